Context: an optimization exercise on an open-source flow, tuned for small area. The choices shown serve that exercise and are no tape-out recipe. Function was checked by simulation only, so behaviour that the tests miss may differ from the original. The runs stand in the order in which they began. Some may have run side by side, so a run need not build on the results above it, and the first need not be the original design. Not every run is shown, and edits may drop behaviour that the tests do not exercise. Power and IR drop assume default switching activity. The flow treats the clock pin as an ideal source, which a real chip does not have.

==> design.v <==
module dm_bus_responder #(
  parameter int unsigned DEPTH_WORDS = 64,
  parameter int unsigned WAIT_CYCLES = 2,
  parameter logic [31:0] BASE_ADDR   = 32'h0000_0000
) (
  input  logic        clk,
  input  logic        rst,
  input  logic        req,
  input  logic        we,
  input  logic [31:0] addr,
  input  logic [31:0] wdata,
  input  logic [3:0]  be,
  output logic [31:0] rdata,
  output logic        ready,
  output logic        err,
  output logic        busy
);
  localparam int NP = 32;   
  logic [1:0]  st_q;
  logic        p_q;                  
  logic [63:0] valid_q;
  logic [31:0] rdata_q;
  logic [5:0]  idx_q;
  logic        we_q, err_q;
  logic [3:0]  be_q;
  logic [31:0] wd_q;
  logic [NP-1:0][31:0] sa_q, sb_q;
  logic idle, s1, s2;
  assign idle = (st_q == 2'b00);
  assign s1   = (st_q == 2'b01);
  assign s2   = (st_q == 2'b11);
  logic accept;
  assign accept = idle & req;
  logic [5:0] idx_d;
  logic       we_d, err_d;
  logic [3:0] be_d;
  logic       err_in;
  assign err_in = (addr[1:0] != 2'b00) || (addr[31:8] != 24'd0);
  assign idx_d  = idle ? addr[7:2] : idx_q;
  assign we_d   = idle ? we        : we_q;
  assign err_d  = idle ? err_in    : err_q;
  assign be_d   = idle ? be        : be_q;
  always_ff @(posedge clk) begin
    idx_q <= idx_d;
    we_q  <= we_d;
    err_q <= err_d;
    be_q  <= be_d;
    wd_q  <= wdata;
  end
  logic valid_sel;
  assign valid_sel = valid_q[idx_d];
  logic [NP-1:0] pdec;
  always_comb begin
    for (int m = 0; m < NP; m++) pdec[m] = (idx_d[5:1] == 5'(m));
  end
  logic x, in_a;
  assign x    = idx_d[0];
  assign in_a = (x == p_q);
  logic wr_cyc;
  assign wr_cyc = we_d & ~err_d & (accept | s1);
  logic [3:0] gen;                   
  always_comb begin
    for (int b = 0; b < 4; b++) gen[b] = wr_cyc & (be_d[b] | ~valid_sel);
  end
  logic [31:0] col;
  always_comb begin
    for (int i = 0; i < 32; i++) col[i] = idle | ((wd_q[i] & be_q[i/8]) ^ p_q);
  end
  always_ff @(posedge clk) begin
    for (int m = 0; m < NP; m++) begin
      for (int i = 0; i < 32; i++) begin
        sa_q[m][i] <= ~((pdec[m] & gen[i/8] & ~in_a & col[i]) | sb_q[m][i]);
        sb_q[m][i] <= ~((pdec[m] & gen[i/8] &  in_a & col[i]) | sa_q[m][i]);
      end
    end
  end
  logic load_ok, cap;
  assign load_ok = ~we_q & ~err_q & valid_sel;
  assign cap     = (s1 | s2) & in_a & load_ok;
  logic [31:0] rd;
  always_comb begin
    rd = '0;
    for (int m = 0; m < NP; m++) rd = rd | (sa_q[m] & {32{pdec[m]}});
  end
  always_ff @(posedge clk or negedge rst) begin
    if (!rst) begin
      st_q    <= 2'b00;
      p_q     <= 1'b0;
      valid_q <= '0;
      rdata_q <= '0;
    end else begin
      p_q <= ~p_q;
      case (st_q)
        2'b00:   st_q <= req ? 2'b01 : 2'b00;
        2'b01:   st_q <= 2'b11;
        2'b11:   st_q <= 2'b10;
        default: st_q <= 2'b00;
      endcase
      if (s1 & we_q & ~err_q) valid_q[idx_q] <= 1'b1;
      if (cap)     rdata_q <= rd ^ {32{p_q}};
      else if (!s2) rdata_q <= '0;
    end
  end
  assign rdata = rdata_q;
  assign ready = (st_q == 2'b10);
  assign err   = ready & err_q;
  assign busy  = (st_q != 2'b00);
endmodule
==> run.sh <==
#!/bin/bash
# synth_recipe.tcl (not shown) runs the flow's synth.tcl, then flattens the netlist and writes it again
# the make line also repeats each setting of config.mk as NAME=value (left out here)
make -C /OpenROAD-flow-scripts/flow DESIGN_CONFIG=/design/flow/config.mk WORK_HOME=/design/flow/orfs CLKGATE_MAP_FILE= SYNTH_SCRIPT=/design/flow/synth_recipe.tcl finish
==> config.mk <==
export PLATFORM = sky130hd
export DESIGN_NAME = dm_bus_responder
export DESIGN_NICKNAME = dm_bus_responder
export VERILOG_FILES = /design/flow/design.v
export SDC_FILE = /design/flow/constraint.sdc
export NUM_CORES = 4
export LEC_CHECK = 0
export CAP_MARGIN = 20
export CORE_MARGIN = 2
export CORE_UTILIZATION = 40
export SLEW_MARGIN = 20
==> constraint.sdc <==
create_clock -name core_clock -period 8.0 [get_ports {clk}]
set_input_delay 1.6000 -clock core_clock [delete_from_list [all_inputs] [get_ports {clk}]]
set_output_delay 1.6000 -clock core_clock [all_outputs]
set_load 0.01 [all_outputs]
==> results of run 1 <==
-- state kept, by name, indices dropped and copies added, names as in the netlist --
signal and count:
err_q 1, wd_q 32, st_q 2, valid_q 64
p_q 1, we_q 1, rdata_q 32, idx_q 6
be_q 4, sb_q 1024, sa_q 1024
-- stage by stage --
stage,std cells,hold slack (ps)
after detailed placement,8260,368
final,8654,365
after global routing,8652,371
after CTS,8651,367
after global placement,8258,365
after floorplan,6419,365
-- area by class of cell --
cell class | instances | area [sq um] | area share [%]
clock inverter | 73 | 1040 | 1.28
clock buffer | 318 | 6190 | 7.65
timing repair buffer | 335 | 3470 | 4.29
sequential | 2191 | 44400 | 54.8
inverter | 14 | 62.6 | 0.0773
tap | 2325 | 2910 | 3.60
antenna | 3 | 7.51 | 0.00928
multi-input combinational | 3395 | 22900 | 28.3
-- cells in the mapped netlist, types with 20 or more instances --
| library cell | instances |
|---|---|
| nor3_1 | 27 |
| a32oi_1 | 28 |
| a222oi_1 | 20 |
| a21oi_1 | 77 |
| buf_1 | 33 |
| nand3_1 | 98 |
| mux2i_1 | 26 |
| a22o_1 | 52 |
| a22oi_1 | 292 |
| and3_1 | 43 |
| a31oi_1 | 2051 |
| clkbuf_1 | 465 |
| nor2_1 | 30 |
| nand3b_1 | 28 |
| buf_2 | 228 |
| nand4_1 | 110 |
| o21bai_1 | 63 |
| buf_4 | 89 |
| o21ai_0 | 85 |
| xnor2_1 | 23 |
| dfxtp_1 | 2092 |
| a221oi_1 | 27 |
| nand2_1 | 77 |
| nor4_1 | 32 |
| dfrtp_1 | 99 |
-- worst register-to-register path: cells and delay by family (launching register included) --
family	cells	cell delay, ps
and+or+nand+nor	3	1840
AOI/OAI and AO/OA	4	1010
buffers and inverters	3	1830
DFF	1	950
-- power by group through the flow --
| stage | logic [W] | registers (W) | clock network (W) |
|---|---|---|---|
| floorplan | 0.00267 | 0.0113 | 0 |
| global placement | 0.00498 | 0.0114 | 0 |
| detailed placement | 0.00507 | 0.0114 | 0 |
| CTS | 0.00507 | 0.0111 | 0.0104 |
| global route | 0.00532 | 0.0112 | 0.0109 |
| finish | 0.00524 | 0.0111 | 0.0104 |
-- how the worst max path moves through the flow --
stage               startpoint           to  slack (ps)  cells past startpoint
floorplan              addr[2]    sa_q[344]        3730                     12
global placement       addr[6]  rdata_q[17]        1780                      9
detailed placement     addr[5]  rdata_q[17]        1770                      9
CTS                    st_q[1]  rdata_q[25]        2390                     10
global route           st_q[1]  rdata_q[18]        2040                     10
finish                 st_q[1]  rdata_q[25]        2270                     10
-- per-layer routing --
metal / GRT usage, % / part of all wire [%] / vias to the layer above
li1: - / - / 24500
met1: 35.0 / 44 / 28400
met2: 38.8 / 45 / 2525
met3: 4.00 / 8.1 / 388
met4: 8.46 / 3.3 / 2
met5: 0 / 0.0086 / -
-- kinds of logic after synthesis --
group	synth area share, %
simple gates	4.15
mux	0.562
fa+ha+maj	0.0712
compound gates	26.5
flops	63.1
xor+xnor	0.299
buf+inv	5.36
==> results.txt, run 1 <==
outcome=complete, no violations; reg2reg start=st_q[1]; Buf/Inv on CP=3; RSZ-0062 raised after global routing=no; endpoints failing setup=0; Clk pin slew, worst setup/hold paths=60 ps; Slew Viols, Final=0; first-pass GRT wire length=345000 um; number of routed nets with antenna violations=0; largest net degree at the start of global routing=124; initial antenna violation count=4; total CTS buffers=209; share of cells above drive strength 1=10.7%; Synth-to-Final Area Change=15.1%; fin crit period=5730 ps; Crit-path slowest cell=dfrtp_1; later-pin clock latency in the skew report=850 ps; Arr. time, crit path=6470 ps; crit-path max cell delay=950 ps; pwr/cell area=331 mW/mm^2; sw power=0.00882 W; Fmax=175 MHz; CP Launch Type=register; Die Height=423 um; sw frac=33.0%; worst reg-to-reg path cell count=10; post-synthesis cell type count=81; most common cell after layout, fill and taps aside=dfxtp_1; fin area=0.0809 sq mm; Pint=0.0179 W; total power=0.0267 W; Post-DP Area=0.0737 sq mm; share of the synthesized area in the top cell type=59.6%; FFs w/ async S/R, synth=4.52%; Setup CP Type=register to register; Slew headroom=22.4%; worst slack, placed=1770 ps; post-synthesis register bit count=2191; crit-path most repeated cell=buf_4; Root Buffer Master=clkbuf_16; # DRC=0; total gr overflow=0; max-cap violation count=0; fin crit share=71.6%; internal reg-to-reg setup slack=2270 ps; vias in the first global route=51.6k; Syn Nets=6495; final core utilization=46.4%; share of power burned in registers=41.7%; final hold violation count=0; P_leak=29.2 nW; initial cell density of the core=40.4%; hpwl dp=129000 um; cts hold-fix bufs=0; drt first-iter violations=6982; router iterations before antenna repair=6; largest cells by area after synthesis=dfxtp_1 (60%), a31oi_1 (18%), dfrtp_1 (3.5%); clk sinks=2191; gpl congestion=0.824; Setup TNS=0 ps; Net count, final=6222; worst setup margin=2270 ps; wire per inst=26.8 um; CP cell instances=nor2_4 > inv_6 > buf_4 > a31o_2 > a2111oi_0 > o221ai_1 > or2_1 > nand3_2 > buf_4 > o31ai_1; crit path max fanout=28; combinational group share of total power=19.6%; WL final=232000 um; maximum VDD drop=292 uV; Cell Area, Synth=0.0703 sq mm; CTS tree=done; Mean Syn Cell Area=11.0 sq um; Clock Power Share=38.7%; synthesized instance count=6419; drt via density=6.45; number of port buffers=106; RR Endpoint=rdata_q[25]; crit-path leading delay family=simple AND/OR/NAND/NOR gates; EDFF count, synth=0; Worst EP required=8750 ps; Synth warnings=1; Hold Path Class=register to register; die footprint=0.179 sq mm; CTS Buffer Depth=3; Worst setup EP type=register; Slew @ Worst Pin=1150 ps; hold depth=1; routed vias=55.8k; # fillers=15.8k; GRT Util Overall=24.9%; htree depth=4; sequential-to-total area share from yosys stat=63.1%; Core Rows=153; Die X=423 um; postcts setup bufs=0; most frequent cells in the layout=dfxtp_1 (2092), a31oi_1 (2049), a22oi_1 (290); Core ar.=0.174 sq mm; Resize count post-CTS=0; io pins=107; Top FF cell, synth=dfxtp_1; HP Start=sb_q[52]; hold endpoint=sa_q[52]; Yosys top cell by area=dfxtp_1; Final Skew=29.7 ps
==> run 2, diff against run 1 <==
--- a/config.mk
+++ b/config.mk
@@ -7,5 +7,7 @@
 export LEC_CHECK = 0
 export CAP_MARGIN = 20
 export CORE_MARGIN = 2
-export CORE_UTILIZATION = 40
+export CORE_UTILIZATION = 70
+export CTS_BUF_LIST = sky130_fd_sc_hd__clkbuf_4
+export PLACE_DENSITY = 0.8
 export SLEW_MARGIN = 20
==> results.txt, run 2 <==
post-synthesis cell type count=81 (unchanged); gpl congestion=0.886 (was 0.824); share of the synthesized area in the top cell type=59.6% (unchanged); most frequent cells in the layout=dfxtp_1 (2092), a31oi_1 (2049), clkbuf_4 (778) (was dfxtp_1 (2092), a31oi_1 (2049), a22oi_1 (290)); routed vias=59.1k (was 55.8k); Slew Viols, Final=0 (unchanged); Arr. time, crit path=4360 ps (was 6470 ps); drt via density=7.29 (was 6.45); final core utilization=78.8% (was 46.4%); CTS tree=done (unchanged); FFs w/ async S/R, synth=4.52% (unchanged); clk sinks=2191 (unchanged); Die X=321 um (was 423 um); Synth-to-Final Area Change=12.0% (was 15.1%); Cell Area, Synth=0.0703 sq mm (unchanged); CP Launch Type=register (unchanged); die footprint=0.103 sq mm (was 0.179 sq mm); RSZ-0062 raised after global routing=no (unchanged); biggest regs=sa_q (1024), sb_q (1024), valid_q (64) (unchanged); most common cell after layout, fill and taps aside=dfxtp_1 (unchanged); Clk pin slew, worst setup/hold paths=70 ps (was 60 ps); EDFF count, synth=0 (unchanged); Die Height=321 um (was 423 um); crit path max fanout=29 (was 28); pwr/cell area=324 mW/mm^2 (was 331 mW/mm^2); Slew @ Worst Pin=1220 ps (was 1150 ps); Syn Nets=6495 (unchanged); initial cell density of the core=70.4% (was 40.4%); fin area=0.0787 sq mm (was 0.0809 sq mm); Fmax=168 MHz (was 175 MHz); CTS Buffer Depth=4 (was 3); P_leak=29.4 nW (was 29.2 nW); cts hold-fix bufs=0 (unchanged); largest net degree at the start of global routing=212 (was 124); vias in the first global route=55.5k (was 51.6k); Mean Syn Cell Area=11.0 sq um (unchanged); top post-synthesis cells by count=dfxtp_1 (2092), a31oi_1 (2051), clkbuf_1 (465) (unchanged); total gr overflow=0 (unchanged); drt first-iter violations=9801 (was 6982); Synth warnings=1 (unchanged); router iterations before antenna repair=10 (was 6); share of cells above drive strength 1=16.7% (was 10.7%); first-pass GRT wire length=326000 um (was 345000 um); max-cap violation count=0 (unchanged); outcome=complete, no violations (unchanged); Setup TNS=0 ps (unchanged); Slew headroom=18.6% (was 22.4%); most numerous cell in the Yosys netlist=dfxtp_1 (unchanged); io pins=107 (unchanged); sequential-to-total area share from yosys stat=63.1% (unchanged); number of routed nets with antenna violations=0 (unchanged); hpwl dp=116000 um (was 129000 um); WL final=218000 um (was 232000 um); total CTS buffers=541 (was 209); Setup CP Type=register to output pin (was register to register); Yosys top cell by area=dfxtp_1 (unchanged); htree depth=6 (was 4); maximum VDD drop=298 uV (was 292 uV); Core ar.=0.0999 sq mm (was 0.174 sq mm); Root Buffer Master=clkbuf_4 (was clkbuf_16); final hold violation count=0 (unchanged); postcts setup bufs=0 (unchanged); Hold Path Class=register to register (unchanged); Fin Hold WS=320 ps (was 365 ps); total power=0.0255 W (was 0.0267 W); largest cells by area after synthesis=dfxtp_1 (60%), a31oi_1 (18%), dfrtp_1 (3.5%) (unchanged); later-pin clock latency in the skew report=1310 ps (was 850 ps); fin crit period=5960 ps (was 5730 ps); Worst setup EP type=output pin (was register); Final Skew=98.5 ps (was 29.7 ps); Net count, final=6521 (was 6222); Core Rows=116 (was 153); # DRC=0 (unchanged); Top FF cell, synth=dfxtp_1 (unchanged); synthesized instance count=6419 (unchanged); initial antenna violation count=7 (was 4); endpoints failing setup=0 (unchanged); post-synthesis register bit count=2191 (unchanged); fin crit share=74.5% (was 71.6%); Worst EP required=6400 ps (was 8750 ps); Post-DP Area=0.0720 sq mm (was 0.0737 sq mm); wire per inst=26.8 um (about the same); Resize count post-CTS=0 (unchanged); GRT Util Overall=40.7% (was 24.9%); number of port buffers=106 (unchanged)
==> run 2: cell counts after synthesis <==
Identical to the previous run, type by type.
==> run 2: cell type report <==
cell class,count,area (sq um)
Clock inverter,122,881
Sequential cell,2191,44400
Inverter,14,60.1
Clock buffer,778,5840
Fill cell,6295,21100
Timing Repair Buffer,302,3100
Multi-Input combinational cell,3395,22800
Antenna cell,5,12.5
Tap cell,1298,1620
==> run 2: cells by family after synthesis <==
family	share of synthesized area (%)
adders and majority gates	0.0712
DFF	63.1
muxes	0.562
buffers and inverters	5.36
and+or+nand+nor	4.15
xor gates and xnor gates	0.299
AOI/OAI and AO/OA	26.5
==> run 2: report_power, final <==
part	total [W]	internal [W]	leakage (nW)	switching, W
Combinational	0.00505	0.000813	4.90	0.00424
Clock	0.00932	0.00491	3.99	0.00441
Sequential	0.0111	0.0110	20.5	0.000157
==> run 2: final timing paths <==
path	slack, ps	cells past startpoint	endpoint	startpoint
max reg2reg	2350	11	sa_q[187]	st_q[1]
min in group asynchronous	390	1	rdata_q[21]	rst
max in group asynchronous	6220	2	rdata_q[20]	rst
max	2040	4	busy	st_q[0]
min reg2reg	320	1	sa_q[712]	sb_q[712]
min	320	1	sa_q[712]	sb_q[712]
==> run 2: layer usage <==
metal | global-route usage, % | vias up | share of wire, %
met4 | 20.8 | 8 | 4.8
li1 | - | 25300 | -
met5 | 0 | - | 0.031
met1 | 55.0 | 28800 | 38
met2 | 60.8 | 4244 | 44
met3 | 10.6 | 738 | 13
==> run 2: critical path, cell delays in order (launching register included) <==
cell,delay (ps)
dfrtp_1,900
nor2_4,210
inv_4,660
buf_4,620
clkdlybuf4s50_1,650
==> run 2: metrics by stage <==
step,setup slack [ps],instances
after floorplan,3730,6419
after global placement,1840,7199
after detailed placement,1730,7199
after CTS,2060,8099
after global routing,1970,8104
final,2040,8105
==> run 3, diff against run 2 <==
--- a/design.v
+++ b/design.v
@@ -62,21 +62,26 @@
   always_comb begin
     for (int b = 0; b < 4; b++) gen[b] = wr_cyc & (be_d[b] | ~valid_sel);
   end
-  logic [31:0] col;
+  logic [31:0] col, col_a, col_b;
   always_comb begin
-    for (int i = 0; i < 32; i++) col[i] = idle | ((wd_q[i] & be_q[i/8]) ^ p_q);
+    for (int i = 0; i < 32; i++) begin
+      col[i]   = idle | ((wd_q[i] & be_q[i/8]) ^ p_q);
+      col_a[i] = col[i] & gen[i/8] & ~in_a;
+      col_b[i] = col[i] & gen[i/8] &  in_a;
+    end
+  end
+  logic [NP-1:0][31:0] sa_d, sb_d;
+  for (genvar m = 0; m < NP; m++) begin : g_pair
+    dm_bit_update u_a (.sel(pdec[m]), .col(col_a), .q(sb_q[m]), .d(sa_d[m]));
+    dm_bit_update u_b (.sel(pdec[m]), .col(col_b), .q(sa_q[m]), .d(sb_d[m]));
   end
   always_ff @(posedge clk) begin
-    for (int m = 0; m < NP; m++) begin
-      for (int i = 0; i < 32; i++) begin
-        sa_q[m][i] <= ~((pdec[m] & gen[i/8] & ~in_a & col[i]) | sb_q[m][i]);
-        sb_q[m][i] <= ~((pdec[m] & gen[i/8] &  in_a & col[i]) | sa_q[m][i]);
-      end
-    end
+    sa_q <= sa_d;
+    sb_q <= sb_d;
   end
-  logic load_ok, cap;
-  assign load_ok = ~we_q & ~err_q & valid_sel;
-  assign cap     = (s1 | s2) & in_a & load_ok;
+  logic cap, out_en;
+  assign cap    = (s1 | s2) & in_a;
+  assign out_en = ready & ~we_q & ~err_q & valid_sel;
   logic [31:0] rd;
   always_comb begin
     rd = '0;
@@ -87,7 +92,6 @@
       st_q    <= 2'b00;
       p_q     <= 1'b0;
       valid_q <= '0;
-      rdata_q <= '0;
     end else begin
       p_q <= ~p_q;
       case (st_q)
@@ -97,12 +101,21 @@
         default: st_q <= 2'b00;
       endcase
       if (s1 & we_q & ~err_q) valid_q[idx_q] <= 1'b1;
-      if (cap)     rdata_q <= rd ^ {32{p_q}};
-      else if (!s2) rdata_q <= '0;
     end
   end
-  assign rdata = rdata_q;
+  always_ff @(posedge clk) begin
+    if (cap) rdata_q <= rd ^ {32{p_q}};
+  end
+  assign rdata = rdata_q & {32{out_en}};
   assign ready = (st_q == 2'b10);
   assign err   = ready & err_q;
   assign busy  = (st_q != 2'b00);
 endmodule
+module dm_bit_update (
+  input  logic        sel,
+  input  logic [31:0] col,
+  input  logic [31:0] q,
+  output logic [31:0] d
+);
+  assign d = ~(({32{sel}} & col) | q);
+endmodule
--- a/config.mk
+++ b/config.mk
@@ -8,6 +8,8 @@
 export CAP_MARGIN = 20
 export CORE_MARGIN = 2
 export CORE_UTILIZATION = 70
-export CTS_BUF_LIST = sky130_fd_sc_hd__clkbuf_4
+export CTS_CLUSTER_DIAMETER = 80
+export CTS_CLUSTER_SIZE = 30
 export PLACE_DENSITY = 0.8
 export SLEW_MARGIN = 20
+export SYNTH_HIERARCHICAL = 1
==> results.txt, run 3 <==
Top FF cell, synth=dfxtp_1 (unchanged); Core ar.=0.0978 sq mm (was 0.0999 sq mm); number of port buffers=106 (unchanged); Yosys top cell by area=dfxtp_1 (unchanged); Synth-to-Final Area Change=4.88% (was 12.0%); crit-path most repeated cell=clkdlybuf4s50_1; Fmax=140 MHz (was 168 MHz); FFs w/ async S/R, synth=3.06% (was 4.52%); WL final=197000 um (was 218000 um); postcts setup bufs=0 (unchanged); post-synthesis compound-gate area fraction=21.7% (was 26.5%); Mean Syn Cell Area=10.8 sq um (was 11.0 sq um); RR Endpoint=rdata_q[6] (was sa_q[187]); sw frac=33.6% (was 34.5%); gpl congestion=0.914 (was 0.886); Root Buffer Master=clkbuf_16 (was clkbuf_4); # fillers=6898 (was 6295); Pint=0.0144 W (was 0.0167 W); vias in the first global route=49.1k (was 55.5k); sequential-to-total area share from yosys stat=64.7% (was 63.1%); Hold Path Class=register to register (unchanged); Die X=318 um (was 321 um); total CTS buffers=83 (was 541); maximum VDD drop=319 uV (was 298 uV); first-pass GRT wire length=295000 um (was 326000 um); GRT Util Overall=37.5% (was 40.7%); CP Launch Type=input pin (was register); biggest regs=sa_q (1024), sb_q (1024), valid_q (64) (unchanged); drt first-iter violations=7760 (was 9801); drt via density=6.92 (was 7.29); Slew headroom=23.6% (was 18.6%); Buf/Inv on CP=4 (was 3); combinational group share of total power=21.6% (was 19.8%); share of cells above drive strength 1=5.39% (was 16.7%); max-cap violation count=0 (unchanged); Worst Setup EP=rdata[30] (was busy); Core Rows=115 (was 116); Die Height=318 um (was 321 um); Arr. time, crit path=5520 ps (was 4360 ps); die footprint=0.101 sq mm (was 0.103 sq mm); internal reg-to-reg setup slack=2450 ps (was 2350 ps); Setup TNS=0 ps (unchanged); hpwl dp=111000 um (was 116000 um); Syn Nets=6432 (was 6495); final hold violation count=0 (unchanged); later-pin clock latency in the skew report=730 ps (was 1310 ps); post-synthesis xor/xnor area fraction=0.458% (was 0.299%); most frequent cells in the layout=dfxtp_1 (2092), a21oi_1 (2084), nand4_1 (390) (was dfxtp_1 (2092), a31oi_1 (2049), clkbuf_4 (778)); Synth warnings=7 (was 1); CP Launch Point=addr[3] (was st_q[0]); EDFF count, synth=32 (was 0); io pins=107 (unchanged); initial antenna violation count=1 (was 7); sw power=0.00729 W (was 0.00881 W); Cell Area, Synth=0.0688 sq mm (was 0.0703 sq mm); most numerous cell in the Yosys netlist=dfxtp_1 (unchanged); total gr overflow=0 (unchanged); fin area=0.0722 sq mm (was 0.0787 sq mm); most common cell after layout, fill and taps aside=dfxtp_1 (unchanged); largest cells by area after synthesis=dfxtp_1 (61%), a21oi_1 (15%), nand4_1 (3.5%) (was dfxtp_1 (60%), a31oi_1 (18%), dfrtp_1 (3.5%)); largest net degree at the start of global routing=96 (was 212); post-synthesis register bit count=2191 (unchanged); crit-path leading delay family=buffers and inverters (unchanged); Setup CP Type=input pin to output pin (was register to output pin); share of power burned in registers=54.3% (was 43.7%); CP cell instances=clkdlybuf4s50_1 > or4_1 > o31a_1 > a21oi_1 > o41ai_1 > and3_1 > a221oi_4 > buf_8 > buf_4 > and2_1 > clkdlybuf4s50_1 (was nor2_4 > inv_4 > buf_4 > clkdlybuf4s50_1); P_leak=26.7 nW (was 29.4 nW); crit-path max cell delay=740 ps (was 900 ps); Crit-path slowest cell=a221oi_4 (was dfrtp_1); CTS Buffer Depth=3 (was 4); Worst setup EP type=output pin (unchanged); fin crit period=7120 ps (was 5960 ps); multiplexer share of the synthesized area=0.0964% (was 0.562%); number of routed nets with antenna violations=0 (unchanged); htree depth=3 (was 6); CTS tree=done (unchanged); endpoints failing setup=0 (unchanged); Worst EP required=6400 ps (about the same); reg2reg start=st_q[0] (was st_q[1]); area share of fa/ha/maj cells after synthesis=0.0727% (was 0.0712%); crit path max fanout=17 (was 29); outcome=complete, no violations (unchanged); router iterations before antenna repair=8 (was 10); RSZ-0062 raised after global routing=no (unchanged); routed vias=52.4k (was 59.1k); Post-DP Area=0.0698 sq mm (was 0.0720 sq mm); Resize count post-CTS=0 (unchanged); initial cell density of the core=70.3% (was 70.4%); largest family of logic cells by synthesized area=compound AO/OA/AOI/OAI gates (unchanged); clk sinks=2191 (unchanged); Final Skew=32.7 ps (was 98.5 ps); # DRC=0 (unchanged); Worst path depth=11 (was 4); fin crit share=89.0% (was 74.5%); pwr/cell area=301 mW/mm^2 (was 324 mW/mm^2); post-synthesis cell type count=61 (was 81); Slew @ Worst Pin=1150 ps (was 1220 ps); synthesized instance count=6356 (was 6419); simple-gate share of the synthesized area=7.82% (was 4.15%); worst reg-to-reg path cell count=11 (unchanged); wire per inst=26.1 um (was 26.8 um); Clk pin slew, worst setup/hold paths=110 ps (was 70 ps); top post-synthesis cells by count=dfxtp_1 (2092), a21oi_1 (2084), nand4_1 (390) (was dfxtp_1 (2092), a31oi_1 (2051), clkbuf_1 (465)); Slew Viols, Final=0 (unchanged); cts hold-fix bufs=0 (unchanged); Net count, final=6325 (was 6521); share of the synthesized area in the top cell type=60.9% (was 59.6%); Clock Power Share=24.1% (was 36.5%)
run 3: cells by family (layout without fill, tap and decap cells):
kind of cell	Yosys count	count (layout)
multiplexers	6	6
XOR/XNOR	36	36
adder cells (fa/ha/maj)	4	4
other	0	5
AND/OR/NAND/NOR	939	939
flip-flops	2191	2191
AO/OA/AOI/OAI	2693	2693
buffers and inverters	487	416
run 3: stage by stage:
stage               setup slack, ps  total power [W]  hold WS [ps]  utilization, %  cells
floorplan                      2530           0.0147           365               -   6356
global placement                676           0.0163           365            71.3   7448
detailed placement              898           0.0164           368            71.3   7450
CTS                             893           0.0214           361            73.7   7571
global route                    716           0.0222           370            73.7   7572
finish                          882           0.0217           361            73.8   7577
run 3: power by group through the flow:
stage	registers [W]	logic (W)	clock network, W
floorplan	0.0118	0.00290	0
global placement	0.0120	0.00433	0
detailed placement	0.0120	0.00441	0
CTS	0.0118	0.00442	0.00524
global route	0.0118	0.00476	0.00563
finish	0.0118	0.00468	0.00524
run 3: worst min path at each step:
stage / startpoint / endpoint / slack, ps / cells after the start
global placement: sb_q[241] / sa_q[241] / 370 / 1
floorplan: sb_q[0] / sa_q[0] / 370 / 1
CTS: sb_q[963] / sa_q[963] / 360 / 1
detailed placement: sb_q[201] / sa_q[201] / 370 / 1
finish: sb_q[200] / sa_q[200] / 360 / 1
global route: sb_q[141] / sa_q[141] / 370 / 1
run 3: cell type report:
class,instances,area (sq um),share of cell area (%)
multi-input combinational,3678,21100,29.3
tap,1287,1610,2.23
clock inverter,8,90.1,0.125
timing repair buffer,282,2530,3.50
sequential,2191,44500,61.7
clock buffer,113,2230,3.09
inverter,13,53.8,0.0746
antenna,5,12.5,0.0173
run 3: modules after synthesis (local to each module, per instance):
module	cells inside	flops+latches	area, sq um
dm_bit_update	35	0	194
dm_bus_responder	4116	2191	56400
run 3: layer usage:
layer | vias up | wire, um | track usage, %
li1 | 23000 | - | -
met1 | 25700 | 78900 | 52.1
met2 | 3192 | 87500 | 57.3
met3 | 528 | 21600 | 7.13
met4 | 2 | 9320 | 17.1
met5 | - | 161 | 0
==> run 4, diff against run 3 <==
==> flow/run.sh (new file) <==
#!/bin/bash
# Own flow: the standard layout (standard.sh) with three knobs changed
# through ORFS environment variables:
#  - CTS without dummy loads, with larger sink clusters (fewer clock buffers);
#  - port buffers use buf_1 instead of the default cell;
#  - power recovery (downsizing of non-critical gates) after global route.
# Synthesis is the standard one, unchanged.
set -euo pipefail
export CTS_ARGS="-sink_clustering_enable -repair_clock_nets -dont_use_dummy_load -sink_clustering_size 30 -sink_clustering_max_diameter 80"
export BUFFER_PORTS_ARGS="-buffer_cell sky130_fd_sc_hd__buf_1"
export RECOVER_POWER=100
bash standard.sh > standard.log 2>&1
==> standard.sh (new file) <==
#!/bin/bash
# synth_recipe.tcl (not shown) runs the flow's synth.tcl, then flattens the netlist and writes it again
# the make line also repeats each setting of config.mk as NAME=value (left out here)
make -C /OpenROAD-flow-scripts/flow DESIGN_CONFIG=/design/flow/config.mk WORK_HOME=/design/flow/orfs CLKGATE_MAP_FILE= SYNTH_SCRIPT=/design/flow/synth_recipe.tcl "${@:-finish}"
removed: run.sh
==> results.txt, run 4 <==
later-pin clock latency in the skew report=710 ps (was 730 ps); Arr. time, crit path=7800 ps (was 5520 ps); Final Skew=80.7 ps (was 32.7 ps); M1 WL=78300 um (was 78900 um); Cell Area, Synth=0.0688 sq mm (unchanged); initial antenna violation count=3 (was 1); Mean Syn Cell Area=10.8 sq um (unchanged); largest cells by area after synthesis=dfxtp_1 (61%), a21oi_1 (15%), nand4_1 (3.5%) (unchanged); most common cell after layout, fill and taps aside=dfxtp_1 (unchanged); gpl congestion=0.904 (was 0.914); met3 wire length=21300 um (was 21600 um); Synth-to-Final Area Change=3.23% (was 4.88%); initial cell density of the core=70.3% (unchanged); number of routed nets with antenna violations=0 (unchanged); Worst setup EP type=register (was output pin); largest net degree at the start of global routing=147 (was 96); hpwl dp=110000 um (was 111000 um); biggest regs=sa_q (1024), sb_q (1024), valid_q (64) (unchanged); Die Height=318 um (unchanged); post-synthesis register bit count=2191 (unchanged); EDFF count, synth=32 (unchanged); Die X=318 um (unchanged); internal reg-to-reg setup slack=620 ps (was 2450 ps); share of the synthesized area in the top cell type=60.9% (unchanged); router iterations before antenna repair=6 (was 8); most numerous cell in the Yosys netlist=dfxtp_1 (unchanged); drt first-iter violations=8388 (was 7760); endpoints failing setup=0 (unchanged); Setup TNS=0 ps (unchanged); RSZ-0062 raised after global routing=no (unchanged); crit path max fanout=53 (was 17); outcome=failed layout checks (was complete, no violations); Setup CP Type=register to register (was input pin to output pin); cts hold-fix bufs=0 (unchanged); GRT Util Overall=37.2% (was 37.5%); sequential-to-total area share from yosys stat=64.7% (unchanged); io pins=107 (unchanged); # DRC=0 (unchanged); RR Endpoint=rdata_q[21] (was rdata_q[6]); pwr/cell area=302 mW/mm^2 (was 301 mW/mm^2); P_leak=26.2 nW (was 26.7 nW); top post-synthesis cells by count=dfxtp_1 (2092), a21oi_1 (2084), nand4_1 (390) (unchanged); CP Launch Type=register (was input pin); synthesized instance count=6356 (unchanged); worst reg-to-reg path cell count=10 (was 11); hold depth=1 (unchanged); Failed Checks=max-capacitance violations, max-slew violations; post-synthesis cell type count=61 (unchanged); total CTS buffers=83 (unchanged); Net count, final=6318 (was 6325); Syn Nets=6432 (unchanged); Synth warnings=7 (unchanged); Core ar.=0.0978 sq mm (unchanged); htree depth=3 (unchanged); Core Rows=115 (unchanged); fin crit share=92.3% (was 89.0%); first-pass GRT wire length=292000 um (was 295000 um); max-cap violation count=8 (was 0); total power=0.0214 W (was 0.0217 W); WL final=196000 um (was 197000 um); Root Buffer Master=clkbuf_16 (unchanged); reg2reg start=st_q[0] (unchanged); share of cells above drive strength 1=4.98% (was 5.39%); CTS Buffer Depth=3 (unchanged); Worst EP required=8420 ps (was 6400 ps); Yosys top cell by area=dfxtp_1 (unchanged); number of port buffers=106 (unchanged); top layer in use=met4 (was met5); final hold violation count=0 (unchanged); Fmax=135 MHz (was 140 MHz); CTS tree=done (unchanged); die footprint=0.101 sq mm (unchanged); postcts setup bufs=0 (unchanged); hold endpoint=sa_q[769] (was sa_q[200]); routed vias=52.3k (was 52.4k); Clk pin slew, worst setup/hold paths=120 ps (was 110 ps); Slew @ Worst Pin=3440 ps (was 1150 ps); most frequent cells in the layout=dfxtp_1 (2092), a21oi_1 (2085), nand4_1 (390) (was dfxtp_1 (2092), a21oi_1 (2084), nand4_1 (390)); fin crit period=7380 ps (was 7120 ps); Top FF cell, synth=dfxtp_1 (unchanged); Met2 Routed Length=86300 um (was 87500 um); Slew headroom=-130% (was 23.6%); clk sinks=2191 (unchanged); maximum VDD drop=430 uV (was 319 uV); Hold Path Class=register to register (unchanged); # fillers=6996 (was 6898); wire per inst=26.0 um (was 26.1 um); Resize count post-CTS=0 (unchanged); HP Start=sb_q[769] (was sb_q[200]); total gr overflow=0 (unchanged); drt via density=6.95 (was 6.92); FFs w/ async S/R, synth=3.06% (unchanged); Slew Viols, Final=286 (was 0); vias in the first global route=48.9k (was 49.1k)
[run 4: cell counts after synthesis]
Identical to the previous run, type by type.
[run 4: per-stage QoR]
| step | instances | util (%) | area (sq um) | hold WS, ps | setup WS, ps |
|---|---|---|---|---|---|
| after floorplan | 6356 | - | 68800 | 365 | 2530 |
| after detailed placement | 7444 | 70.7 | 69200 | 368 | 1500 |
| final | 7530 | 72.6 | 71000 | 332 | 617 |
| after CTS | 7527 | 72.8 | 71200 | 334 | 1450 |
| after global routing | 7530 | 72.6 | 71000 | 337 | 612 |
| after global placement | 7443 | 70.7 | 69100 | 365 | 1350 |
[run 4: worst max-delay path by stage]
stage	from	end	slack, ps	cells past startpoint
6_report	st_q[0]	rdata_q[21]	620	10
5_1_grt	st_q[0]	rdata_q[21]	610	10
4_1_cts	st_q[0]	rdata[24]	1450	11
3_5_place_dp	addr[2]	rdata[24]	1500	12
3_3_place_gp	addr[2]	rdata[30]	1350	11
2_1_floorplan	addr[2]	sb_q[1003]	2530	10
[run 4: layout make-up]
type	count	area, sq um	area share (%)
antenna	3	7.51	0.0106
inverter	13	53.8	0.0757
clock buffer	83	2080	2.92
sequential	2191	44500	62.7
multi-input combinational	3678	21100	29.7
timing repair buffer	275	1670	2.36
tap	1287	1610	2.27
[run 4: kinds of logic after synthesis]
logic type      synth area share [%]
buf+inv                         5.13
fa+ha+maj                     0.0727
xor+xnor                       0.458
flops                           64.7
simple gates                    7.82
compound gates                  21.7
mux                           0.0964
[run 4: layer usage]
| metal | vias up | GRT usage, % |
|---|---|---|
| met5 | - | 0 |
| met4 | 0 | 18.5 |
| met3 | 567 | 6.90 |
| met2 | 3194 | 56.3 |
| met1 | 25600 | 51.6 |
| li1 | 23000 | - |
[run 4: power by group]
part / internal [W] / total (W) / switching, W
Clock: 0.00188 / 0.00503 / 0.00315
Sequential: 0.0115 / 0.0118 / 0.000301
Combinational: 0.000937 / 0.00465 / 0.00371
[run 4: Yosys stat by module, one instance, submodules excluded]
module | cells | cell area, sq um | flip-flops and latches | copies in the design
dm_bit_update | 35 | 194 | 0 | 64
dm_bus_responder | 4116 | 56400 | 2191 | 1
[run 4: critical path, cell delays in order, from the launching register on]
cell and delay, ps:
dfrtp_1 840, nor2_1 440, inv_1 310, clkbuf_1 2240, a31o_4 1160, and3_4 810, buf_4 560, a22oi_1 270
nand4_1 200, nor4_1 80, xnor2_1 120
==> run 5, diff against run 4 <==
==> design.v (replaced) <==
module dm_bus_responder #(
  parameter int unsigned DEPTH_WORDS = 64,
  parameter int unsigned WAIT_CYCLES = 2,
  parameter logic [31:0] BASE_ADDR   = 32'h0000_0000
) (
  input  logic        clk,
  input  logic        rst,
  input  logic        req,
  input  logic        we,
  input  logic [31:0] addr,
  input  logic [31:0] wdata,
  input  logic [3:0]  be,
  output logic [31:0] rdata,
  output logic        ready,
  output logic        err,
  output logic        busy
);
  localparam int NR = 11;   
  logic [1:0]    st_q;
  logic [1:0]    c_q;                  
  logic [2:0]    t_q;                  
  logic [NR-1:0] valid_q;
  logic [31:0]   dat_q;
  logic [5:0]  idx_q;
  logic        we_q, err_q;
  logic [3:0]  be_q;
  logic [NR-2:0][5:0][31:0] m_q;
  logic [3:0][31:0]         n_q;       
  logic idle;
  assign idle  = (st_q == 2'b00);
  assign ready = (st_q == 2'b10);
  assign busy  = ~idle;
  logic accept;
  assign accept = idle & req;
  logic [5:0] idx_d;
  logic       we_d, err_d;
  logic [3:0] be_d;
  logic       err_in;
  assign err_in = (addr[1:0] != 2'b00) || (addr[31:8] != 24'd0);
  assign idx_d  = idle ? addr[7:2] : idx_q;
  assign we_d   = idle ? we        : we_q;
  assign err_d  = idle ? err_in    : err_q;
  assign be_d   = idle ? be        : be_q;
  always_ff @(posedge clk) begin
    idx_q <= idx_d;
    we_q  <= we_d;
    err_q <= err_d;
    be_q  <= be_d;
  end
  logic [NR-1:0] rsel;
  logic [2:0]    slot;
  always_comb begin
    case (idx_d)
      6'd0: begin rsel = 11'd1 << 0; slot = 3'd0; end
      6'd1: begin rsel = 11'd1 << 0; slot = 3'd1; end
      6'd2: begin rsel = 11'd1 << 0; slot = 3'd2; end
      6'd3: begin rsel = 11'd1 << 0; slot = 3'd3; end
      6'd4: begin rsel = 11'd1 << 0; slot = 3'd4; end
      6'd5: begin rsel = 11'd1 << 0; slot = 3'd5; end
      6'd6: begin rsel = 11'd1 << 1; slot = 3'd0; end
      6'd7: begin rsel = 11'd1 << 1; slot = 3'd1; end
      6'd8: begin rsel = 11'd1 << 1; slot = 3'd2; end
      6'd9: begin rsel = 11'd1 << 1; slot = 3'd3; end
      6'd10: begin rsel = 11'd1 << 1; slot = 3'd4; end
      6'd11: begin rsel = 11'd1 << 1; slot = 3'd5; end
      6'd12: begin rsel = 11'd1 << 2; slot = 3'd0; end
      6'd13: begin rsel = 11'd1 << 2; slot = 3'd1; end
      6'd14: begin rsel = 11'd1 << 2; slot = 3'd2; end
      6'd15: begin rsel = 11'd1 << 2; slot = 3'd3; end
      6'd16: begin rsel = 11'd1 << 2; slot = 3'd4; end
      6'd17: begin rsel = 11'd1 << 2; slot = 3'd5; end
      6'd18: begin rsel = 11'd1 << 3; slot = 3'd0; end
      6'd19: begin rsel = 11'd1 << 3; slot = 3'd1; end
      6'd20: begin rsel = 11'd1 << 3; slot = 3'd2; end
      6'd21: begin rsel = 11'd1 << 3; slot = 3'd3; end
      6'd22: begin rsel = 11'd1 << 3; slot = 3'd4; end
      6'd23: begin rsel = 11'd1 << 3; slot = 3'd5; end
      6'd24: begin rsel = 11'd1 << 4; slot = 3'd0; end
      6'd25: begin rsel = 11'd1 << 4; slot = 3'd1; end
      6'd26: begin rsel = 11'd1 << 4; slot = 3'd2; end
      6'd27: begin rsel = 11'd1 << 4; slot = 3'd3; end
      6'd28: begin rsel = 11'd1 << 4; slot = 3'd4; end
      6'd29: begin rsel = 11'd1 << 4; slot = 3'd5; end
      6'd30: begin rsel = 11'd1 << 5; slot = 3'd0; end
      6'd31: begin rsel = 11'd1 << 5; slot = 3'd1; end
      6'd32: begin rsel = 11'd1 << 5; slot = 3'd2; end
      6'd33: begin rsel = 11'd1 << 5; slot = 3'd3; end
      6'd34: begin rsel = 11'd1 << 5; slot = 3'd4; end
      6'd35: begin rsel = 11'd1 << 5; slot = 3'd5; end
      6'd36: begin rsel = 11'd1 << 6; slot = 3'd0; end
      6'd37: begin rsel = 11'd1 << 6; slot = 3'd1; end
      6'd38: begin rsel = 11'd1 << 6; slot = 3'd2; end
      6'd39: begin rsel = 11'd1 << 6; slot = 3'd3; end
      6'd40: begin rsel = 11'd1 << 6; slot = 3'd4; end
      6'd41: begin rsel = 11'd1 << 6; slot = 3'd5; end
      6'd42: begin rsel = 11'd1 << 7; slot = 3'd0; end
      6'd43: begin rsel = 11'd1 << 7; slot = 3'd1; end
      6'd44: begin rsel = 11'd1 << 7; slot = 3'd2; end
      6'd45: begin rsel = 11'd1 << 7; slot = 3'd3; end
      6'd46: begin rsel = 11'd1 << 7; slot = 3'd4; end
      6'd47: begin rsel = 11'd1 << 7; slot = 3'd5; end
      6'd48: begin rsel = 11'd1 << 8; slot = 3'd0; end
      6'd49: begin rsel = 11'd1 << 8; slot = 3'd1; end
      6'd50: begin rsel = 11'd1 << 8; slot = 3'd2; end
      6'd51: begin rsel = 11'd1 << 8; slot = 3'd3; end
      6'd52: begin rsel = 11'd1 << 8; slot = 3'd4; end
      6'd53: begin rsel = 11'd1 << 8; slot = 3'd5; end
      6'd54: begin rsel = 11'd1 << 9; slot = 3'd0; end
      6'd55: begin rsel = 11'd1 << 9; slot = 3'd1; end
      6'd56: begin rsel = 11'd1 << 9; slot = 3'd2; end
      6'd57: begin rsel = 11'd1 << 9; slot = 3'd3; end
      6'd58: begin rsel = 11'd1 << 9; slot = 3'd4; end
      6'd59: begin rsel = 11'd1 << 9; slot = 3'd5; end
      6'd60: begin rsel = 11'd1 << 10; slot = 3'd0; end
      6'd61: begin rsel = 11'd1 << 10; slot = 3'd1; end
      6'd62: begin rsel = 11'd1 << 10; slot = 3'd2; end
      6'd63: begin rsel = 11'd1 << 10; slot = 3'd3; end
      default: begin rsel = '0; slot = 3'd0; end
    endcase
  end
  logic r4;                            
  assign r4 = rsel[NR-1];
  logic [2:0] pos6, pos;
  always_comb begin
    case ({slot, t_q})
      {3'd0, 3'd0}: pos6 = 3'd0;
      {3'd0, 3'd1}: pos6 = 3'd1;
      {3'd0, 3'd2}: pos6 = 3'd2;
      {3'd0, 3'd3}: pos6 = 3'd3;
      {3'd0, 3'd4}: pos6 = 3'd4;
      {3'd0, 3'd5}: pos6 = 3'd5;
      {3'd1, 3'd0}: pos6 = 3'd1;
      {3'd1, 3'd1}: pos6 = 3'd2;
      {3'd1, 3'd2}: pos6 = 3'd3;
      {3'd1, 3'd3}: pos6 = 3'd4;
      {3'd1, 3'd4}: pos6 = 3'd5;
      {3'd1, 3'd5}: pos6 = 3'd0;
      {3'd2, 3'd0}: pos6 = 3'd2;
      {3'd2, 3'd1}: pos6 = 3'd3;
      {3'd2, 3'd2}: pos6 = 3'd4;
      {3'd2, 3'd3}: pos6 = 3'd5;
      {3'd2, 3'd4}: pos6 = 3'd0;
      {3'd2, 3'd5}: pos6 = 3'd1;
      {3'd3, 3'd0}: pos6 = 3'd3;
      {3'd3, 3'd1}: pos6 = 3'd4;
      {3'd3, 3'd2}: pos6 = 3'd5;
      {3'd3, 3'd3}: pos6 = 3'd0;
      {3'd3, 3'd4}: pos6 = 3'd1;
      {3'd3, 3'd5}: pos6 = 3'd2;
      {3'd4, 3'd0}: pos6 = 3'd4;
      {3'd4, 3'd1}: pos6 = 3'd5;
      {3'd4, 3'd2}: pos6 = 3'd0;
      {3'd4, 3'd3}: pos6 = 3'd1;
      {3'd4, 3'd4}: pos6 = 3'd2;
      {3'd4, 3'd5}: pos6 = 3'd3;
      {3'd5, 3'd0}: pos6 = 3'd5;
      {3'd5, 3'd1}: pos6 = 3'd0;
      {3'd5, 3'd2}: pos6 = 3'd1;
      {3'd5, 3'd3}: pos6 = 3'd2;
      {3'd5, 3'd4}: pos6 = 3'd3;
      {3'd5, 3'd5}: pos6 = 3'd4;
      default: pos6 = 3'd0;
    endcase
  end
  assign pos = r4 ? {1'b0, slot[1:0] + c_q} : pos6;
  logic       in_odd;
  logic [2:0] dst;                     
  assign in_odd = pos[0];
  assign dst[0] = in_odd & (r4 ? (pos == 3'd3) : (pos == 3'd5));
  assign dst[1] = in_odd & (pos == 3'd1);
  assign dst[2] = in_odd & ~r4 & (pos == 3'd3);
  logic tap_a, tap_b;
  assign tap_a = (pos == 3'd1);
  assign tap_b = r4 ? (pos == 3'd3) : (pos == 3'd4);
  logic pol_odd, pol_even, pol_even1;
  assign pol_odd   = ~(c_q[1] ^ c_q[0]);
  assign pol_even  = c_q[1];
  assign pol_even1 = c_q[1] ^ c_q[0];
  logic vr;                            
  assign vr = |(rsel & valid_q);
  logic wr, set_ph;
  assign wr     = we_d & ~err_d & (accept | busy);
  assign set_ph = st_q[1];
  logic [31:0] tcol;                   
  logic        zcol;                   
  always_comb begin
    for (int i = 0; i < 32; i++)
      tcol[i] = wr & (be_d[i/8] | ~vr) &
                (~set_ph | ((dat_q[i] & be_q[i/8]) == pol_even1));
  end
  assign zcol = wr & ~vr & ~pol_even1;
  logic [2:0][31:0] col;
  always_comb begin
    for (int k = 0; k < 3; k++) col[k] = dst[k] ? tcol : {32{zcol}};
  end
  logic [NR-2:0][2:0][31:0] m_g;
  logic [1:0][31:0]         n_g;
  for (genvar r = 0; r < NR - 1; r++) begin : g_ring
    for (genvar k = 0; k < 3; k++) begin : g_even
      dm_bit_update u_bits (.sel(rsel[r]), .col(col[k]), .q(m_q[r][(2 * k + 5) % 6]), .d(m_g[r][k]));
    end
  end
  for (genvar k = 0; k < 2; k++) begin : g_even4
    dm_bit_update u_bits (.sel(r4), .col(col[k]), .q(n_q[(2 * k + 3) % 4]), .d(n_g[k]));
  end
  always_ff @(posedge clk) begin
    for (int r = 0; r < NR - 1; r++) begin
      for (int k = 0; k < 3; k++) begin
        m_q[r][2 * k]     <= m_g[r][k];
        m_q[r][2 * k + 1] <= m_q[r][2 * k];
      end
    end
    for (int k = 0; k < 2; k++) begin
      n_q[2 * k]     <= n_g[k];
      n_q[2 * k + 1] <= n_q[2 * k];
    end
  end
  logic [31:0] rd;
  always_comb begin
    rd = ({32{r4 & tap_a}} & n_q[1]) | ({32{r4 & tap_b}} & n_q[3]);
    for (int r = 0; r < NR - 1; r++)
      rd = rd | ({32{rsel[r] & tap_a}} & m_q[r][1]) | ({32{rsel[r] & tap_b}} & m_q[r][4]);
  end
  logic pol_rd;
  assign pol_rd = (tap_b & ~r4) ? pol_even : pol_odd;
  always_ff @(posedge clk) begin
    if (we_d) begin
      if (idle) dat_q <= wdata;
    end else if (tap_a | tap_b) begin
      dat_q <= rd ^ {32{pol_rd}};
    end
  end
  always_ff @(posedge clk or negedge rst) begin
    if (!rst) begin
      st_q    <= 2'b00;
      c_q     <= 2'd0;
      t_q     <= 3'd0;
      valid_q <= '0;
    end else begin
      c_q <= c_q + 2'd1;
      t_q <= (t_q == 3'd5) ? 3'd0 : t_q + 3'd1;
      case (st_q)
        2'b00:   st_q <= req ? 2'b01 : 2'b00;
        2'b01:   st_q <= 2'b11;
        2'b11:   st_q <= 2'b10;
        default: st_q <= 2'b00;
      endcase
      if (ready & we_q & ~err_q) valid_q <= valid_q | rsel;
    end
  end
  assign rdata = dat_q & {32{ready & ~we_q & ~err_q & vr}};
  assign err   = ready & err_q;
endmodule
module dm_bit_update (
  input  logic        sel,
  input  logic [31:0] col,
  input  logic [31:0] q,
  output logic [31:0] d
);
  assign d = ~(({32{sel}} & col) | q);
endmodule
==> run.sh (new file) <==
#!/bin/bash
# synth_recipe.tcl (not shown) runs the flow's synth.tcl, then flattens the netlist and writes it again
# the make line also repeats each setting of config.mk as NAME=value (left out here)
make -C /OpenROAD-flow-scripts/flow DESIGN_CONFIG=/design/flow/config.mk WORK_HOME=/design/flow/orfs CLKGATE_MAP_FILE= SYNTH_SCRIPT=/design/flow/synth_recipe.tcl finish
removed: flow/run.sh
removed: standard.sh
==> results.txt, run 5 <==
largest cells by area after synthesis=dfxtp_1 (72%), a21oi_1 (9.0%), a222oi_1 (2.4%) (was dfxtp_1 (61%), a21oi_1 (15%), nand4_1 (3.5%)); Synth-to-Final Area Change=6.56% (was 3.23%); Resize count post-CTS=0 (unchanged); synthesized instance count=4522 (was 6356); share of the synthesized area in the top cell type=71.6% (was 60.9%); RSZ-0062 raised after global routing=no (unchanged); crit-path leading delay family=simple AND/OR/NAND/NOR gates (was buffers and inverters); Post-DP Area=0.0591 sq mm (was 0.0692 sq mm); CTS tree=done (unchanged); Root Buffer Master=clkbuf_16 (unchanged); Fmax=142 MHz (was 135 MHz); Mean Syn Cell Area=12.7 sq um (was 10.8 sq um); Slew Viols, Final=0 (was 286); # DRC=0 (unchanged); post-synthesis cell type count=93 (was 61); initial antenna violation count=8 (was 3); # fillers=5218 (was 6996); total CTS buffers=81 (was 83); pwr/cell area=396 mW/mm^2 (was 302 mW/mm^2); Crit-path slowest cell=clkdlybuf4s50_1 (was clkbuf_1); worst slack, placed=1020 ps (was 1500 ps); wire per inst=25.0 um (was 26.0 um); Worst setup EP type=output pin (was register); sequential-to-total area share from yosys stat=74.0% (was 64.7%); Slew @ Worst Pin=1210 ps (was 3440 ps); endpoints failing setup=0 (unchanged); crit-path most repeated cell=clkdlybuf4s50_1; EDFF count, synth=32 (unchanged); Syn Nets=4605 (was 6432); cts hold-fix bufs=0 (unchanged); Buf/Inv on CP=4 (was 3); max reg flops=1920; most frequent cells in the layout=dfxtp_1 (2060), a21oi_1 (1040), nand2_1 (175) (was dfxtp_1 (2092), a21oi_1 (2085), nand4_1 (390)); io pins=107 (unchanged); CTS Buffer Depth=3 (unchanged); hpwl dp=82500 um (was 110000 um); CP cell instances=clkdlybuf4s50_1 > mux2i_1 > inv_1 > ha_1 > nor3_1 > and2_4 > a222oi_1 > nand4_1 > nor4b_2 > buf_12 > and2_1 > clkdlybuf4s50_1 (was nor2_1 > inv_1 > clkbuf_1 > a31o_4 > and3_4 > buf_4 > a22oi_1 > nand4_1 > nor4_1 > xnor2_1); die footprint=0.0846 sq mm (was 0.101 sq mm); gpl congestion=0.924 (was 0.904); router iterations before antenna repair=8 (was 6); share of cells above drive strength 1=6.23% (was 4.98%); routed vias=36.3k (was 52.3k); Core Rows=105 (was 115); number of port buffers=106 (unchanged); Net count, final=4599 (was 6318); Cell Area, Synth=0.0576 sq mm (was 0.0688 sq mm); Worst EP required=6400 ps (was 8420 ps); Slew headroom=18.9% (was -130%); largest net degree at the start of global routing=162 (was 147); drt first-iter violations=4333 (was 8388); most numerous cell in the Yosys netlist=dfxtp_1 (unchanged); number of routed nets with antenna violations=0 (unchanged); Arr. time, crit path=5450 ps (was 7800 ps); final core utilization=75.0% (was 72.6%); later-pin clock latency in the skew report=680 ps (was 710 ps); Top FF cell, synth=dfxtp_1 (unchanged); postcts setup bufs=0 (unchanged); initial cell density of the core=70.4% (was 70.3%); max-cap violation count=0 (was 8); Die Height=291 um (was 318 um); maximum VDD drop=624 uV (was 430 uV); fin area=0.0614 sq mm (was 0.0710 sq mm); Setup CP Type=input pin to output pin (was register to register); crit path max fanout=27 (was 53); crit-path max cell delay=550 ps (was 2240 ps); total gr overflow=0 (unchanged); Final Skew=32.0 ps (was 80.7 ps); most common cell after layout, fill and taps aside=dfxtp_1 (unchanged); Clk pin slew, worst setup/hold paths=110 ps (was 120 ps); Setup TNS=0 ps (unchanged); htree depth=3 (unchanged); FFs w/ async S/R, synth=0.853% (was 3.06%); top post-synthesis cells by count=dfxtp_1 (2060), a21oi_1 (1041), nand2_1 (177) (was dfxtp_1 (2092), a21oi_1 (2084), nand4_1 (390)); fin crit share=88.1% (was 92.3%); drt via density=6.47 (was 6.95); final hold violation count=0 (unchanged); vias in the first global route=34.9k (was 48.9k); Synth warnings=7 (unchanged); biggest regs=m_q (1920), n_q (128), dat_q (32) (was sa_q (1024), sb_q (1024), valid_q (64)); P_leak=25.7 nW (was 26.2 nW); register name with the most flops=m_q; Die X=291 um (was 318 um); outcome=complete, no violations (was failed layout checks); Fin Hold WS=314 ps (was 332 ps); WL final=141000 um (was 196000 um); fin crit period=7050 ps (was 7380 ps); clk sinks=2110 (was 2191); internal reg-to-reg setup slack=2110 ps (was 620 ps); worst setup margin=951 ps (was 617 ps); Core ar.=0.0818 sq mm (was 0.0978 sq mm); post-synthesis register bit count=2110 (was 2191); Yosys top cell by area=dfxtp_1 (unchanged); CP Launch Type=input pin (was register); GRT Util Overall=32.4% (was 37.2%); first-pass GRT wire length=210000 um (was 292000 um); Hold Path Class=register to register (unchanged)
==> run 5: cells by family after synthesis <==
kind of cell,count (synthesis),synth area share (%)
AOI/OAI and AO/OA,1560,17.0
muxes,20,0.354
adders and majority gates,11,0.239
and+or+nand+nor,500,4.58
buffers and inverters,284,3.22
DFF,2110,74.0
xor gates and xnor gates,37,0.562
==> run 5: per-module statistics from Yosys (local to each module, per instance) <==
module	cell area, sq um	times used	flip-flops and latches	cells inside
dm_bit_update	194	32	0	35
dm_bus_responder	51400	1	2110	3402
==> run 5: layout make-up <==
| class | instances | area (sq um) | area share (%) |
|---|---|---|---|
| Clock inverter | 7 | 81.3 | 0.132 |
| Tap cell | 1070 | 1340 | 2.18 |
| Clock buffer | 106 | 2210 | 3.59 |
| Multi-Input combinational cell | 2128 | 13400 | 21.8 |
| Inverter | 28 | 105 | 0.171 |
| Antenna cell | 2 | 5.00 | 0.00815 |
| Sequential cell | 2110 | 42700 | 69.5 |
| Timing Repair Buffer | 167 | 1660 | 2.70 |
==> run 5: power breakdown <==
group	switching [W]	total [W]	internal [W]	leakage, nW
registers	0.000225	0.0110	0.0108	17.6
clock network	0.00300	0.00498	0.00198	1.11
logic	0.00606	0.00828	0.00222	7.07
total	0.00929	0.0243	0.0150	25.7
==> run 5: per-layer routing <==
layer / GRT usage, % / share of wire (%)
met1: 47.4 / 43
met2: 49.0 / 44
met3: 6.60 / 10
met4: 9.97 / 3.3
met5: 0 / 0.024
==> run 5: final timing paths <==
check / startpoint / end / cells past startpoint
min in group asynchronous: rst / c_q[0] / 1
worst max register to register: st_q[0] / dat_q[9] / 14
worst min register to register: m_q[397] / m_q[429] / 0
worst max-delay path: addr[4] / rdata[3] / 12
worst min-delay path: m_q[397] / m_q[429] / 0
max in group asynchronous: rst / st_q[1] / 1
==> run 5: per-stage QoR <==
stage / cells / total power, W
floorplan: 4522 / 0.0160
global placement: 5501 / 0.0189
detailed placement: 5503 / 0.0191
CTS: 5616 / 0.0239
global route: 5616 / 0.0248
finish: 5618 / 0.0243
==> run 6, diff against run 5 <==
==> flow/run.sh (new file) <==
#!/bin/bash
# Own flow: the standard layout (standard.sh) with three knobs changed
# through ORFS environment variables:
#  - CTS without dummy loads, with larger sink clusters (fewer clock buffers);
#  - port buffers use buf_1 instead of the default cell;

# Synthesis is the standard one, unchanged.
set -euo pipefail
export CTS_ARGS="-sink_clustering_enable -repair_clock_nets -dont_use_dummy_load -sink_clustering_size 30 -sink_clustering_max_diameter 80"
export BUFFER_PORTS_ARGS="-buffer_cell sky130_fd_sc_hd__buf_1"
bash standard.sh > standard.log 2>&1
==> standard.sh (new file) <==
#!/bin/bash
# synth_recipe.tcl (not shown) runs the flow's synth.tcl, then flattens the netlist and writes it again
# the make line also repeats each setting of config.mk as NAME=value (left out here)
make -C /OpenROAD-flow-scripts/flow DESIGN_CONFIG=/design/flow/config.mk WORK_HOME=/design/flow/orfs CLKGATE_MAP_FILE= SYNTH_SCRIPT=/design/flow/synth_recipe.tcl "${@:-finish}"
removed: run.sh
==> results.txt, run 6 <==
number of routed nets with antenna violations=0 (unchanged); io pins=107 (unchanged); fin crit share=86.5% (was 88.1%); # DRC=0 (unchanged); FFs w/ async S/R, synth=0.853% (unchanged); most numerous cell in the Yosys netlist=dfxtp_1 (unchanged); Core Rows=105 (unchanged); number of port buffers=106 (unchanged); router iterations before antenna repair=6 (was 8); post-synthesis cell type count=93 (unchanged); Synth warnings=7 (unchanged); M1 WL=58900 um (was 60400 um); biggest regs=m_q (1920), n_q (128), dat_q (32) (unchanged); Slew headroom=16.6% (was 18.9%); CP Launch Type=register (was input pin); most frequent cells in the layout=dfxtp_1 (2060), a21oi_1 (1040), nand2_1 (175) (unchanged); Die Height=291 um (unchanged); Met2 Routed Length=59100 um (was 61500 um); first-pass GRT wire length=208000 um (was 210000 um); Worst setup EP type=output pin (unchanged); Top FF cell, synth=dfxtp_1 (unchanged); EDFF count, synth=32 (unchanged); fin crit period=6920 ps (was 7050 ps); drt via density=6.44 (was 6.47); max-cap violation count=0 (unchanged); Fmax=144 MHz (was 142 MHz); pwr/cell area=396 mW/mm^2 (about the same); gpl congestion=0.925 (was 0.924); drt first-iter violations=4325 (was 4333); Slew Viols, Final=0 (unchanged); Mean Syn Cell Area=12.7 sq um (unchanged); RSZ-0062 raised after global routing=no (unchanged); GRT Util Overall=31.9% (was 32.4%); Root Buffer Master=clkbuf_16 (unchanged); routed vias=36.0k (was 36.3k); reg2reg start=st_q[0] (unchanged); Core ar.=0.0818 sq mm (unchanged); total gr overflow=0 (unchanged); htree depth=3 (unchanged); CP Launch Point=st_q[0] (was addr[4]); Setup TNS=0 ps (unchanged); Slew @ Worst Pin=1250 ps (was 1210 ps); post-synthesis register bit count=2110 (unchanged); internal reg-to-reg setup slack=1950 ps (was 2110 ps); final hold violation count=0 (unchanged); hold depth=0 (unchanged); share of the synthesized area in the top cell type=71.6% (unchanged); synthesized instance count=4522 (unchanged); hpwl dp=81800 um (was 82500 um); Arr. time, crit path=5320 ps (was 5450 ps); P_leak=25.4 nW (was 25.7 nW); outcome=complete, no violations (unchanged); vias in the first global route=34.6k (was 34.9k); largest net degree at the start of global routing=160 (was 162); Worst Setup EP=rdata[14] (was rdata[3]); HP Start=m_q[832] (was m_q[397]); die footprint=0.0846 sq mm (unchanged); largest cells by area after synthesis=dfxtp_1 (72%), a21oi_1 (9.0%), a222oi_1 (2.4%) (unchanged); Hold Path Class=register to register (unchanged); cts hold-fix bufs=0 (unchanged); Cell Area, Synth=0.0576 sq mm (unchanged); share of cells above drive strength 1=6.19% (was 6.23%); Fin Hold WS=293 ps (was 314 ps); RR Endpoint=dat_q[20] (was dat_q[9]); register name with the most flops=m_q (unchanged); Net count, final=4605 (was 4599); met3 wire length=14600 um (was 14200 um); endpoints failing setup=0 (unchanged); Yosys top cell by area=dfxtp_1 (unchanged); Synth-to-Final Area Change=4.89% (was 6.56%); CTS Buffer Depth=3 (unchanged); Final Skew=66.5 ps (was 32.0 ps); later-pin clock latency in the skew report=690 ps (was 680 ps); most common cell after layout, fill and taps aside=dfxtp_1 (unchanged); top post-synthesis cells by count=dfxtp_1 (2060), a21oi_1 (1041), nand2_1 (177) (unchanged); maximum VDD drop=730 uV (was 624 uV); wire per inst=24.7 um (was 25.0 um); max reg flops=1920 (unchanged); worst reg-to-reg path cell count=15 (was 14); top layer in use=met5 (unchanged); Syn Nets=4605 (unchanged); initial antenna violation count=3 (was 8); Die X=291 um (unchanged); Setup CP Type=register to output pin (was input pin to output pin); WL final=138000 um (was 141000 um); crit path max fanout=27 (unchanged); Clk pin slew, worst setup/hold paths=100 ps (was 110 ps); Worst EP required=6400 ps (about the same); Resize count post-CTS=0 (unchanged); postcts setup bufs=0 (unchanged); clk sinks=2110 (unchanged); initial cell density of the core=70.4% (unchanged); CTS tree=done (unchanged); total CTS buffers=80 (was 81); sequential-to-total area share from yosys stat=74.0% (unchanged)
-- run 6: cell counts after synthesis --
No cell type changed its count.
-- run 6: cell type report --
class                   instances  area [sq um]
flip-flops and latches       2110         42700
diodes                          3          7.51
fillers                      5285         21400
clock buffers                  80          2000
inverters                      28           105
well taps                    1070          1340
repair buffers                174           978
multi-input cells            2128         13400
-- run 6: kinds of logic (layout without fill, tap and decap cells) --
kind of cell	Yosys count	in the layout	share of synthesized area [%]
xor+xnor	37	37	0.562
compound gates	1560	1560	17.0
fa+ha+maj	11	11	0.239
other cells	0	3	0
flops	2110	2110	74.0
buf+inv	284	282	3.22
mux	20	20	0.354
simple gates	500	500	4.58
-- run 6: worst min-delay path by stage --
stage                      to  slack [ps]
global placement     m_q[673]         310
detailed placement  m_q[1831]         310
finish               m_q[864]         290
floorplan           m_q[1000]         310
global route         m_q[608]         300
CTS                  m_q[608]         300
-- run 6: critical path, cell delays in order (launching register included) --
cell and delay (ps):
dfrtp_1 790, nor2_2 40, buf_4 230, inv_2 330, nand2_1 100, nand2_1 200
inv_1 120, ha_1 300, nor2_4 660, a222oi_1 190, nand4_1 150, buf_4 220
nor4b_2 720, buf_12 310, and2_1 170, buf_1 150
-- run 6: where the power goes --
| group | switching (W) | internal, W |
|---|---|---|
| combinational | 0.00598 | 0.00218 |
| clock | 0.00291 | 0.00181 |
| sequential | 0.000239 | 0.0108 |
| total | 0.00912 | 0.0148 |
-- run 6: per-layer routing --
layer | GRT usage [%] | vias to the layer above
met2 | 47.4 | 1890
met3 | 6.15 | 347
li1 | - | 16300
met4 | 12.5 | 2
met5 | 0 | -
met1 | 46.5 | 17500
-- run 6: per-module statistics from Yosys, one instance, submodules excluded --
module	cells	area, sq um	flops+latches
dm_bus_responder	3402	51400	2110
dm_bit_update	35	194	0
-- run 6: through the flow --
stage | util (%) | std cells | setup slack (ps) | total power (W) | instance area, sq um
after floorplan | - | 4522 | 2050 | 0.0160 | 57600
after global placement | 71.4 | 5509 | 1570 | 0.0189 | 58400
after detailed placement | 71.4 | 5509 | 1420 | 0.0190 | 58400
after CTS | 73.8 | 5589 | 1130 | 0.0235 | 60400
after global routing | 73.8 | 5590 | 744 | 0.0245 | 60400
final | 73.8 | 5593 | 1080 | 0.0239 | 60400
==> run 7, diff against run 6 <==
==> flow/run.sh (replaced) <==
#!/bin/bash
# Own flow: the standard layout (standard.sh) with two knobs changed
# through ORFS environment variables:
#  - CTS without dummy loads, with larger sink clusters (fewer clock buffers);
#  - port buffers use buf_1 instead of the default cell.
# Synthesis is the standard one, unchanged.
set -euo pipefail
export CTS_ARGS="-sink_clustering_enable -repair_clock_nets -dont_use_dummy_load -sink_clustering_size 30 -sink_clustering_max_diameter 80"
export BUFFER_PORTS_ARGS="-buffer_cell sky130_fd_sc_hd__buf_1"
bash standard.sh > standard.log 2>&1
==> results.txt, run 7 <==
post-synthesis cell type count=93 (unchanged); hold depth=0 (unchanged); CP cell instances=nor2_2 > buf_4 > inv_2 > nand2_1 > nand2_1 > inv_1 > ha_1 > nor2_4 > a222oi_1 > nand4_1 > buf_4 > nor4b_2 > buf_12 > and2_1 > buf_1 (unchanged); Clk pin slew, worst setup/hold paths=100 ps (about the same); Syn Nets=4605 (unchanged); reg2reg start=st_q[0] (unchanged); Die Height=291 um (unchanged); total gr overflow=0 (unchanged); postcts setup bufs=0 (unchanged); largest net degree at the start of global routing=160 (unchanged); Worst setup EP type=output pin (unchanged); maximum VDD drop=730 uV (unchanged); pwr/cell area=396 mW/mm^2 (unchanged); first-pass GRT wire length=208000 um (unchanged); most numerous cell in the Yosys netlist=dfxtp_1 (unchanged); Synth-to-Final Area Change=4.89% (unchanged); Crit-path slowest cell=dfrtp_1 (unchanged); crit-path max cell delay=790 ps (about the same); Slew Viols, Final=0 (unchanged); Core ar.=0.0818 sq mm (unchanged); Clock Power Share=19.7% (about the same); WL final=138000 um (unchanged); HP Start=m_q[832] (unchanged); drt first-iter violations=4325 (unchanged); number of port buffers=106 (unchanged); Fin Hold WS=293 ps (unchanged); register name with the most flops=m_q (unchanged); Fmax=144 MHz (unchanged); EDFF count, synth=32 (unchanged); Root Buffer Master=clkbuf_16 (unchanged); final hold violation count=0 (unchanged); htree depth=3 (unchanged); Resize count post-CTS=0 (unchanged); synthesized instance count=4522 (unchanged); most common cell after layout, fill and taps aside=dfxtp_1 (unchanged); Mean Syn Cell Area=12.7 sq um (unchanged); cts hold-fix bufs=0 (unchanged); CP Launch Point=st_q[0] (unchanged); CP Launch Type=register (unchanged); vias in the first global route=34.6k (unchanged); worst reg-to-reg path cell count=15 (unchanged); Cell Area, Synth=0.0576 sq mm (unchanged); RSZ-0062 raised after global routing=no (unchanged); crit path max fanout=27 (unchanged); clk sinks=2110 (unchanged); total power=0.0239 W (unchanged); Top FF cell, synth=dfxtp_1 (unchanged); Pint=0.0148 W (unchanged); die footprint=0.0846 sq mm (unchanged); P_leak=25.4 nW (unchanged); Core Rows=105 (unchanged); Yosys top cell by area=dfxtp_1 (unchanged); sw frac=38.1% (unchanged); FFs w/ async S/R, synth=0.853% (unchanged); top post-synthesis cells by count=dfxtp_1 (2060), a21oi_1 (1041), nand2_1 (177) (unchanged); Slew headroom=16.6% (unchanged); Setup CP Type=register to output pin (unchanged); CTS Buffer Depth=3 (unchanged); Slew @ Worst Pin=1250 ps (unchanged); initial antenna violation count=3 (unchanged); biggest regs=m_q (1920), n_q (128), dat_q (32) (unchanged); post-synthesis register bit count=2110 (unchanged); fin crit period=6920 ps (unchanged); GRT Util Overall=31.9% (unchanged); routed vias=36.0k (unchanged); total CTS buffers=80 (unchanged); Die X=291 um (unchanged); sequential-to-total area share from yosys stat=74.0% (unchanged); initial cell density of the core=70.4% (unchanged); endpoints failing setup=0 (unchanged); drt via density=6.44 (unchanged); share of the synthesized area in the top cell type=71.6% (unchanged); sw power=0.00912 W (unchanged); Arr. time, crit path=5320 ps (about the same); combinational group share of total power=34.1% (about the same); later-pin clock latency in the skew report=690 ps (about the same); largest cells by area after synthesis=dfxtp_1 (72%), a21oi_1 (9.0%), a222oi_1 (2.4%) (unchanged); Worst EP required=6400 ps (about the same); # DRC=0 (unchanged); CTS tree=done (unchanged); Setup TNS=0 ps (unchanged); outcome=complete, no violations (unchanged); Synth warnings=7 (unchanged); number of routed nets with antenna violations=0 (unchanged); final core utilization=73.8% (unchanged); hpwl dp=81800 um (unchanged); Hold Path Class=register to register (unchanged); share of cells above drive strength 1=6.19% (unchanged); wire per inst=24.7 um (unchanged); max-cap violation count=0 (unchanged); io pins=107 (unchanged); Final Skew=66.5 ps (unchanged); max reg flops=1920 (unchanged); Net count, final=4605 (unchanged); router iterations before antenna repair=6 (unchanged); gpl congestion=0.925 (unchanged); share of power burned in registers=46.2% (about the same); fin crit share=86.5% (unchanged); most frequent cells in the layout=dfxtp_1 (2060), a21oi_1 (1040), nand2_1 (175) (unchanged)
## run 7: path summary, 6_finish.rpt
kind	slack, ps	end
worst max-delay path	1080	rdata[14]
min in group asynchronous	880	valid_q[9]
max in group asynchronous	6710	st_q[1]
worst min-delay path	290	m_q[864]
worst max register to register	1950	dat_q[20]
worst min register to register	290	m_q[864]
## run 7: metal layers
layer	wire, um	part of all wire, %	GRT usage [%]	vias up
met5	10	0.0072	0	-
met3	14600	11	6.15	347
li1	-	-	-	16300
met1	58900	43	46.5	17500
met2	59100	43	47.4	1890
met4	5420	3.9	12.5	2
## run 7: area by class of cell
class / instances / area (sq um)
Antenna cell: 3 / 7.51
Clock buffer: 80 / 2000
Fill cell: 5285 / 21400
Inverter: 28 / 105
Multi-Input combinational cell: 2128 / 13400
Sequential cell: 2110 / 42700
Tap cell: 1070 / 1340
Timing Repair Buffer: 174 / 978
## run 7: logic make-up after synthesis
logic type / after synthesis / synth area share, %
DFF: 2110 / 74.0
AOI/OAI and AO/OA: 1560 / 17.0
and+or+nand+nor: 500 / 4.58
buffers and inverters: 284 / 3.22
adders and majority gates: 11 / 0.239
xor gates and xnor gates: 37 / 0.562
muxes: 20 / 0.354
## run 7: through the flow
| step | worst slack [ps] | area, sq um | std cells |
|---|---|---|---|
| final | 1080 | 60400 | 5593 |
| after global routing | 744 | 60400 | 5590 |
| after CTS | 1130 | 60400 | 5589 |
| after detailed placement | 1420 | 58400 | 5509 |
| after global placement | 1570 | 58400 | 5509 |
| after floorplan | 2050 | 57600 | 4522 |
## run 7: worst max-delay path: cells and delay by family, from the launching register on
family          cells  cell delay, ps
compound gates      1             190
flops               1             790
buf+inv             6            1360
simple gates        7            2040
fa+ha+maj           1             300
## run 7: modules after synthesis, one instance, submodules excluded
module	flops+latches	cells inside	area, sq um
dm_bit_update	0	35	194
dm_bus_responder	2110	3402	51400
## run 7: power groups by stage
stage               clock [W]  combinational (W)  sequential (W)
finish                0.00472            0.00816          0.0110
global route          0.00511            0.00832          0.0110
CTS                   0.00475            0.00776          0.0110
detailed placement          0            0.00769          0.0113
global placement            0            0.00758          0.0113
floorplan                   0            0.00496          0.0111
==> run 8, diff against run 7 <==
--- a/design.v
+++ b/design.v
@@ -186,7 +186,7 @@
   always_comb begin
     for (int i = 0; i < 32; i++)
       tcol[i] = wr & (be_d[i/8] | ~vr) &
-                (~set_ph | ((dat_q[i] & be_q[i/8]) == pol_even1));
+                (~set_ph | (be_q[i/8] ? dat_q[i] : ~pol_even1));
   end
   assign zcol = wr & ~vr & ~pol_even1;
   logic [2:0][31:0] col;
@@ -215,20 +215,41 @@
       n_q[2 * k + 1] <= n_q[2 * k];
     end
   end
+  logic [20:0]       tsel;
+  logic [20:0][31:0] tdat;
+  always_comb begin
+    for (int r = 0; r < NR - 1; r++) begin
+      tsel[2 * r]     = rsel[r] & tap_a;
+      tsel[2 * r + 1] = rsel[r] & tap_b;
+      tdat[2 * r]     = m_q[r][1];
+      tdat[2 * r + 1] = m_q[r][4];
+    end
+    tsel[20] = r4 & tap_a;
+    tdat[20] = n_q[1];
+  end
+  logic [7:0][31:0] rd_n;              
+  for (genvar g = 0; g < 7; g++) begin : g_rd
+    dm_aoi3 u_aoi (.s0(tsel[3 * g]), .s1(tsel[3 * g + 1]), .s2(tsel[3 * g + 2]),
+                   .d0(tdat[3 * g]), .d1(tdat[3 * g + 1]), .d2(tdat[3 * g + 2]),
+                   .y(rd_n[g]));
+  end
+  assign rd_n[7] = ~({32{r4 & tap_b}} & n_q[3]);
   logic [31:0] rd;
   always_comb begin
-    rd = ({32{r4 & tap_a}} & n_q[1]) | ({32{r4 & tap_b}} & n_q[3]);
-    for (int r = 0; r < NR - 1; r++)
-      rd = rd | ({32{rsel[r] & tap_a}} & m_q[r][1]) | ({32{rsel[r] & tap_b}} & m_q[r][4]);
+    rd = '0;
+    for (int g = 0; g < 8; g++) rd = rd | ~rd_n[g];
   end
   logic pol_rd;
   assign pol_rd = (tap_b & ~r4) ? pol_even : pol_odd;
+  logic f_set;
+  assign f_set = in_odd ? ~(c_q[1] ^ c_q[0]) : c_q[1];
+  logic [31:0] dsrc;
+  logic        dpol, dload;
+  assign dsrc  = we_d ? wdata : rd;
+  assign dpol  = we_d ? ~f_set : pol_rd;
+  assign dload = we_d ? idle : (tap_a | tap_b);
   always_ff @(posedge clk) begin
-    if (we_d) begin
-      if (idle) dat_q <= wdata;
-    end else if (tap_a | tap_b) begin
-      dat_q <= rd ^ {32{pol_rd}};
-    end
+    if (dload) dat_q <= dsrc ^ {32{dpol}};
   end
   always_ff @(posedge clk or negedge rst) begin
     if (!rst) begin
@@ -259,3 +280,10 @@
 );
   assign d = ~(({32{sel}} & col) | q);
 endmodule
+module dm_aoi3 (
+  input  logic        s0, s1, s2,
+  input  logic [31:0] d0, d1, d2,
+  output logic [31:0] y
+);
+  assign y = ~(({32{s0}} & d0) | ({32{s1}} & d1) | ({32{s2}} & d2));
+endmodule
==> results.txt, run 8 <==
outcome=complete, no violations (unchanged); Synth-to-Final Area Change=4.63% (was 4.89%); Core Rows=104 (was 105); register name with the most flops=m_q (unchanged); sw power=0.00987 W (was 0.00912 W); final hold violation count=0 (unchanged); final core utilization=73.9% (was 73.8%); maximum VDD drop=543 uV (was 730 uV); die footprint=0.0833 sq mm (was 0.0846 sq mm); Slew headroom=19.4% (was 16.6%); largest net degree at the start of global routing=80 (was 160); total power=0.0284 W (was 0.0239 W); share of the synthesized area in the top cell type=72.8% (was 71.6%); first-pass GRT wire length=219000 um (was 208000 um); initial cell density of the core=70.6% (was 70.4%); Final Non-Filler Cells=5310 (was 5593); Worst EP required=6400 ps (about the same); most frequent cells in the layout=dfxtp_1 (2060), a21oi_1 (1038), a222oi_1 (225) (was dfxtp_1 (2060), a21oi_1 (1040), nand2_1 (175)); CTS Buffer Depth=3 (unchanged); placed cell count=5224 (was 5509); drt first-iter violations=4417 (was 4325); Clock Power Share=16.8% (was 19.7%); P_leak=24.2 nW (was 25.4 nW); Hold Path Class=register to register (unchanged); fin crit period=6760 ps (was 6920 ps); FFs w/ async S/R, synth=0.853% (unchanged); met3 GRT Util=8.04% (was 6.15%); total gr overflow=0 (unchanged); multi-input logic area=0.0122 sq mm (was 0.0134 sq mm); later-pin clock latency in the skew report=660 ps (was 690 ps); Pint=0.0185 W (was 0.0148 W); grt peak-use layer=met2 (unchanged); most common cell after layout, fill and taps aside=dfxtp_1 (unchanged); sw frac=34.8% (was 38.1%); max-cap violation count=0 (unchanged); routed vias=35.4k (was 36.0k); share of power burned in registers=55.5% (was 46.2%); Net count, final=4328 (was 4605); Arr. time, crit path=5160 ps (was 5320 ps); Cell Area, Synth=0.0567 sq mm (was 0.0576 sq mm); Synth warnings=7 (unchanged); top post-synthesis cells by count=dfxtp_1 (2060), a21oi_1 (1038), a222oi_1 (225) (was dfxtp_1 (2060), a21oi_1 (1041), nand2_1 (177)); cts hold-fix bufs=0 (unchanged); register area=0.0427 sq mm (unchanged); WL final=150000 um (was 138000 um); Clk pin slew, worst setup/hold paths=110 ps (was 100 ps); router iterations before antenna repair=9 (was 6); hpwl dp=86200 um (was 81800 um); gpl congestion=0.895 (was 0.925); initial antenna violation count=6 (was 3); Setup TNS=0 ps (unchanged); largest cells by area after synthesis=dfxtp_1 (73%), a21oi_1 (9.2%), a222oi_1 (4.0%) (was dfxtp_1 (72%), a21oi_1 (9.0%), a222oi_1 (2.4%)); Die X=289 um (was 291 um); total CTS buffers=81 (was 80); met1 Resource Use GR=47.5% (was 46.5%); biggest regs=m_q (1920), n_q (128), dat_q (32) (unchanged); Slew @ Worst Pin=1210 ps (was 1250 ps); CTS tree=done (unchanged); number of port buffers=106 (unchanged); EDFF count, synth=32 (unchanged); endpoints failing setup=0 (unchanged); drt via density=6.67 (was 6.44); htree depth=3 (unchanged); Fmax=148 MHz (was 144 MHz); sequential-to-total area share from yosys stat=75.3% (was 74.0%); synthesized instance count=4214 (was 4522); CP Launch Type=register (unchanged); Mean Syn Cell Area=13.4 sq um (was 12.7 sq um); io pins=107 (unchanged); postcts setup bufs=0 (unchanged); Top FF cell, synth=dfxtp_1 (unchanged); pwr/cell area=479 mW/mm^2 (was 396 mW/mm^2); fin crit share=84.5% (was 86.5%); wire per inst=28.3 um (was 24.7 um); Setup CP Type=register to output pin (unchanged); clk sinks=2110 (unchanged); Syn Nets=4293 (was 4605); Core ar.=0.0803 sq mm (was 0.0818 sq mm); share of cells above drive strength 1=5.77% (was 6.19%); # fillers=5053 (was 5285); post-synthesis cell type count=71 (was 93); RSZ-0062 raised after global routing=no (unchanged); # DRC=0 (unchanged); Yosys top cell by area=dfxtp_1 (unchanged); Resize count post-CTS=0 (unchanged); Final Skew=83.8 ps (was 66.5 ps); Root Buffer Master=clkbuf_16 (unchanged); Die Height=289 um (was 291 um); Slew Viols, Final=0 (unchanged); most numerous cell in the Yosys netlist=dfxtp_1 (unchanged); post-synthesis register bit count=2110 (unchanged); GRT Util Overall=35.4% (was 31.9%); crit path max fanout=36 (was 27); number of routed nets with antenna violations=0 (unchanged); met2 usage=54.3% (was 47.4%); internal reg-to-reg setup slack=1320 ps (was 1950 ps); max reg flops=1920 (unchanged); vias in the first global route=34.8k (was 34.6k); Worst setup EP type=output pin (unchanged); combinational group share of total power=27.6% (was 34.1%)
## run 8: cell types whose count changed in the layout (fill, tap and decap cells not counted), moves of 35 or more
cell / change
xnor2_1: +35
nand2_1: -143
a222oi_1: +86
a31o_2: -64
nand3_1: -67
## run 8: cell type report
| class | instances | share of cell area, % |
|---|---|---|
| Antenna cell | 3 | 0.0127 |
| Clock buffer | 81 | 3.42 |
| Inverter | 28 | 0.209 |
| Multi-Input combinational cell | 1850 | 20.5 |
| Sequential cell | 2110 | 71.9 |
| Tap cell | 1060 | 2.24 |
| Timing Repair Buffer | 178 | 1.65 |
## run 8: final timing paths
kind	start	to	cells after the start
worst max-delay path	st_q[1]	rdata[31]	13
worst min-delay path	m_q[798]	m_q[830]	0
worst max register to register	st_q[1]	dat_q[27]	20
worst min register to register	m_q[798]	m_q[830]	0
max in group asynchronous	rst	c_q[1]	1
min in group asynchronous	rst	valid_q[2]	1
## run 8: kinds of logic after synthesis
group,after synthesis,share of synthesized area [%]
and+or+nand+nor,199,2.11
adders and majority gates,7,0.155
xor gates and xnor gates,69,1.07
buffers and inverters,254,3.72
muxes,9,0.192
AOI/OAI and AO/OA,1566,17.5
DFF,2110,75.3
## run 8: power by group through the flow
stage / Sequential [W] / Clock (W) / Combinational [W]
floorplan: 0.0152 / 0 / 0.00535
CTS: 0.0157 / 0.00478 / 0.00755
global route: 0.0160 / 0.00512 / 0.00815
global placement: 0.0158 / 0 / 0.00724
detailed placement: 0.0159 / 0 / 0.00747
finish: 0.0158 / 0.00477 / 0.00785
## run 8: metrics by stage
stage | setup slack (ps) | hold slack, ps | instance area, sq um
finish | 1240 | 252 | 59300
CTS | 1300 | 261 | 59300
detailed placement | 1090 | 312 | 57200
global placement | 1280 | 309 | 57200
floorplan | 1810 | 310 | 56700
global route | 1040 | 256 | 59300
## run 8: metal layers
layer / routed length (um) / vias up
met3: 17000 / 523
li1: - / 15300
met5: 69 / -
met1: 58600 / 17400
met2: 66200 / 2228
met4: 8330 / 10
## run 8: Yosys stat by module, one instance, submodules excluded
| module | flops+latches | cells | area, sq um |
|---|---|---|---|
| dm_aoi3 | 0 | 41 | 403 |
| dm_bit_update | 0 | 35 | 194 |
| dm_bus_responder | 2110 | 2807 | 47600 |
## run 8: worst max-delay path: stages, from the launching register on
cell,delay [ps]
dfrtp_1,980
nor2_8,120
inv_2,350
mux2i_1,380
ha_1,250
o211ai_1,330
inv_4,510
a22oi_1,160
and3_1,240
and4_2,260
nor4_2,130
buf_4,400
and2_1,250
buf_1,170
==> run 9, diff against run 8 <==
--- a/design.v
+++ b/design.v
@@ -189,19 +189,28 @@
                 (~set_ph | (be_q[i/8] ? dat_q[i] : ~pol_even1));
   end
   assign zcol = wr & ~vr & ~pol_even1;
+  logic [2:0]       gk;
   logic [2:0][31:0] col;
   always_comb begin
-    for (int k = 0; k < 3; k++) col[k] = dst[k] ? tcol : {32{zcol}};
+    for (int k = 0; k < 3; k++) begin
+      gk[k]  = dst[k] | zcol;
+      col[k] = tcol | {32{~dst[k]}};
+    end
+  end
+  logic [NR-1:0][2:0] row;
+  always_comb begin
+    for (int r = 0; r < NR; r++)
+      for (int k = 0; k < 3; k++) row[r][k] = rsel[r] & gk[k];
   end
   logic [NR-2:0][2:0][31:0] m_g;
   logic [1:0][31:0]         n_g;
   for (genvar r = 0; r < NR - 1; r++) begin : g_ring
     for (genvar k = 0; k < 3; k++) begin : g_even
-      dm_bit_update u_bits (.sel(rsel[r]), .col(col[k]), .q(m_q[r][(2 * k + 5) % 6]), .d(m_g[r][k]));
+      dm_bit_update u_bits (.sel(row[r][k]), .col(col[k]), .q(m_q[r][(2 * k + 5) % 6]), .d(m_g[r][k]));
     end
   end
   for (genvar k = 0; k < 2; k++) begin : g_even4
-    dm_bit_update u_bits (.sel(r4), .col(col[k]), .q(n_q[(2 * k + 3) % 4]), .d(n_g[k]));
+    dm_bit_update u_bits (.sel(row[NR-1][k]), .col(col[k]), .q(n_q[(2 * k + 3) % 4]), .d(n_g[k]));
   end
   always_ff @(posedge clk) begin
     for (int r = 0; r < NR - 1; r++) begin
==> results.txt, run 9 <==
# fillers=4900 (was 5053); hpwl dp=96900 um (was 86200 um); worst reg-to-reg path cell count=19 (was 20); most frequent cells in the layout=dfxtp_1 (2060), a21oi_1 (1034), a222oi_1 (224) (was dfxtp_1 (2060), a21oi_1 (1038), a222oi_1 (225)); EDFF count, synth=32 (unchanged); largest family of logic cells by synthesized area=compound AO/OA/AOI/OAI gates (unchanged); routed vias=36.4k (was 35.4k); # DRC=0 (unchanged); Slew @ Worst Pin=1260 ps (was 1210 ps); Cell Area, Synth=0.0557 sq mm (was 0.0567 sq mm); cts hold-fix bufs=0 (unchanged); share of cells above drive strength 1=6.14% (was 5.77%); io pins=107 (unchanged); WL final=168000 um (was 150000 um); htree depth=3 (unchanged); first-pass GRT wire length=236000 um (was 219000 um); Setup CP Type=register to output pin (unchanged); later-pin clock latency in the skew report=680 ps (was 660 ps); most numerous cell in the Yosys netlist=dfxtp_1 (unchanged); clk sinks=2110 (unchanged); wire per inst=31.6 um (was 28.3 um); Mean Syn Cell Area=13.3 sq um (was 13.4 sq um); postcts setup bufs=0 (unchanged); number of routed nets with antenna violations=0 (unchanged); multiplexer share of the synthesized area=0.171% (was 0.192%); Clk pin slew, worst setup/hold paths=110 ps (about the same); post-synthesis cell type count=70 (was 71); endpoints failing setup=0 (unchanged); fin crit period=7140 ps (was 6760 ps); M1 WL=61500 um (was 58600 um); Yosys top cell by area=dfxtp_1 (unchanged); Setup TNS=0 ps (unchanged); largest cells by area after synthesis=dfxtp_1 (74%), a21oi_1 (9.3%), a222oi_1 (4.0%) (was dfxtp_1 (73%), a21oi_1 (9.2%), a222oi_1 (4.0%)); fin crit share=89.3% (was 84.5%); vias in the first global route=34.5k (was 34.8k); Final Skew=51.8 ps (was 83.8 ps); Synth warnings=7 (unchanged); Syn Nets=4260 (was 4293); die footprint=0.0819 sq mm (was 0.0833 sq mm); final hold violation count=0 (unchanged); sequential-to-total area share from yosys stat=76.5% (was 75.3%); outcome=complete, no violations (unchanged); router iterations before antenna repair=13 (was 9); initial cell density of the core=70.7% (was 70.6%); post-synthesis register bit count=2110 (unchanged); area share of fa/ha/maj cells after synthesis=0.157% (was 0.155%); FFs w/ async S/R, synth=0.853% (unchanged); number of port buffers=106 (unchanged); Resize count post-CTS=0 (unchanged); top layer in use=met5 (unchanged); GRT Util Overall=40.0% (was 35.4%); gpl congestion=0.902 (was 0.895); met3 wire length=26300 um (was 17000 um); synthesized instance count=4181 (was 4214); Top FF cell, synth=dfxtp_1 (unchanged); Die X=286 um (was 289 um); Worst setup EP type=output pin (unchanged); max reg flops=1920 (unchanged); Core ar.=0.0789 sq mm (was 0.0803 sq mm); Synth-to-Final Area Change=5.45% (was 4.63%); hold depth=0 (unchanged); Hold Path Class=register to register (unchanged); drt via density=6.85 (was 6.67); post-synthesis compound-gate area fraction=15.9% (was 17.5%); total CTS buffers=80 (was 81); Die Height=286 um (was 289 um); drt first-iter violations=6771 (was 4417); Fmax=140 MHz (was 148 MHz); Core Rows=103 (was 104); most common cell after layout, fill and taps aside=dfxtp_1 (unchanged); Root Buffer Master=clkbuf_16 (unchanged); Arr. time, crit path=5540 ps (was 5160 ps); max-cap violation count=0 (unchanged); top post-synthesis cells by count=dfxtp_1 (2060), a21oi_1 (1035), a222oi_1 (224) (was dfxtp_1 (2060), a21oi_1 (1038), a222oi_1 (225)); CTS tree=done (unchanged); biggest regs=m_q (1920), n_q (128), dat_q (32) (unchanged); total gr overflow=0 (unchanged); CP Launch Type=register (unchanged); share of the synthesized area in the top cell type=74.0% (was 72.8%); simple-gate share of the synthesized area=3.13% (was 2.11%); Met2 Routed Length=68700 um (was 66200 um); Net count, final=4334 (was 4328); Worst EP required=6400 ps (about the same); largest net degree at the start of global routing=66 (was 80); initial antenna violation count=3 (was 6); crit path max fanout=32 (was 36); Slew headroom=15.9% (was 19.4%); post-synthesis xor/xnor area fraction=0.631% (was 1.07%); CTS Buffer Depth=3 (unchanged); register name with the most flops=m_q (unchanged); RSZ-0062 raised after global routing=no (unchanged); Slew Viols, Final=0 (unchanged)
run 9: cell count changes after synthesis, moves of 6 or more:
cell,before,now
a21o_1,47,40
inv_1,24,18
xnor2_1,68,4
o21a_1,8,2
clkbuf_1,42,30
a41o_1,32,0
nor2_1,37,76
o211ai_1,36,3
nand2_1,33,159
xor2_1,1,33
o21ai_2,30,0
o21bai_1,32,5
run 9: final timing paths:
| kind | start | endpoint | slack [ps] |
|---|---|---|---|
| max | st_q[1] | rdata[25] | 860 |
| min in group asynchronous | rst | t_q[1] | 880 |
| max in group asynchronous | rst | valid_q[10] | 6720 |
| min reg2reg | m_q[201] | m_q[233] | 290 |
| min | m_q[201] | m_q[233] | 290 |
| max reg2reg | st_q[1] | dat_q[24] | 1290 |
run 9: area by class of cell:
cell class	count	area (sq um)	area share [%]
antenna	5	12.5	0.0213
clock buffer	80	2000	3.41
inverter	20	75.1	0.128
multi-input combinational	1845	11600	19.7
sequential	2110	42700	72.6
tap	1050	1310	2.24
timing repair buffer	198	1110	1.90
run 9: metal layers:
layer	track usage (%)	vias up
met5	0	-
met1	56.0	17400
met3	10.9	727
met4	21.0	2
li1	-	15100
met2	57.4	3157
run 9: per-stage QoR:
stage,utilization (%),hold slack [ps],std cells,cell area [sq um],setup WS [ps]
floorplan,-,310,4181,55700,1550
global placement,71.9,310,5222,56700,1470
detailed placement,71.9,312,5223,56700,1240
CTS,74.5,292,5303,58700,1070
global route,74.5,295,5303,58800,598
finish,74.5,295,5308,58800,860
run 9: logic make-up after synthesis:
family,after synthesis
compound gates,1435
xor+xnor,38
fa+ha+maj,7
buf+inv,226
flops,2110
mux,9
simple gates,356
run 9: critical path: stages, from the launching register on:
cell	delay (ps)
dfrtp_1	680
nor2_4	530
mux2i_1	750
inv_1	310
nand3_1	570
o22ai_1	170
a211oi_1	260
nand4_1	380
and3b_2	720
and2_1	340
buf_1	130
run 9: modules after synthesis (local to each module, per instance):
module            flip-flops and latches  cells inside
dm_bit_update                          0            35
dm_bus_responder                    2110          2774
dm_aoi3                                0            41
Power of run 9 is not shown: the default activity estimate is doubtful for this run.
==> run 10, diff against run 9 <==
--- a/config.mk
+++ b/config.mk
@@ -5,11 +5,11 @@
 export SDC_FILE = /design/flow/constraint.sdc
 export NUM_CORES = 4
 export LEC_CHECK = 0
-export CAP_MARGIN = 20
+export CAP_MARGIN = 0
 export CORE_MARGIN = 2
 export CORE_UTILIZATION = 70
 export CTS_CLUSTER_DIAMETER = 80
 export CTS_CLUSTER_SIZE = 30
 export PLACE_DENSITY = 0.8
-export SLEW_MARGIN = 20
+export SLEW_MARGIN = 0
 export SYNTH_HIERARCHICAL = 1
==> results.txt, run 10 <==
outcome=complete, no violations (unchanged); Crit-path slowest cell=mux2i_1 (unchanged); routed vias=36.3k (was 36.4k); vias in the first global route=34.8k (was 34.5k); Final Skew=64.0 ps (was 51.8 ps); router iterations before antenna repair=10 (was 13); final hold violation count=0 (unchanged); simple-gate share of the synthesized area=3.13% (unchanged); drt via density=6.84 (was 6.85); top post-synthesis cells by count=dfxtp_1 (2060), a21oi_1 (1035), a222oi_1 (224) (unchanged); worst slack, placed=1250 ps (was 1240 ps); CTS Buffer Depth=3 (unchanged); internal reg-to-reg setup slack=1250 ps (was 1290 ps); Resize count post-CTS=0 (unchanged); drt first-iter violations=6248 (was 6771); RR Endpoint=dat_q[24] (unchanged); postcts setup bufs=0 (unchanged); multiplexer share of the synthesized area=0.171% (unchanged); most common cell after layout, fill and taps aside=dfxtp_1 (unchanged); io pins=107 (unchanged); wire per inst=31.7 um (was 31.6 um); cts hold-fix bufs=0 (unchanged); fin crit share=87.4% (was 89.3%); synthesized instance count=4181 (unchanged); most frequent cells in the layout=dfxtp_1 (2060), a21oi_1 (1034), a222oi_1 (224) (unchanged); biggest regs=m_q (1920), n_q (128), dat_q (32) (unchanged); hpwl dp=96600 um (was 96900 um); Fmax=143 MHz (was 140 MHz); Core ar.=0.0789 sq mm (unchanged); Die Height=286 um (unchanged); share of the synthesized area in the top cell type=74.0% (unchanged); Root Buffer Master=clkbuf_16 (unchanged); worst reg-to-reg path cell count=19 (unchanged); post-synthesis xor/xnor area fraction=0.631% (unchanged); gpl congestion=0.902 (unchanged); CP Launch Point=st_q[1] (unchanged); number of port buffers=106 (unchanged); Worst Setup EP=rdata[24] (was rdata[25]); die footprint=0.0819 sq mm (unchanged); Cell Area, Synth=0.0557 sq mm (unchanged); Die X=286 um (unchanged); Slew @ Worst Pin=1470 ps (was 1260 ps); area share of fa/ha/maj cells after synthesis=0.157% (unchanged); crit path max fanout=32 (unchanged); clk sinks=2110 (unchanged); Core Rows=103 (unchanged); later-pin clock latency in the skew report=690 ps (was 680 ps); Worst setup EP type=output pin (unchanged); RSZ-0062 raised after global routing=no (unchanged); EDFF count, synth=32 (unchanged); Setup CP Type=register to output pin (unchanged); sequential-to-total area share from yosys stat=76.5% (unchanged); post-synthesis register bit count=2110 (unchanged); Clk pin slew, worst setup/hold paths=110 ps (about the same); GRT Util Overall=40.1% (was 40.0%); number of routed nets with antenna violations=0 (unchanged); register name with the most flops=m_q (unchanged); total CTS buffers=80 (unchanged); Setup TNS=0 ps (unchanged); CP cell instances=nor2_4 > mux2i_1 > inv_1 > nand3_1 > o22ai_1 > a211oi_1 > nand4_1 > and3b_2 > and2_1 > buf_1 (unchanged); largest net degree at the start of global routing=66 (unchanged); Yosys top cell by area=dfxtp_1 (unchanged); largest family of logic cells by synthesized area=compound AO/OA/AOI/OAI gates (unchanged); HP Start=n_q[14] (was m_q[201]); Synth-to-Final Area Change=5.38% (was 5.45%); htree depth=3 (unchanged); largest cells by area after synthesis=dfxtp_1 (74%), a21oi_1 (9.3%), a222oi_1 (4.0%) (unchanged); WL final=168000 um (about the same); CTS tree=done (unchanged); FFs w/ async S/R, synth=0.853% (unchanged); # DRC=0 (unchanged); Slew headroom=1.82% (was 15.9%); most numerous cell in the Yosys netlist=dfxtp_1 (unchanged); worst setup margin=1010 ps (was 860 ps); post-synthesis compound-gate area fraction=15.9% (unchanged); endpoints failing setup=0 (unchanged); Syn Nets=4260 (unchanged); reg2reg start=st_q[1] (unchanged); first-pass GRT wire length=236000 um (about the same); Synth warnings=7 (unchanged); Hold Path Class=register to register (unchanged); Arr. time, crit path=5390 ps (was 5540 ps); max reg flops=1920 (unchanged); crit-path max cell delay=750 ps (about the same); initial antenna violation count=4 (was 3); Slew Viols, Final=0 (unchanged); max-cap violation count=0 (unchanged); fin crit period=6990 ps (was 7140 ps); share of cells above drive strength 1=6.07% (was 6.14%); initial cell density of the core=70.7% (unchanged); total gr overflow=0 (unchanged); Net count, final=4333 (was 4334); Top FF cell, synth=dfxtp_1 (unchanged); Worst EP required=6400 ps (about the same); CP Launch Type=register (unchanged); post-synthesis cell type count=70 (unchanged); Mean Syn Cell Area=13.3 sq um (unchanged)
run 10: routing by layer:
metal / GRT usage (%) / wire, um / vias up
li1: - / - / 15100
met1: 55.0 / 61800 / 17500
met2: 56.7 / 68400 / 2982
met3: 12.6 / 26300 / 750
met4: 22.6 / 11800 / 6
met5: 0 / 56 / -
run 10: cell families (layout without fill, tap and decap cells):
kind of cell,count (synthesis),after routing
fa+ha+maj,7,7
other cells,0,2
compound gates,1435,1435
mux,9,9
simple gates,356,356
buf+inv,226,297
flops,2110,2110
xor+xnor,38,38
run 10: worst max-delay path: cells and delay by family, from the launching register on:
| family | cells | cell delay (ps) |
|---|---|---|
| flip-flops | 1 | 670 |
| AO/OA/AOI/OAI | 2 | 410 |
| AND/OR/NAND/NOR | 5 | 2400 |
| multiplexers | 1 | 750 |
| buffers and inverters | 2 | 450 |
run 10: area by class of cell:
cell class                 instances  area [sq um]
multi-input combinational       1845         11600
inverter                          20          75.1
antenna                            2          5.00
fill                            4965         20100
tap                             1050          1310
clock buffer                      80          2000
sequential                      2110         42700
timing repair buffer             197          1090
run 10: how the worst min path moves through the flow:
stage / to / slack [ps] / cells past startpoint
6_report: n_q[46] / 290 / 0
5_1_grt: m_q[820] / 300 / 0
4_1_cts: m_q[820] / 290 / 0
3_5_place_dp: m_q[100] / 310 / 0
3_3_place_gp: n_q[103] / 310 / 0
2_1_floorplan: m_q[1000] / 310 / 0
run 10: modules after synthesis (local to each module, per instance):
module	flip-flops and latches	area, sq um	times used
dm_bit_update	0	194	32
dm_bus_responder	2110	46700	1
dm_aoi3	0	403	7
run 10: metrics by stage:
step	util, %	std cells	area [sq um]	hold WS (ps)
5_1_grt	74.5	5302	58700	299
4_1_cts	74.5	5302	58700	285
6_report	74.5	5304	58700	294
3_5_place_dp	71.9	5222	56700	312
2_1_floorplan	-	4181	55700	310
3_3_place_gp	71.9	5222	56700	310
Power of run 10 is not shown: the default activity estimate is doubtful for this run.
==> run 11, diff against run 10 <==
--- a/config.mk
+++ b/config.mk
@@ -5,11 +5,11 @@
 export SDC_FILE = /design/flow/constraint.sdc
 export NUM_CORES = 4
 export LEC_CHECK = 0
-export CAP_MARGIN = 0
+export CAP_MARGIN = 10
 export CORE_MARGIN = 2
 export CORE_UTILIZATION = 70
 export CTS_CLUSTER_DIAMETER = 80
 export CTS_CLUSTER_SIZE = 30
 export PLACE_DENSITY = 0.8
-export SLEW_MARGIN = 0
+export SLEW_MARGIN = 10
 export SYNTH_HIERARCHICAL = 1
==> results.txt, run 11 <==
outcome=complete, no violations (unchanged); sequential-to-total area share from yosys stat=76.5% (unchanged); most frequent cells in the layout=dfxtp_1 (2060), a21oi_1 (1034), a222oi_1 (224) (unchanged); io pins=107 (unchanged); router iterations before antenna repair=10 (unchanged); simple-gate share of the synthesized area=3.13% (unchanged); placed cell count=5222 (unchanged); postcts setup bufs=0 (unchanged); drt first-iter violations=6156 (was 6248); total CTS buffers=80 (unchanged); gpl congestion=0.902 (unchanged); Met2 Routed Length=69200 um (was 68400 um); reg2reg start=st_q[1] (unchanged); Clk pin slew, worst setup/hold paths=110 ps (about the same); CP Launch Point=st_q[1] (unchanged); Setup TNS=0 ps (unchanged); Worst setup EP type=output pin (unchanged); Core ar.=0.0789 sq mm (unchanged); drt via density=6.87 (was 6.84); CP Launch Type=register (unchanged); Yosys top cell by area=dfxtp_1 (unchanged); Cell Area, Synth=0.0557 sq mm (unchanged); CP cell instances=nor2_4 > mux2i_1 > inv_1 > nand3_1 > o22ai_1 > a211oi_1 > nand4_1 > and3b_2 > and2_1 > buf_1 (unchanged); top post-synthesis cells by count=dfxtp_1 (2060), a21oi_1 (1035), a222oi_1 (224) (unchanged); wire per inst=31.8 um (was 31.7 um); Worst EP required=6400 ps (about the same); Crit-path slowest cell=mux2i_1 (unchanged); final hold violation count=0 (unchanged); Hold Path Class=register to register (unchanged); multiplexer share of the synthesized area=0.171% (unchanged); final core utilization=74.5% (about the same); register name with the most flops=m_q (unchanged); later-pin clock latency in the skew report=690 ps (about the same); area share of fa/ha/maj cells after synthesis=0.157% (unchanged); Die X=286 um (unchanged); Fmax=143 MHz (about the same); Slew Viols, Final=0 (unchanged); Synth warnings=7 (unchanged); vias in the first global route=34.8k (unchanged); hpwl dp=96600 um (unchanged); share of cells above drive strength 1=6.11% (was 6.07%); Synth-to-Final Area Change=5.44% (was 5.38%); post-synthesis register bit count=2110 (unchanged); Final Non-Filler Cells=5307 (was 5304); cts hold-fix bufs=0 (unchanged); Mean Syn Cell Area=13.3 sq um (unchanged); share of the synthesized area in the top cell type=74.0% (unchanged); post-synthesis compound-gate area fraction=15.9% (unchanged); HP Start=n_q[14] (unchanged); GRT Util Overall=40.1% (unchanged); WL final=169000 um (was 168000 um); die footprint=0.0819 sq mm (unchanged); Root Buffer Master=clkbuf_16 (unchanged); Arr. time, crit path=5390 ps (about the same); RSZ-0062 raised after global routing=no (unchanged); largest cells by area after synthesis=dfxtp_1 (74%), a21oi_1 (9.3%), a222oi_1 (4.0%) (unchanged); Buf/Inv on CP=2 (unchanged); crit-path leading delay family=simple AND/OR/NAND/NOR gates (unchanged); Top FF cell, synth=dfxtp_1 (unchanged); Setup CP Type=register to output pin (unchanged); number of port buffers=106 (unchanged); fin crit share=87.3% (was 87.4%); Final Skew=61.8 ps (was 64.0 ps); post-synthesis xor/xnor area fraction=0.631% (unchanged); most numerous cell in the Yosys netlist=dfxtp_1 (unchanged); Core Rows=103 (unchanged); clk sinks=2110 (unchanged); Resize count post-CTS=0 (unchanged); max reg flops=1920 (unchanged); CTS tree=done (unchanged); max-cap violation count=0 (unchanged); initial antenna violation count=3 (was 4); Die Height=286 um (unchanged); first-pass GRT wire length=236000 um (unchanged); largest family of logic cells by synthesized area=compound AO/OA/AOI/OAI gates (unchanged); biggest regs=m_q (1920), n_q (128), dat_q (32) (unchanged); Net count, final=4335 (was 4333); Slew headroom=16.0% (was 1.82%); htree depth=3 (unchanged); EDFF count, synth=32 (unchanged); fin crit period=6990 ps (about the same); total gr overflow=0 (unchanged); Slew @ Worst Pin=1260 ps (was 1470 ps); largest net degree at the start of global routing=66 (unchanged); synthesized instance count=4181 (unchanged); post-synthesis cell type count=70 (unchanged); number of routed nets with antenna violations=0 (unchanged); routed vias=36.5k (was 36.3k); crit path max fanout=32 (unchanged); endpoints failing setup=0 (unchanged); Syn Nets=4260 (unchanged); CTS Buffer Depth=3 (unchanged); crit-path max cell delay=740 ps (was 750 ps); most common cell after layout, fill and taps aside=dfxtp_1 (unchanged); FFs w/ async S/R, synth=0.853% (unchanged); initial cell density of the core=70.7% (unchanged); M1 WL=62000 um (was 61800 um); top layer in use=met5 (unchanged); # DRC=0 (unchanged); met3 wire length=26200 um (was 26300 um)
[run 11: cells by family after synthesis]
family / Yosys count
flip-flops: 2110
buffers and inverters: 226
adder cells (fa/ha/maj): 7
AND/OR/NAND/NOR: 356
XOR/XNOR: 38
multiplexers: 9
AO/OA/AOI/OAI: 1435
[run 11: final timing paths]
| kind | end | slack (ps) | depth (start not counted) |
|---|---|---|---|
| max | rdata[24] | 1010 | 10 |
| min | n_q[46] | 290 | 0 |
| max reg2reg | dat_q[24] | 1260 | 19 |
| min reg2reg | n_q[46] | 290 | 0 |
| max in group asynchronous | valid_q[1] | 6610 | 2 |
| min in group asynchronous | t_q[2] | 850 | 1 |
[run 11: worst reg2reg max path, stage by stage (launching register included)]
cell and delay, ps:
dfrtp_1 850, nor2_4 230, inv_2 420, mux2i_1 410, inv_1 100, ha_1 370, o221a_1 280, a2bb2oi_1 380
a21oi_1 80, a211oi_1 410, a21o_1 260, nand3_1 90, buf_4 270, nor2_4 960, buf_4 430, a222oi_1 170
and4_1 220, a41oi_1 210, a221oi_1 110, xor2_1 230
[run 11: per-module statistics from Yosys, one instance, submodules excluded]
module	area, sq um	times used
dm_bit_update	194	32
dm_aoi3	403	7
dm_bus_responder	46700	1
[run 11: per-layer routing]
metal,vias up,track usage [%]
met2,3083,56.7
met3,729,12.6
met4,8,22.6
li1,15000,-
met1,17600,55.0
met5,-,0
[run 11: metrics by stage]
step | hold WS, ps | worst slack (ps) | area [sq um]
after detailed placement | 312 | 1250 | 56700
after global routing | 300 | 714 | 58800
after global placement | 310 | 1470 | 56700
after CTS | 285 | 1090 | 58700
final | 291 | 1010 | 58800
after floorplan | 310 | 1550 | 55700
[run 11: cell type report]
cell class,instances,area (sq um)
multi-input cells,1845,11600
repair buffers,199,1120
clock buffers,80,2000
flip-flops and latches,2110,42700
inverters,20,75.1
fillers,4954,20100
well taps,1050,1310
diodes,3,7.51
Power of run 11 is not shown: the default activity estimate is doubtful for this run.
==> run 12, diff against run 11 <==
==> flow/run.sh (replaced) <==
#!/bin/bash
# Own flow: the standard layout (standard.sh) with two knobs changed
# through ORFS environment variables:
#  - CTS without dummy loads, with larger sink clusters (fewer clock buffers);
#  - port buffers use buf_1 instead of the default cell.
# Synthesis is the standard one, unchanged.
set -euo pipefail
export CTS_ARGS="-sink_clustering_enable -repair_clock_nets -dont_use_dummy_load -sink_clustering_size 32 -sink_clustering_max_diameter 80"
export BUFFER_PORTS_ARGS="-buffer_cell sky130_fd_sc_hd__buf_1"
bash standard.sh > standard.log 2>&1
--- a/config.mk
+++ b/config.mk
@@ -5,11 +5,11 @@
 export SDC_FILE = /design/flow/constraint.sdc
 export NUM_CORES = 4
 export LEC_CHECK = 0
-export CAP_MARGIN = 10
+export CAP_MARGIN = 20
 export CORE_MARGIN = 2
 export CORE_UTILIZATION = 70
 export CTS_CLUSTER_DIAMETER = 80
 export CTS_CLUSTER_SIZE = 30
 export PLACE_DENSITY = 0.8
-export SLEW_MARGIN = 10
+export SLEW_MARGIN = 20
 export SYNTH_HIERARCHICAL = 1
==> results.txt, run 12 <==
Yosys top cell by area=dfxtp_1 (unchanged); CTS Buffer Depth=3 (unchanged); htree depth=3 (unchanged); Slew headroom=12.4% (was 16.0%); number of port buffers=106 (unchanged); # fillers=4899 (was 4954); synthesized instance count=4181 (unchanged); Clk pin slew, worst setup/hold paths=100 ps (was 110 ps); router iterations before antenna repair=10 (unchanged); CTS tree=done (unchanged); Slew @ Worst Pin=1310 ps (was 1260 ps); fin crit period=7060 ps (was 6990 ps); Net count, final=4330 (was 4335); crit-path max cell delay=750 ps (was 740 ps); RSZ-0062 raised after global routing=no (unchanged); endpoints failing setup=0 (unchanged); Synth warnings=7 (unchanged); multi-input logic area=0.0116 sq mm (about the same); CP Launch Type=register (unchanged); clk sinks=2110 (unchanged); Slew Viols, Final=0 (unchanged); Buf/Inv on CP=2 (unchanged); final hold violation count=0 (unchanged); most frequent cells in the layout=dfxtp_1 (2060), a21oi_1 (1034), a222oi_1 (224) (unchanged); outcome=complete, no violations (unchanged); gpl congestion=0.902 (unchanged); Core Rows=103 (unchanged); share of cells above drive strength 1=6.05% (was 6.11%); register name with the most flops=m_q (unchanged); WL final=167000 um (was 169000 um); Cell Area, Synth=0.0557 sq mm (unchanged); drt first-iter violations=6575 (was 6156); post-synthesis cell type count=70 (unchanged); largest cells by area after synthesis=dfxtp_1 (74%), a21oi_1 (9.3%), a222oi_1 (4.0%) (unchanged); Hold Path Class=register to register (unchanged); Die X=286 um (unchanged); hpwl dp=96900 um (was 96600 um); first-pass GRT wire length=235000 um (was 236000 um); Setup CP Type=register to output pin (unchanged); most common cell after layout, fill and taps aside=dfxtp_1 (unchanged); biggest regs=m_q (1920), n_q (128), dat_q (32) (unchanged); later-pin clock latency in the skew report=680 ps (was 690 ps); Synth-to-Final Area Change=5.26% (was 5.44%); Syn Nets=4260 (unchanged); Setup TNS=0 ps (unchanged); CP cell instances=nor2_4 > mux2i_1 > inv_1 > nand3_1 > o22ai_1 > a211oi_1 > nand4_1 > and3b_2 > and2_1 > buf_1 (unchanged); Root Buffer Master=clkbuf_16 (unchanged); EDFF count, synth=32 (unchanged); Post-DP Area=0.0567 sq mm (about the same); fin crit share=88.2% (was 87.3%); max reg flops=1920 (unchanged); Resize count post-CTS=0 (unchanged); crit path max fanout=32 (unchanged); number of routed nets with antenna violations=0 (unchanged); post-synthesis register bit count=2110 (unchanged); most numerous cell in the Yosys netlist=dfxtp_1 (unchanged); Die Height=286 um (unchanged); GRT Util Overall=39.8% (was 40.1%); share of the synthesized area in the top cell type=74.0% (unchanged); Final Skew=75.7 ps (was 61.8 ps); largest net degree at the start of global routing=66 (unchanged); crit-path leading delay family=simple AND/OR/NAND/NOR gates (unchanged); total CTS buffers=76 (was 80); routed vias=36.2k (was 36.5k); Crit-path slowest cell=mux2i_1 (unchanged); cts hold-fix bufs=0 (unchanged); Fmax=142 MHz (was 143 MHz); total gr overflow=0 (unchanged); die footprint=0.0819 sq mm (unchanged); Top FF cell, synth=dfxtp_1 (unchanged); vias in the first global route=34.3k (was 34.8k); register area=0.0427 sq mm (unchanged); max-cap violation count=0 (unchanged); Mean Syn Cell Area=13.3 sq um (unchanged); initial cell density of the core=70.7% (unchanged); drt via density=6.83 (was 6.87); postcts setup bufs=0 (unchanged); Worst EP required=6400 ps (about the same); top post-synthesis cells by count=dfxtp_1 (2060), a21oi_1 (1035), a222oi_1 (224) (unchanged); initial antenna violation count=1 (was 3); io pins=107 (unchanged); Core ar.=0.0789 sq mm (unchanged); sequential-to-total area share from yosys stat=76.5% (unchanged); wire per inst=31.5 um (was 31.8 um); Arr. time, crit path=5460 ps (was 5390 ps); FFs w/ async S/R, synth=0.853% (unchanged); # DRC=0 (unchanged); Worst setup EP type=output pin (unchanged); fin area=0.0587 sq mm (was 0.0588 sq mm)
## run 12: area by class of cell
cell class / count / share of cell area (%)
antenna: 3 / 0.0128
clock buffer: 76 / 3.24
inverter: 20 / 0.128
multi-input combinational: 1845 / 19.8
sequential: 2110 / 72.7
tap: 1050 / 2.24
timing repair buffer: 198 / 1.90
## run 12: kinds of logic after synthesis
logic type | count (synthesis) | synth area share [%]
xor gates and xnor gates | 38 | 0.631
and+or+nand+nor | 356 | 3.13
DFF | 2110 | 76.5
AOI/OAI and AO/OA | 1435 | 15.9
buffers and inverters | 226 | 3.51
muxes | 9 | 0.171
adders and majority gates | 7 | 0.157
## run 12: final timing paths
| kind | cells after the start | startpoint | slack [ps] | endpoint |
|---|---|---|---|---|
| max | 10 | st_q[1] | 940 | rdata[28] |
| min | 0 | m_q[201] | 290 | m_q[233] |
| max reg2reg | 19 | st_q[1] | 1230 | dat_q[24] |
| min reg2reg | 0 | m_q[201] | 290 | m_q[233] |
| max in group asynchronous | 1 | rst | 6690 | valid_q[10] |
| min in group asynchronous | 1 | rst | 910 | valid_q[5] |
## run 12: Yosys stat by module, one instance, submodules excluded
module | flip-flops and latches | area [sq um] | copies in the design | cells inside
dm_bus_responder | 2110 | 46700 | 1 | 2774
dm_aoi3 | 0 | 403 | 7 | 41
dm_bit_update | 0 | 194 | 32 | 35
## run 12: routing by layer
metal | part of all wire [%] | track usage, % | up-vias
met1 | 37 | 55.7 | 17500
met3 | 16 | 11.5 | 685
li1 | - | - | 15000
met2 | 41 | 56.4 | 3040
met4 | 6.5 | 21.4 | 0
met5 | 0 | 0 | -
## run 12: through the flow
stage	setup WS, ps	hold slack, ps	std cells	util (%)
after floorplan	1550	310	4181	-
after global placement	1470	310	5222	71.9
final	944	289	5302	74.4
after CTS	1090	283	5299	74.4
after global routing	688	290	5299	74.4
after detailed placement	1240	312	5223	71.9
Power of run 12 is not shown: the default activity estimate is doubtful for this run.
==> run 13, diff against run 12 <==
==> flow/run.sh (replaced) <==
#!/bin/bash
# Own flow: the standard layout (standard.sh) with two knobs changed
# through ORFS environment variables:
#  - CTS without dummy loads, with larger sink clusters (fewer clock buffers);
#  - port buffers use buf_1 instead of the default cell.
# Synthesis is the standard one, unchanged.
set -euo pipefail
export CTS_ARGS="-sink_clustering_enable -repair_clock_nets -dont_use_dummy_load -sink_clustering_size 34 -sink_clustering_max_diameter 80"
export BUFFER_PORTS_ARGS="-buffer_cell sky130_fd_sc_hd__buf_1"
bash standard.sh > standard.log 2>&1
==> results.txt, run 13 <==
outcome=complete, no violations (unchanged); Die X=286 um (unchanged); Root Buffer Master=clkbuf_16 (unchanged); Slew headroom=16.1% (was 12.4%); number of port buffers=106 (unchanged); first-pass GRT wire length=236000 um (was 235000 um); Top FF cell, synth=dfxtp_1 (unchanged); sequential-to-total area share from yosys stat=76.5% (unchanged); Slew Viols, Final=0 (unchanged); synthesized instance count=4181 (unchanged); FFs w/ async S/R, synth=0.853% (unchanged); Fin Hold WS=291 ps (was 289 ps); Hold Path Class=register to register (unchanged); Mean Syn Cell Area=13.3 sq um (unchanged); Synth-to-Final Area Change=5.08% (was 5.26%); total CTS buffers=72 (was 76); Synth warnings=7 (unchanged); Post-DP Area=0.0567 sq mm (unchanged); Worst EP required=6400 ps (about the same); post-synthesis cell type count=70 (unchanged); Final Non-Filler Cells=5297 (was 5302); Die Height=286 um (unchanged); Clk pin slew, worst setup/hold paths=120 ps (was 100 ps); vias in the first global route=34.5k (was 34.3k); Arr. time, crit path=5480 ps (was 5460 ps); Yosys top cell by area=dfxtp_1 (unchanged); fin area=0.0586 sq mm (was 0.0587 sq mm); Setup TNS=0 ps (unchanged); io pins=107 (unchanged); final hold violation count=0 (unchanged); top post-synthesis cells by count=dfxtp_1 (2060), a21oi_1 (1035), a222oi_1 (224) (unchanged); Cell Area, Synth=0.0557 sq mm (unchanged); gpl congestion=0.902 (unchanged); die footprint=0.0819 sq mm (unchanged); fin crit period=7080 ps (was 7060 ps); Resize count post-CTS=0 (unchanged); largest net degree at the start of global routing=66 (unchanged); CTS Buffer Depth=3 (unchanged); hpwl dp=96900 um (unchanged); fin crit share=88.5% (was 88.2%); share of the synthesized area in the top cell type=74.0% (unchanged); max reg flops=1920 (unchanged); EDFF count, synth=32 (unchanged); Setup CP Type=register to output pin (unchanged); share of cells above drive strength 1=5.96% (was 6.05%); cts hold-fix bufs=0 (unchanged); CP cell instances=nor2_4 > mux2i_1 > inv_1 > nand3_1 > o22ai_1 > a211oi_1 > nand4_1 > and3b_2 > and2_1 > buf_1 (unchanged); most common cell after layout, fill and taps aside=dfxtp_1 (unchanged); Worst setup EP type=output pin (unchanged); crit-path leading delay family=simple AND/OR/NAND/NOR gates (unchanged); largest cells by area after synthesis=dfxtp_1 (74%), a21oi_1 (9.3%), a222oi_1 (4.0%) (unchanged); Syn Nets=4260 (unchanged); # DRC=0 (unchanged); WL final=168000 um (was 167000 um); crit path max fanout=32 (unchanged); register name with the most flops=m_q (unchanged); most frequent cells in the layout=dfxtp_1 (2060), a21oi_1 (1034), a222oi_1 (224) (unchanged); Buf/Inv on CP=2 (unchanged); htree depth=3 (unchanged); clk sinks=2110 (unchanged); total gr overflow=0 (unchanged); crit-path max cell delay=750 ps (about the same); most numerous cell in the Yosys netlist=dfxtp_1 (unchanged); CTS tree=done (unchanged); postcts setup bufs=0 (unchanged); Core ar.=0.0789 sq mm (unchanged); drt first-iter violations=6857 (was 6575); drt via density=6.85 (was 6.83); GRT Util Overall=40.0% (was 39.8%); post-synthesis register bit count=2110 (unchanged); Core Rows=103 (unchanged); later-pin clock latency in the skew report=680 ps (about the same); Fmax=141 MHz (was 142 MHz); biggest regs=m_q (1920), n_q (128), dat_q (32) (unchanged); placed cell count=5223 (unchanged); RSZ-0062 raised after global routing=no (unchanged); router iterations before antenna repair=13 (was 10); number of routed nets with antenna violations=0 (unchanged); wire per inst=31.7 um (was 31.5 um); Net count, final=4326 (was 4330); Slew @ Worst Pin=1260 ps (was 1310 ps); initial cell density of the core=70.7% (unchanged); max-cap violation count=0 (unchanged); initial antenna violation count=3 (was 1); endpoints failing setup=0 (unchanged); Final Skew=54.9 ps (was 75.7 ps); CP Launch Type=register (unchanged); routed vias=36.3k (was 36.2k); Crit-path slowest cell=mux2i_1 (unchanged)
## run 13: cell counts after synthesis
No cell type changed its count.
## run 13: cell type report
cell class	instances	area, sq um
clock buffer	72	1800
tap	1050	1310
inverter	20	75.1
fill	4943	20300
multi-input combinational	1845	11600
sequential	2110	42700
antenna	2	5.00
timing repair buffer	198	1110
## run 13: worst paths after layout
path | from | to | slack, ps | depth (start not counted)
worst min-delay path | m_q[392] | m_q[424] | 290 | 0
min in group asynchronous | rst | valid_q[10] | 880 | 1
worst max register to register | st_q[1] | dat_q[24] | 1240 | 19
worst min register to register | m_q[392] | m_q[424] | 290 | 0
worst max-delay path | st_q[1] | rdata[28] | 920 | 10
max in group asynchronous | rst | valid_q[2] | 6720 | 1
## run 13: Yosys stat by module, one instance, submodules excluded
module / cells inside / times used
dm_aoi3: 41 / 7
dm_bus_responder: 2774 / 1
dm_bit_update: 35 / 32
## run 13: kinds of logic (layout without fill, tap and decap cells)
group | Yosys count | after routing | synth area share [%]
flops | 2110 | 2110 | 76.5
compound gates | 1435 | 1435 | 15.9
simple gates | 356 | 356 | 3.13
buf+inv | 226 | 290 | 3.51
xor+xnor | 38 | 38 | 0.631
mux | 9 | 9 | 0.171
fa+ha+maj | 7 | 7 | 0.157
other cells | 0 | 2 | 0
## run 13: through the flow
step	utilization, %	worst slack, ps
2_1_floorplan	-	1550
3_3_place_gp	71.9	1470
3_5_place_dp	71.9	1240
4_1_cts	74.2	1110
5_1_grt	74.2	707
6_report	74.2	917
## run 13: metal layers
layer | wire (um) | global-route usage [%] | up-vias
met3 | 25800 | 12.1 | 664
met4 | 9920 | 19.1 | 2
met2 | 69400 | 57.3 | 2965
met5 | 12 | 0 | -
li1 | - | - | 15000
met1 | 62600 | 55.8 | 17600
Power of run 13 is not shown: the default activity estimate is doubtful for this run.
==> run 14, diff against run 13 <==
==> flow/run.sh (replaced) <==
#!/bin/bash
# Own flow: the standard layout (standard.sh) with two knobs changed
# through ORFS environment variables:
#  - CTS without dummy loads, with larger sink clusters (fewer clock buffers);
#  - port buffers use buf_1 instead of the default cell.
# Synthesis is the standard one, unchanged.
set -euo pipefail
export CTS_ARGS="-sink_clustering_enable -repair_clock_nets -dont_use_dummy_load -sink_clustering_size 32 -sink_clustering_max_diameter 80"
export BUFFER_PORTS_ARGS="-buffer_cell sky130_fd_sc_hd__buf_1"
bash standard.sh > standard.log 2>&1
--- a/config.mk
+++ b/config.mk
@@ -10,6 +10,6 @@
 export CORE_UTILIZATION = 70
 export CTS_CLUSTER_DIAMETER = 80
 export CTS_CLUSTER_SIZE = 30
-export PLACE_DENSITY = 0.8
+export PLACE_DENSITY = 0.9
 export SLEW_MARGIN = 20
 export SYNTH_HIERARCHICAL = 1
==> results.txt, run 14 <==
Yosys top cell by area=dfxtp_1 (unchanged); total CTS buffers=76 (was 72); Root Buffer Master=clkbuf_16 (unchanged); largest cells by area after synthesis=dfxtp_1 (74%), a21oi_1 (9.3%), a222oi_1 (4.0%) (unchanged); GRT Util Overall=42.7% (was 40.0%); gpl congestion=0.947 (was 0.902); final hold violation count=0 (unchanged); EDFF count, synth=32 (unchanged); die footprint=0.0819 sq mm (unchanged); endpoints failing setup=0 (unchanged); Met2 Routed Length=74400 um (was 69400 um); first-pass GRT wire length=253000 um (was 236000 um); Clk pin slew, worst setup/hold paths=120 ps (about the same); sequential-to-total area share from yosys stat=76.5% (unchanged); initial cell density of the core=70.7% (unchanged); total gr overflow=0 (unchanged); most frequent cells in the layout=dfxtp_1 (2060), a21oi_1 (1034), a222oi_1 (224) (unchanged); Synth-to-Final Area Change=5.56% (was 5.08%); post-synthesis xor/xnor area fraction=0.631% (unchanged); fin crit share=87.6% (was 88.5%); router iterations before antenna repair=14 (was 13); fin area=0.0588 sq mm (was 0.0586 sq mm); post-synthesis register bit count=2110 (unchanged); most numerous cell in the Yosys netlist=dfxtp_1 (unchanged); Final Non-Filler Cells=5317 (was 5297); outcome=complete, no violations (unchanged); CTS tree=done (unchanged); fin crit period=7010 ps (was 7080 ps); Final Skew=61.5 ps (was 54.9 ps); vias in the first global route=38.5k (was 34.5k); crit path max fanout=19 (was 32); number of port buffers=106 (unchanged); post-synthesis compound-gate area fraction=15.9% (unchanged); internal reg-to-reg setup slack=990 ps (was 1240 ps); Arr. time, crit path=7360 ps (was 5480 ps); Die Height=286 um (unchanged); max reg flops=1920 (unchanged); Mean Syn Cell Area=13.3 sq um (unchanged); Top FF cell, synth=dfxtp_1 (unchanged); most common cell after layout, fill and taps aside=dfxtp_1 (unchanged); Core Rows=103 (unchanged); Cell Area, Synth=0.0557 sq mm (unchanged); top layer in use=met5 (unchanged); synthesized instance count=4181 (unchanged); share of the synthesized area in the top cell type=74.0% (unchanged); Core ar.=0.0789 sq mm (unchanged); initial antenna violation count=10 (was 3); Resize count post-CTS=0 (unchanged); hpwl dp=102000 um (was 96900 um); area share of fa/ha/maj cells after synthesis=0.157% (unchanged); Fin Hold WS=298 ps (was 291 ps); number of routed nets with antenna violations=0 (unchanged); drt first-iter violations=7906 (was 6857); clk sinks=2110 (unchanged); later-pin clock latency in the skew report=680 ps (about the same); M1 WL=56800 um (was 62600 um); Synth warnings=7 (unchanged); Fmax=143 MHz (was 141 MHz); Die X=286 um (unchanged); Worst setup EP type=register (was output pin); top post-synthesis cells by count=dfxtp_1 (2060), a21oi_1 (1035), a222oi_1 (224) (unchanged); max-cap violation count=0 (unchanged); Slew headroom=15.1% (was 16.1%); Setup CP Type=register to register (was register to output pin); postcts setup bufs=0 (unchanged); register name with the most flops=m_q (unchanged); Worst EP required=8360 ps (was 6400 ps); met3 wire length=28500 um (was 25800 um); placed cell count=5228 (was 5223); Net count, final=4338 (was 4326); FFs w/ async S/R, synth=0.853% (unchanged); share of cells above drive strength 1=6.18% (was 5.96%); wire per inst=33.6 um (was 31.7 um); hold depth=0 (unchanged); worst reg-to-reg path cell count=18 (was 19); routed vias=38.2k (was 36.3k); CTS Buffer Depth=3 (unchanged); htree depth=3 (unchanged); largest family of logic cells by synthesized area=compound AO/OA/AOI/OAI gates (unchanged); multiplexer share of the synthesized area=0.171% (unchanged); RSZ-0062 raised after global routing=no (unchanged); Post-DP Area=0.0568 sq mm (was 0.0567 sq mm); cts hold-fix bufs=0 (unchanged); Setup TNS=0 ps (unchanged); Slew @ Worst Pin=1270 ps (was 1260 ps); io pins=107 (unchanged); largest net degree at the start of global routing=69 (was 66); Slew Viols, Final=0 (unchanged); post-synthesis cell type count=70 (unchanged); drt via density=7.19 (was 6.85); Hold Path Class=register to register (unchanged); # DRC=0 (unchanged); WL final=179000 um (was 168000 um); Syn Nets=4260 (unchanged); CP Launch Type=register (unchanged); biggest regs=m_q (1920), n_q (128), dat_q (32) (unchanged); simple-gate share of the synthesized area=3.13% (unchanged)
==> run 14: per-module statistics from Yosys, one instance, submodules excluded <==
module            copies in the design  cells  area [sq um]
dm_aoi3                              7     41           403
dm_bus_responder                     1   2774         46700
dm_bit_update                       32     35           194
==> run 14: worst paths after layout <==
check                      startpoint          to
max                           st_q[1]    dat_q[9]
min                         m_q[1729]   m_q[1761]
max reg2reg                   st_q[1]    dat_q[9]
min reg2reg                 m_q[1729]   m_q[1761]
max in group asynchronous         rst  valid_q[1]
min in group asynchronous         rst     st_q[0]
==> run 14: cell type report <==
type                    count  area, sq um
fillers                  4303        20000
multi-input cells        1845        11600
well taps                1050         1310
repair buffers            206         1280
inverters                  20         75.1
flip-flops and latches   2110        42700
clock buffers              76         1900
diodes                     10         25.0
==> run 14: layer usage <==
layer / up-vias / global-route usage (%)
met3: 1429 / 16.6
met1: 17900 / 50.6
li1: 15100 / -
met4: 8 / 34.5
met5: - / 0.523
met2: 3862 / 61.9
==> run 14: worst max-delay path: stages (launching register included) <==
cell and delay (ps):
dfrtp_1 820, nor2_4 200, inv_2 420, mux2i_1 390
inv_1 110, ha_1 360, o22ai_1 420, a2bb2oi_1 260
nor3_1 320, o21ai_1 250, a221o_1 590, buf_4 290
nor2_4 760, buf_4 460, a222oi_1 230, and4_1 270
a41oi_1 210, a221oi_1 110, xor2_1 220
==> run 14: cell families (layout without fill, tap and decap cells) <==
group	after synthesis	in the layout
buffers and inverters	226	302
AOI/OAI and AO/OA	1435	1435
and+or+nand+nor	356	356
DFF	2110	2110
xor gates and xnor gates	38	38
adders and majority gates	7	7
other	0	10
muxes	9	9
==> run 14: through the flow <==
step | utilization, % | setup slack, ps
4_1_cts | 74.5 | 1420
3_3_place_gp | 72.0 | 1270
2_1_floorplan | - | 1550
5_1_grt | 74.6 | 785
3_5_place_dp | 72.1 | 1170
6_report | 74.6 | 995
Power of run 14 is not shown: the default activity estimate is doubtful for this run.

-- separate check: timing with driven ports --
In the flow no input, the clock included, has a driving cell. The finished layouts below were timed again as built, in two steps.
Step 1 assumes that a clkbuf_16 drives the clock port and a buf_2 every other input.
Step 2 also shifts input and output timing later by t, the mid clock arrival at the registers, as if the neighbouring blocks saw the same clock.
Slacks: no drivers / after step 1 / after step 2; pairs: no drivers / after step 1.
run | shift t [ns] | setup slack, ns | worst hold slack (ns) | clock arrival spread, ns | worst data-port slew with drivers (ns)
run 1 | 0.917 | 2.274 / 2.274 / 1.564 | 0.365 / 0.365 / 0.365 | 0.033 / 0.033 | 0.05
run 2 | 1.325 | 2.044 / 1.970 / 1.590 | 0.320 / 0.320 / 0.320 | 0.121 / 0.121 | 0.06
run 3 | 0.783 | 0.882 / 0.851 / 0.851 | 0.361 / 0.361 / 0.361 | 0.036 / 0.036 | 0.05
run 4 | 0.746 | 0.617 / 0.617 / 0.617 | 0.332 / 0.332 / 0.332 | 0.089 / 0.089 | 0.05
run 5 | 0.731 | 0.951 / 0.923 / 0.902 | 0.314 / 0.314 / 0.314 | 0.032 / 0.032 | 0.06
run 6 | 0.719 | 1.078 / 1.011 / 1.223 | 0.293 / 0.293 / 0.293 | 0.068 / 0.069 | 0.10
run 7 | 0.719 | 1.078 / 1.011 / 1.223 | 0.293 / 0.293 / 0.293 | 0.068 / 0.069 | 0.10
run 8 | 0.698 | 1.243 / 1.171 / 0.864 | 0.252 / 0.252 / 0.252 | 0.098 / 0.098 | 0.07
run 9 | 0.728 | 0.860 / 0.788 / 1.084 | 0.295 / 0.295 / 0.295 | 0.054 / 0.053 | 0.06
run 10 | 0.733 | 1.005 / 0.932 / 0.964 | 0.294 / 0.294 / 0.294 | 0.066 / 0.066 | 0.06
run 11 | 0.734 | 1.014 / 0.942 / 0.988 | 0.291 / 0.291 / 0.291 | 0.063 / 0.063 | 0.06
run 12 | 0.710 | 0.944 / 0.876 / 0.999 | 0.289 / 0.289 / 0.289 | 0.076 / 0.076 | 0.05
run 13 | 0.726 | 0.917 / 0.845 / 1.030 | 0.291 / 0.291 / 0.291 | 0.055 / 0.055 | 0.06
run 14 | 0.720 | 0.995 / 0.995 / 0.816 | 0.298 / 0.298 / 0.298 | 0.079 / 0.079 | 0.07
The setup slack of run 1, which loses most, moves by 0.000 ns with the drivers and by -0.710 ns with both steps.
